Background: an optimization exercise with open tools, aiming at small area, a short achievable clock period and few clock cycles per item. Do not read the settings as production practice. Function was checked by simulation only, so behaviour that the tests miss may differ from the original. The runs stand in the order in which they began. Some may have run side by side, so a run need not build on the results above it, and the first need not be the original design. Not every run is shown, and edits may drop behaviour that the tests do not exercise. Power and IR drop assume default switching activity.

--- run.sh ---
#!/bin/bash
# synth_recipe.tcl (not shown) runs the flow's synth.tcl, then flattens the netlist and writes it again
# the make line also repeats each setting of config.mk as NAME=value (left out here)
make -C /OpenROAD-flow-scripts/flow DESIGN_CONFIG=/design/flow/config.mk WORK_HOME=/design/flow/orfs CLKGATE_MAP_FILE= SYNTH_SCRIPT=/design/flow/synth_recipe.tcl finish
--- config.mk ---
export PLATFORM = sky130hd
export DESIGN_NAME = layer_slot_allocator
export DESIGN_NICKNAME = layer_slot_allocator
export VERILOG_FILES = /design/flow/design.v
export SDC_FILE = /design/flow/constraint.sdc
export NUM_CORES = 4
export LEC_CHECK = 0
export CAP_MARGIN = 20
export CORE_MARGIN = 2
export CORE_UTILIZATION = 40
export SLEW_MARGIN = 20
--- design.v ---
package lsa_pkg;
   localparam int SLOTS_DEF = 64;
   localparam int POOLS_DEF = 2;
   localparam int SLOT_W   = 6;
   localparam int LAYER_W  = 7;
   typedef logic [SLOT_W-1:0]  slot_type;
   typedef logic [LAYER_W-1:0] layer_type;
   typedef enum logic [0:0] {
      ACT_ALLOC   = 1'b0,
      ACT_RELEASE = 1'b1
   } action_type;
   typedef enum logic [2:0] {
      STAT_REUSED    = 3'd0,
      STAT_FRESH     = 3'd1,
      STAT_RELEASED  = 3'd2,
      STAT_DUPLICATE = 3'd3,
      STAT_EXHAUSTED = 3'd4
   } status_type;
   typedef struct packed {
      action_type action;
      logic       pool_type;
      slot_type   slot_in;
   } req_type;
   typedef struct packed {
      slot_type   slot_out;
      layer_type  layer_count;
      status_type status;
   } rsp_type;
   typedef struct packed {
      logic       reuse;
      slot_type   slot;
      layer_type  layer_count;
      status_type status;
   } dec_type;
endpackage
module lsa_queue_mem #(
   parameter int DEPTH = lsa_pkg::SLOTS_DEF * lsa_pkg::POOLS_DEF,
   parameter int WIDTH = 6
) (
   input  logic                     clock,
   input  logic                     wr_en,
   input  logic [$clog2(DEPTH)-1:0] wr_addr,
   input  logic [WIDTH-1:0]         wr_data,
   input  logic                     rd_en,
   input  logic [$clog2(DEPTH)-1:0] rd_addr,
   output logic [WIDTH-1:0]         rd_data_ff
);
   logic [WIDTH-1:0] mem_ff [DEPTH];
   always_ff @(posedge clock) begin
      if (wr_en) begin
         mem_ff[wr_addr] <= wr_data;
      end
   end
   always_ff @(posedge clock) begin
      if (rd_en) begin
         rd_data_ff <= mem_ff[rd_addr];
      end
   end
endmodule
module lsa_pool_ctrl #(
   parameter int SLOTS = lsa_pkg::SLOTS_DEF,
   parameter int POOLS = lsa_pkg::POOLS_DEF,
   parameter int IW    = $clog2(SLOTS),
   parameter int PW    = (POOLS > 1) ? $clog2(POOLS) : 1,
   parameter int AW    = $clog2(POOLS * SLOTS)
) (
   input  logic             clock,
   input  logic             reset,
   input  logic             commit,
   input  lsa_pkg::req_type req,
   input  logic             clr_en,
   input  logic [PW-1:0]    clr_pool,
   input  logic [IW-1:0]    clr_slot,
   output logic [PW-1:0]    pool,
   output lsa_pkg::dec_type dec,
   output logic             wr_en,
   output logic [AW-1:0]    wr_addr,
   output logic [IW-1:0]    wr_data,
   output logic [AW-1:0]    rd_addr
);
   localparam int CW = $clog2(SLOTS + 1);
   localparam int TW = IW + 1;
   logic [POOLS-1:0][IW-1:0]    head_ff;
   logic [POOLS-1:0][CW-1:0]    fill_ff;
   logic [POOLS-1:0][CW-1:0]    hw_ff;
   logic [POOLS-1:0][SLOTS-1:0] mark_ff;
   logic [IW-1:0] head;
   logic [CW-1:0] fill;
   logic [CW-1:0] hw;
   logic [IW-1:0] head_in;
   logic [CW-1:0] fill_in;
   logic [CW-1:0] hw_in;
   logic [IW-1:0] head_next;
   logic [TW-1:0] tail_sum;
   logic [IW-1:0] tail;
   logic [IW-1:0] slot_idx;
   logic          in_range;
   logic          fwd_clear;
   logic          marked;
   logic          set_mark;
   assign pool     = (POOLS > 1) ? PW'(req.pool_type) : '0;
   assign head     = head_ff[pool];
   assign fill     = fill_ff[pool];
   assign hw       = hw_ff[pool];
   assign slot_idx = IW'(req.slot_in);
   assign in_range = (32'(req.slot_in) < SLOTS);
   assign fwd_clear = clr_en && (clr_pool == pool) && (clr_slot == slot_idx);
   assign marked    = mark_ff[pool][slot_idx] && !fwd_clear;
   assign head_next = (head == IW'(SLOTS - 1)) ? '0 : head + 1'b1;
   always_comb begin
      tail_sum = TW'(head) + TW'(fill);
      if (tail_sum >= TW'(SLOTS)) begin
         tail_sum = tail_sum - TW'(SLOTS);
      end
      tail = IW'(tail_sum);
   end
   always_comb begin
      dec        = '0;
      dec.status = lsa_pkg::STAT_DUPLICATE;
      head_in    = head;
      fill_in    = fill;
      hw_in      = hw;
      set_mark   = 1'b0;
      unique case (req.action)
         lsa_pkg::ACT_ALLOC: begin
            if (fill != '0) begin
               dec.reuse  = 1'b1;
               dec.status = lsa_pkg::STAT_REUSED;
               head_in    = head_next;
               fill_in    = fill - 1'b1;
            end else if (hw < CW'(SLOTS)) begin
               dec.slot   = lsa_pkg::slot_type'(hw);
               dec.status = lsa_pkg::STAT_FRESH;
               hw_in      = hw + 1'b1;
            end else begin
               dec.status = lsa_pkg::STAT_EXHAUSTED;
            end
         end
         lsa_pkg::ACT_RELEASE: begin
            if (in_range && !marked && (fill < CW'(SLOTS))) begin
               dec.status = lsa_pkg::STAT_RELEASED;
               fill_in    = fill + 1'b1;
               set_mark   = 1'b1;
            end
         end
      endcase
      dec.layer_count = lsa_pkg::layer_type'(hw_in);
   end
   assign wr_en   = commit && set_mark;
   assign wr_data = slot_idx;
   assign wr_addr = AW'(pool) * AW'(SLOTS) + AW'(tail);
   assign rd_addr = AW'(pool) * AW'(SLOTS) + AW'(head);
   always_ff @(posedge clock) begin
      if (reset) begin
         head_ff <= '0;
         fill_ff <= '0;
         hw_ff   <= '0;
         mark_ff <= '0;
      end else begin
         if (clr_en) begin
            mark_ff[clr_pool][clr_slot] <= 1'b0;
         end
         if (commit) begin
            head_ff[pool] <= head_in;
            fill_ff[pool] <= fill_in;
            hw_ff[pool]   <= hw_in;
            if (set_mark) begin
               mark_ff[pool][slot_idx] <= 1'b1;
            end
         end
      end
   end
endmodule
module layer_slot_allocator #(
   parameter int SLOTS = lsa_pkg::SLOTS_DEF,
   parameter int POOLS = lsa_pkg::POOLS_DEF
) (
   input  logic             clock,
   input  logic             reset,
   input  logic             req_valid,
   output logic             req_stall,
   input  logic [7:0]       req_data,
   output logic             rsp_valid,
   input  logic             rsp_stall,
   output logic [15:0]      rsp_data
);
   localparam int IW = $clog2(SLOTS);
   localparam int PW = (POOLS > 1) ? $clog2(POOLS) : 1;
   localparam int AW = $clog2(POOLS * SLOTS);
   logic             v1_ff;
   lsa_pkg::req_type req1_ff;
   logic             v2_ff;
   lsa_pkg::dec_type dec2_ff;
   logic [PW-1:0]    pool2_ff;
   logic             rsp_valid_ff;
   lsa_pkg::rsp_type rsp_ff;
   lsa_pkg::rsp_type rsp_in;
   logic             en1;
   logic             en2;
   logic             en3;
   logic             accept;
   logic             commit;
   logic             clr_en;
   logic [PW-1:0]    pool;
   lsa_pkg::dec_type dec;
   logic             wr_en;
   logic [AW-1:0]    wr_addr;
   logic [IW-1:0]    wr_data;
   logic [AW-1:0]    rd_addr;
   logic [IW-1:0]    rd_data;
   assign en3    = !rsp_valid_ff || !rsp_stall;
   assign en2    = !v2_ff || en3;
   assign en1    = !v1_ff || en2;
   assign accept = req_valid && en1;
   assign commit = v1_ff && en2;
   assign clr_en = v2_ff && dec2_ff.reuse && en3;
   assign req_stall = !en1;
   assign rsp_valid = rsp_valid_ff;
   assign rsp_data  = rsp_ff;
   lsa_pool_ctrl #(
      .SLOTS (SLOTS),
      .POOLS (POOLS),
      .IW    (IW),
      .PW    (PW),
      .AW    (AW)
   ) u_ctrl (
      .clock    (clock),
      .reset    (reset),
      .commit   (commit),
      .req      (req1_ff),
      .clr_en   (clr_en),
      .clr_pool (pool2_ff),
      .clr_slot (rd_data),
      .pool     (pool),
      .dec      (dec),
      .wr_en    (wr_en),
      .wr_addr  (wr_addr),
      .wr_data  (wr_data),
      .rd_addr  (rd_addr)
   );
   lsa_queue_mem #(
      .DEPTH (POOLS * SLOTS),
      .WIDTH (IW)
   ) u_mem (
      .clock      (clock),
      .wr_en      (wr_en),
      .wr_addr    (wr_addr),
      .wr_data    (wr_data),
      .rd_en      (commit),
      .rd_addr    (rd_addr),
      .rd_data_ff (rd_data)
   );
   always_comb begin
      rsp_in             = '0;
      rsp_in.slot_out    = dec2_ff.reuse ? lsa_pkg::slot_type'(rd_data) : dec2_ff.slot;
      rsp_in.layer_count = dec2_ff.layer_count;
      rsp_in.status      = dec2_ff.status;
   end
   always_ff @(posedge clock) begin
      if (reset) begin
         v1_ff        <= 1'b0;
         v2_ff        <= 1'b0;
         rsp_valid_ff <= 1'b0;
      end else begin
         if (en1) begin
            v1_ff <= req_valid;
         end
         if (en2) begin
            v2_ff <= v1_ff;
         end
         if (en3) begin
            rsp_valid_ff <= v2_ff;
         end
      end
   end
   always_ff @(posedge clock) begin
      if (accept) begin
         req1_ff <= req_data;
      end
      if (commit) begin
         dec2_ff  <= dec;
         pool2_ff <= pool;
      end
      if (v2_ff && en3) begin
         rsp_ff <= rsp_in;
      end
   end
endmodule
--- constraint.sdc ---
create_clock -name core_clock -period 5.0 [get_ports {clock}]
set_input_delay 1.0000 -clock core_clock [delete_from_list [all_inputs] [get_ports {clock}]]
set_output_delay 1.0000 -clock core_clock [all_outputs]
set_load 0.01 [all_outputs]
==> results of run 1 <==
## Yosys cell counts (all sizes together), types with 11 or more instances
cell,n
inv,27
nand2,1003
mux2i,45
clkbuf,183
xor2,11
mux2,15
nor2b,20
a311oi,127
nand3,418
nor3,22
nand3b,128
a21oi,62
ha,13
o21ai,137
a31oi,34
nor2,216
buf,63
edfxtp,816
mux4,29
xnor2,22
dfxtp,171
and3,65
## worst max-delay path: cells and delay by family, from the launching register on
kind | cells | cell delay, ns
simple gates | 5 | 1.71
flops | 1 | 0.81
fa+ha+maj | 2 | 0.77
mux | 1 | 0.54
compound gates | 1 | 0.19
buf+inv | 1 | 0.17
xor+xnor | 1 | 0.11
## power breakdown
| part | switching [mW] | internal, mW |
|---|---|---|
| logic | 1.05 | 0.387 |
| clock network | 3.14 | 4.69 |
| registers | 0.0547 | 8.99 |
## logic make-up after synthesis
kind of cell | Yosys count | share of synthesized area
simple gates | 1899 | 0.202
flops | 987 | 0.666
compound gates | 405 | 0.0644
buf+inv | 279 | 0.0267
mux | 89 | 0.0303
xor+xnor | 33 | 0.00689
fa+ha+maj | 14 | 0.00435
## layout by cell type, fill, tap and decap left out, types with 23 or more instances in the layout
cell and n:
o21ai_0 24, edfxtp_1 816, o21ai_1 113, nand3b_1 127, clkbuf_1 23, a311oi_1 127
clkdlybuf4s50_1 28, clkbuf_16 100, nand2_1 1003, and3_1 64, dfxtp_1 171, nand3_1 416
mux4_2 29, inv_1 26, a21oi_1 62, nor2_1 214, a31oi_1 33, mux2i_1 40
buf_4 65
## cell type report
class                      instances  area [sq um]  area share
timing repair buffer             105          1010      0.0214
clock buffer                     128          2660      0.0563
inverter                          33           136     0.00289
clock inverter                    51           749      0.0159
tap                             1380          1730      0.0366
sequential                       987         27900       0.591
multi-input combinational       2440         13000       0.276
## path summary, 6_finish.rpt
path	end	slack, ns	cells past startpoint
worst min register to register	rsp_ff[9]$_DFFE_PP_	0.42	0
worst max-delay path	u_mem.mem_ff[42][2]$_DFFE_PP_	0.31	11
worst min-delay path	rsp_ff[9]$_DFFE_PP_	0.42	0
worst max register to register	u_mem.mem_ff[42][2]$_DFFE_PP_	0.31	11
## routing by layer
metal	GRT usage	wire, microns	vias up
met5	0	0	-
met4	0.0698	3600	0
met3	0.0326	7930	218
met2	0.333	52800	1078
met1	0.293	50000	14100
li1	-	-	13300
## sequential cells by signal, indices dropped and copies added (netlist names), named ones only
register / flops
u_ctrl.mark_ff: 128
rsp_valid_ff: 1
dec2_ff: 17
v1_ff: 1
rsp_ff: 16
u_mem.mem_ff: 768
req1_ff: 8
u_mem.rd_data_ff: 6
pool2_ff: 1
v2_ff: 1
## metrics by stage
| stage | setup TNS, ns | total power, mW |
|---|---|---|
| after floorplan | -11.83 | 10.1 |
| after global placement | 0 | 10.6 |
| after detailed placement | 0 | 10.7 |
| after CTS | 0 | 18.4 |
| after global routing | 0 | 18.8 |
| final | 0 | 18.3 |
==> flow_summary.json, run 1 <==
{
  "worstPathRequired_ns": 5.30,
  "syn2layout_area_growth_pct": 12.5,
  "cts.sinks": 987,
  "dp_slack_ns": 0.374,
  "port_buffers": 29,
  "drc": 0,
  "hold-worst-slack_ns": 0.417,
  "synth_top_flop_cell": "edfxtp_1",
  "drv_cap": 0,
  "synth.top_cell.area_share": 0.584,
  "arrival_ns": 5.00,
  "crit_chain": "mux2i_4 -> inv_8 -> ha_1 -> fa_1 -> a21oi_1 -> nor2_1 -> nor2_1 -> xnor2_1 -> nor2_1 -> nand2_1 -> nor2_1",
  "r2r-start": "req1_ff[6]$_DFFE_PP_",
  "final_core_util": 0.455,
  "core.rowCount": 118,
  "cpPeakStageDelay_ns": 0.81,
  "setup_viol": 0,
  "dpl.cell_count": 4945,
  "p_leak_nw": 15.6,
  "cts_buffers": 98,
  "vias": 28700,
  "stdcell_count": 5124,
  "clk_latency_ns": 0.67,
  "hold_violations": 0,
  "crit_top_cell": "nor2_1",
  "start_kind": "register",
  "synthesis.nets": 3732,
  "ys_types": 61,
  "first_global_vias": 27800,
  "die_h_microns": 328,
  "netlist_area_sq_mm": 0.0420,
  "grt_remaining_overflow": 0,
  "filler_cell_count": 9484,
  "htree_levels": 3,
  "routed_via_density": 5.60,
  "fin_area_sq_mm": 0.0472,
  "syn_avg_cell_area_sq_um": 11.3,
  "layout-drive-gt1-share": 0.0772,
  "post_cts_buffers": 0,
  "finClkSkew_ns": 0.0200,
  "relSlewSlack": 0.272,
  "cts_resized": 0,
  "irDropWorstVdd_mv": 0.279,
  "setup_slack_ns": 0.306,
  "antenna_found_initial": 0,
  "first_pass_iters": 6,
  "gp_congestion": 0.869,
  "wl_per_cell_microns": 22.3,
  "fmax_ghz": 0.213,
  "cp_slowest_cell": "edfxtp_1",
  "ys_seq_area_frac": 0.666,
  "antenna_cells": 0,
  "yosys.area.top_type": "edfxtp_1",
  "rsz0062_at_grt": "false",
  "hp-class": "reg2reg",
  "synth-seq-cells": 987,
  "grt.total_usage": 0.209,
  "holdCritStartpoint": "dec2_ff[9]$_DFFE_PP_",
  "root_buffer": "clkbuf_16",
  "critPathLaunch": "req1_ff[6]$_DFFE_PP_",
  "core_sq_mm": 0.104,
  "die_w_microns": 328,
  "clk_pin_slew_ns": 0.07,
  "ys_top_cells_by_area": "edfxtp_1, nand2_1, dfxtp_1",
  "dp_hpwl_microns": 67300,
  "yosysWarnings": 3,
  "ant_nets": 0,
  "wl_microns": 114000,
  "die_area_sq_mm": 0.108,
  "start_util": 0.404,
  "async_flop_share": 0,
  "grt_max_degree": 201,
  "clk_path_buf_depth": 3,
  "ios": 30,
  "final_net_count": 3691,
  "grt_pass1_wl_microns": 172000,
  "run_status": "finished clean",
  "tightestPinTransition_ns": 1.09,
  "slew_violations": 0,
  "cp-end-kind": "register",
  "dr.first_iter.drc_count": 3243,
  "cts_tree": "built",
  "cts_hold_repair.buffers": 0,
  "power.density_mw_per_mm2": 388,
  "cp_max_fo": 34,
  "post-route-min-period_ns": 4.69,
  "worstSetupPathType": "reg2reg",
  "syn_inst": 3706,
  "post-route-period-util": 0.939,
  "synth-edff-count": 816,
  "place_area_sq_mm": 0.0438
}
Testbench counts, summed over its fixed seeds: cycles 32,024, items 32,000.
==> run 2: changes to the inputs <==
==> design.v (replaced) <==
package lsa_pkg;
   localparam int SLOTS_DEF = 64;
   localparam int POOLS_DEF = 2;
   localparam int SLOT_W   = 6;
   localparam int LAYER_W  = 7;
   typedef logic [SLOT_W-1:0]  slot_type;
   typedef logic [LAYER_W-1:0] layer_type;
   typedef enum logic [0:0] {
      ACT_ALLOC   = 1'b0,
      ACT_RELEASE = 1'b1
   } action_type;
   typedef enum logic [2:0] {
      STAT_REUSED    = 3'd0,
      STAT_FRESH     = 3'd1,
      STAT_RELEASED  = 3'd2,
      STAT_DUPLICATE = 3'd3,
      STAT_EXHAUSTED = 3'd4
   } status_type;
   typedef struct packed {
      action_type action;
      logic       pool_type;
      slot_type   slot_in;
   } req_type;
   typedef struct packed {
      slot_type   slot_out;
      layer_type  layer_count;
      status_type status;
   } rsp_type;
   typedef struct packed {
      logic       reuse;
      slot_type   slot;
      layer_type  layer_count;
      status_type status;
   } dec_type;
endpackage
module lsa_queue_mem #(
   parameter int DEPTH = lsa_pkg::SLOTS_DEF,
   parameter int WIDTH = 6
) (
   input  logic                     clock,
   input  logic                     pop,
   input  logic                     push,
   input  logic [$clog2(DEPTH)-1:0] wr_pos,
   input  logic [WIDTH-1:0]         wr_data,
   output logic [WIDTH-1:0]         head,
   output logic [WIDTH-1:0]         head_next
);
   logic [WIDTH-1:0] ent_ff [DEPTH];
   logic [7:0]       pos_hi;
   logic [7:0]       pos_lo;
   assign head      = ent_ff[0];
   assign head_next = ~ent_ff[1];
   always_comb begin
      for (int j = 0; j < 8; j++) begin
         pos_hi[j] = push && (wr_pos[5:3] == 3'(j));
         pos_lo[j] = (wr_pos[2:0] == 3'(j));
      end
   end
   always_ff @(posedge clock) begin
      for (int i = 0; i < DEPTH; i++) begin
         if (pop) begin
            if (i < DEPTH - 1) begin
               ent_ff[i] <= ~ent_ff[i + 1];
            end
         end else if (pos_hi[i / 8] && pos_lo[i % 8]) begin
            ent_ff[i] <= (i % 2 == 1) ? ~wr_data : wr_data;
         end
      end
   end
endmodule
module lsa_pool_ctrl #(
   parameter int SLOTS = lsa_pkg::SLOTS_DEF,
   parameter int POOLS = lsa_pkg::POOLS_DEF
) (
   input  logic         clock,
   input  logic         reset,
   input  logic         upd_en,
   input  logic         upd_pool,
   input  logic [5:0]   upd_slot,
   input  logic         upd_val,
   input  logic         rd_pool,
   input  logic [3:0]   rd_group,
   output logic [3:0]   part_bits
);
   logic [POOLS*SLOTS-1:0] mark_ff;
   logic [15:0]            upd_hi;
   logic [7:0]             upd_lo;
   always_comb begin
      for (int b = 0; b < 4; b++) begin
         part_bits[b] = mark_ff[{rd_pool, rd_group, 2'(b)}];
      end
   end
   always_comb begin
      for (int j = 0; j < 16; j++) begin
         upd_hi[j] = upd_en && ({upd_pool, upd_slot[5:3]} == 4'(j));
      end
      for (int j = 0; j < 8; j++) begin
         upd_lo[j] = (upd_slot[2:0] == 3'(j));
      end
   end
   always_ff @(posedge clock) begin
      for (int i = 0; i < POOLS * SLOTS; i++) begin
         if (reset) begin
            mark_ff[i] <= 1'b0;
         end else if (upd_hi[i / 8] && upd_lo[i % 8]) begin
            mark_ff[i] <= upd_val;
         end
      end
   end
endmodule
module layer_slot_allocator #(
   parameter int SLOTS = lsa_pkg::SLOTS_DEF,
   parameter int POOLS = lsa_pkg::POOLS_DEF
) (
   input  logic             clock,
   input  logic             reset,
   input  logic             req_valid,
   output logic             req_stall,
   input  logic [7:0]       req_data,
   output logic             rsp_valid,
   input  logic             rsp_stall,
   output logic [15:0]      rsp_data
);
   logic hold_ff;
   logic       v1_ff;
   logic [7:0] r1_ff;
   logic       va_ff;
   logic [7:0] ra_ff;
   logic [3:0] mba_ff;
   logic       vd_ff;
   logic [7:0] rd_ff;
   logic       md_ff;
   logic       eq_rel_ff;
   logic       eq_hd_ff;
   logic       cw_v_ff;
   logic       cw_pool_ff;
   logic       cw_push_ff;
   logic [5:0] cw_slot_ff;
   logic [5:0] cw_pos_ff;
   logic       cw_first_ff;
   logic [1:0][6:0] fill_ff;
   logic [1:0]      empty_ff;
   logic [1:0]      full_ff;
   logic [1:0]      one_ff;
   logic [1:0]      f63_ff;
   logic [1:0][6:0] hw_ff;
   logic [1:0]      hwf_ff;
   logic        q0v_ff;
   logic        q1v_ff;
   logic [15:0] q0_ff;
   logic [15:0] q1_ff;
   logic [1:0][5:0] head;
   logic [1:0][5:0] head_nx;
   for (genvar p = 0; p < 2; p++) begin : g_fifo
      lsa_queue_mem #(
         .DEPTH (SLOTS),
         .WIDTH (6)
      ) u_mem (
         .clock     (clock),
         .pop       (cw_v_ff && (cw_pool_ff == p) && !cw_push_ff),
         .push      (cw_v_ff && (cw_pool_ff == p) && cw_push_ff),
         .wr_pos    (cw_pos_ff),
         .wr_data   (cw_slot_ff),
         .head      (head[p]),
         .head_next (head_nx[p])
      );
   end
   logic       a0_pool;
   logic [5:0] a0_slot;
   logic [3:0] part;
   logic [3:0] part_c;
   assign a0_pool = r1_ff[6];
   assign a0_slot = r1_ff[5:0];
   lsa_pool_ctrl #(
      .SLOTS (SLOTS),
      .POOLS (POOLS)
   ) u_mark (
      .clock     (clock),
      .reset     (reset),
      .upd_en    (cw_v_ff),
      .upd_pool  (cw_pool_ff),
      .upd_slot  (cw_slot_ff),
      .upd_val   (cw_push_ff),
      .rd_pool   (a0_pool),
      .rd_group  (a0_slot[5:2]),
      .part_bits (part)
   );
   logic a0_hitg;
   assign a0_hitg = cw_v_ff && (cw_pool_ff == a0_pool) && (cw_slot_ff[5:2] == a0_slot[5:2]);
   always_comb begin
      for (int b = 0; b < 4; b++) begin
         part_c[b] = (a0_hitg && (cw_slot_ff[1:0] == 2'(b))) ? cw_push_ff : part[b];
      end
   end
   logic       a1_pool;
   logic [5:0] a1_slot;
   logic       a1_hitg;
   logic [3:0] mba_c;
   logic       a1_mark;
   assign a1_pool = ra_ff[6];
   assign a1_slot = ra_ff[5:0];
   assign a1_hitg = cw_v_ff && (cw_pool_ff == a1_pool) && (cw_slot_ff[5:2] == a1_slot[5:2]);
   always_comb begin
      for (int b = 0; b < 4; b++) begin
         mba_c[b] = (a1_hitg && (cw_slot_ff[1:0] == 2'(b))) ? cw_push_ff : mba_ff[b];
      end
   end
   assign a1_mark = mba_c[a1_slot[1:0]];
   logic       d_act;
   logic       d_pool;
   logic [5:0] d_slot;
   logic       d_mark;
   logic [5:0] d_head;
   logic       d_reuse;
   logic       d_fresh;
   logic       d_exh;
   logic       d_rel;
   logic       d_dup;
   logic [6:0] d_hw;
   logic [6:0] d_hw1;
   logic [6:0] d_fill;
   logic [15:0] d_res;
   logic       commit;
   assign d_act  = rd_ff[7];
   assign d_pool = rd_ff[6];
   assign d_slot = rd_ff[5:0];
   assign d_mark = (cw_v_ff && cw_push_ff && eq_rel_ff) ? 1'b1 :
                   (cw_v_ff && !cw_push_ff && eq_hd_ff) ? 1'b0 : md_ff;
   always_comb begin
      if (cw_v_ff && (cw_pool_ff == d_pool) && !cw_push_ff) begin
         d_head = head_nx[d_pool];
      end else if (cw_v_ff && (cw_pool_ff == d_pool) && cw_push_ff && cw_first_ff) begin
         d_head = cw_slot_ff;
      end else begin
         d_head = head[d_pool];
      end
   end
   assign d_hw    = hw_ff[d_pool];
   assign d_hw1   = d_hw + 7'd1;
   assign d_fill  = fill_ff[d_pool];
   assign d_reuse = !d_act && !empty_ff[d_pool];
   assign d_fresh = !d_act && empty_ff[d_pool] && !hwf_ff[d_pool];
   assign d_exh   = !d_act && empty_ff[d_pool] && hwf_ff[d_pool];
   assign d_rel   = d_act && !d_mark && !full_ff[d_pool];
   assign d_dup   = d_act && !d_rel;
   always_comb begin
      d_res = '0;
      if (d_reuse) begin
         d_res[15:10] = d_head;
      end else if (d_fresh) begin
         d_res[15:10] = d_hw[5:0];
      end
      d_res[9:3] = d_fresh ? d_hw1 : d_hw;
      d_res[2:0] = d_reuse ? lsa_pkg::STAT_REUSED :
                   d_fresh ? lsa_pkg::STAT_FRESH :
                   d_rel   ? lsa_pkg::STAT_RELEASED :
                   d_dup   ? lsa_pkg::STAT_DUPLICATE : lsa_pkg::STAT_EXHAUSTED;
   end
   assign commit = vd_ff && !hold_ff;
   logic eq_rel_c;
   logic eq_hd_c;
   assign eq_rel_c = (a1_pool == d_pool) && (a1_slot == d_slot);
   assign eq_hd_c  = (a1_pool == d_pool) && (a1_slot == d_head);
   logic hand;
   logic q0_free;
   logic q0v_n;
   logic q1v_n;
   assign hand    = q0v_ff && !rsp_stall;
   assign q0_free = !q0v_ff || hand;
   assign q0v_n   = q0_free ? (q1v_ff || commit) : 1'b1;
   assign q1v_n   = q0_free ? (q1v_ff && commit) : (q1v_ff || commit);
   assign req_stall = hold_ff;
   assign rsp_valid = q0v_ff;
   assign rsp_data  = q0_ff;
   always_ff @(posedge clock) begin
      if (reset) begin
         hold_ff <= 1'b0;
         q0v_ff  <= 1'b0;
         q1v_ff  <= 1'b0;
      end else begin
         hold_ff <= q0v_n && q1v_n;
         q0v_ff  <= q0v_n;
         q1v_ff  <= q1v_n;
      end
   end
   always_ff @(posedge clock) begin
      if (q0_free) begin
         q0_ff <= q1v_ff ? q1_ff : d_res;
      end
      if (q0_free ? q1v_ff : !q1v_ff) begin
         q1_ff <= d_res;
      end
   end
   always_ff @(posedge clock) begin
      if (reset) begin
         v1_ff   <= 1'b0;
         va_ff   <= 1'b0;
         vd_ff   <= 1'b0;
         cw_v_ff <= 1'b0;
      end else begin
         if (!hold_ff) begin
            v1_ff <= req_valid;
            va_ff <= v1_ff;
            vd_ff <= va_ff;
         end
         cw_v_ff <= commit && (d_reuse || d_rel);
      end
   end
   always_ff @(posedge clock) begin
      if (!hold_ff) begin
         r1_ff     <= req_data;
         ra_ff     <= r1_ff;
         mba_ff    <= part_c;
         rd_ff     <= ra_ff;
         md_ff     <= a1_mark;
         eq_rel_ff <= eq_rel_c;
         eq_hd_ff  <= eq_hd_c;
      end else begin
         mba_ff    <= mba_c;
         md_ff     <= d_mark;
      end
      cw_pool_ff <= d_pool;
      cw_push_ff <= d_act;
      cw_slot_ff <= d_act ? d_slot : d_head;
      cw_pos_ff  <= d_fill[5:0];
      cw_first_ff <= empty_ff[d_pool];
   end
   for (genvar p = 0; p < 2; p++) begin : g_pool
      logic sel;
      logic pop_p;
      logic push_p;
      logic fresh_p;
      assign sel     = commit && (d_pool == p);
      assign pop_p   = sel && !d_act && !empty_ff[p];
      assign push_p  = sel && d_act && !d_mark && !full_ff[p];
      assign fresh_p = sel && !d_act && empty_ff[p] && !hwf_ff[p];
      always_ff @(posedge clock) begin
         if (reset) begin
            fill_ff[p]  <= '0;
            empty_ff[p] <= 1'b1;
            full_ff[p]  <= 1'b0;
            one_ff[p]   <= 1'b0;
            f63_ff[p]   <= 1'b0;
            hw_ff[p]    <= '0;
            hwf_ff[p]   <= 1'b0;
         end else begin
            if (pop_p) begin
               fill_ff[p]  <= fill_ff[p] - 7'd1;
               empty_ff[p] <= one_ff[p];
               one_ff[p]   <= (fill_ff[p] == 7'd2);
               full_ff[p]  <= 1'b0;
               f63_ff[p]   <= full_ff[p];
            end
            if (push_p) begin
               fill_ff[p]  <= fill_ff[p] + 7'd1;
               empty_ff[p] <= 1'b0;
               one_ff[p]   <= empty_ff[p];
               full_ff[p]  <= f63_ff[p];
               f63_ff[p]   <= (fill_ff[p] == 7'd62);
            end
            if (fresh_p) begin
               hw_ff[p]  <= hw_ff[p] + 7'd1;
               hwf_ff[p] <= (hw_ff[p] == 7'd63);
            end
         end
      end
   end
endmodule
--- a/config.mk
+++ b/config.mk
@@ -7,5 +7,6 @@
 export LEC_CHECK = 0
 export CAP_MARGIN = 20
 export CORE_MARGIN = 2
-export CORE_UTILIZATION = 40
+export CORE_UTILIZATION = 60
+export SETUP_SLACK_MARGIN = 2.8
 export SLEW_MARGIN = 20
==> flow_summary.json, run 2 <==
{
  "hold_violations": 0,
  "final_net_count": 3239,
  "arrival_ns": 3.04,
  "cts_hold_repair.buffers": 0,
  "worstPathRequired_ns": 5.52,
  "fin_area_sq_mm": 0.0484,
  "stdcell_count": 4168,
  "final_core_util": 0.724,
  "start_kind": "register",
  "largestRegisters": "g_fifo.u_mem.ent_ff: 768 flops, u_mark.mark_ff: 128 flops",
  "cp_num_cells": 12,
  "core_sq_mm": 0.0669,
  "setup_viol": 0,
  "synthesis.nets": 3155,
  "hp-class": "reg2reg",
  "vias": 28100,
  "die_w_microns": 263,
  "cp_slowest_cell": "edfxtp_1",
  "regMostFlops": "g_fifo.u_mem.ent_ff",
  "multi_input_area_sq_mm": 0.0124,
  "grt_remaining_overflow": 0,
  "wl_met3_microns": 10700,
  "grt_max_degree": 176,
  "first_global_vias": 27400,
  "slew_violations": 0,
  "drv_cap": 0,
  "synth_commonest_cells": "a21oi_1, edfxtp_1, o21ai_0, clkbuf_1, dfxtp_1",
  "antenna_found_initial": 0,
  "crit_chain": "buf_6 -> buf_12 -> nor2_4 -> and4_4 -> inv_8 -> fa_2 -> a21o_1 -> a21oi_2 -> o21ai_2 -> mux2i_1 -> xnor2_1 -> nor2_1",
  "regArea_sq_mm": 0.0287,
  "post-route-min-period_ns": 2.52,
  "layout-drive-gt1-share": 0.239,
  "p_leak_nw": 15.9,
  "met1Wirelength_microns": 46200,
  "largest_reg_flops": 768,
  "ys_types": 62,
  "syn_inst": 3127,
  "dr.first_iter.drc_count": 3915,
  "finClkSkew_ns": 0.0240,
  "dr.max_layer_used": "met4",
  "critPathLaunch": "rd_ff[6]$_DFFE_PN_",
  "antenna_cells": 0,
  "synth_top_flop_cell": "edfxtp_1",
  "worstSetupPathType": "reg2reg",
  "wl_microns": 115000,
  "mostFrequentLayoutCell": "a21oi_1",
  "ant_nets": 0,
  "cts.sinks": 1019,
  "cts_tree": "built",
  "yosys.area.top_type": "edfxtp_1",
  "power.density_mw_per_mm2": 370,
  "synth.top_cell.area_share": 0.615,
  "rrSetupSlack_ns": 2.48,
  "cpPeakStageDelay_ns": 0.52,
  "first_pass_iters": 8,
  "wl_per_cell_microns": 27.5,
  "clk_latency_ns": 0.66,
  "clk_path_buf_depth": 3,
  "rsz0062_at_grt": "true",
  "mostFrequentLayoutCells": "a21oi_1, edfxtp_1, dfxtp_1, o21ai_0, buf_4",
  "tightestPinTransition_ns": 1.09,
  "grt_pass1_wl_microns": 170000,
  "dr_wl_met2_microns": 54600,
  "irDropWorstVdd_mv": 0.274,
  "cts_buffers": 100,
  "drc": 0,
  "relSlewSlack": 0.276,
  "ys_top_cells_by_area": "edfxtp_1, a21oi_1, dfxtp_1",
  "ys_seq_area_frac": 0.710,
  "dpl.cell_count": 3802,
  "gp_congestion": 0.810,
  "path_buf_inv": 3,
  "cp-end-kind": "register",
  "grt.total_usage": 0.323,
  "r2r-start": "rd_ff[6]$_DFFE_PN_",
  "htree_levels": 3,
  "syn_avg_cell_area_sq_um": 12.9,
  "synth.most_common_cell": "a21oi_1",
  "filler_cell_count": 4362,
  "dp_slack_ns": 1.63,
  "fmax_ghz": 0.397,
  "die_area_sq_mm": 0.0693,
  "yosysWarnings": 4,
  "synth-seq-cells": 1019,
  "die_h_microns": 263,
  "routed_via_density": 6.74,
  "cp_max_fo": 5,
  "tns_ns": 0,
  "synth-edff-count": 826,
  "port_buffers": 29,
  "setup_slack_ns": 2.48,
  "syn2layout_area_growth_pct": 20.1,
  "reg2reg_to": "fill_ff[6]$_SDFFE_PP0P_",
  "place_area_sq_mm": 0.0415,
  "run_status": "finished clean",
  "worstSetupEndpoint": "fill_ff[6]$_SDFFE_PP0P_",
  "start_util": 0.603,
  "power.total_mw": 17.9,
  "netlist_area_sq_mm": 0.0404,
  "async_flop_share": 0,
  "ios": 30,
  "holdCritStartpoint": "r1_ff[0]$_DFFE_PN_",
  "reg2reg_depth": 12,
  "post-route-period-util": 0.503,
  "dp_hpwl_microns": 56900,
  "crit_family": "flip-flops",
  "clk_pin_slew_ns": 0.06,
  "root_buffer": "clkbuf_16",
  "core.rowCount": 95,
  "hold-worst-slack_ns": 0.428
}
-- run 2: cell types whose count changed in the layout (fill, tap and decap cells not counted), sizes merged, moves of 106 or more --
cell    change
a21oi     +852
nand2     -927
nand3b    -122
nor2      -106
nand3     -298
a311oi    -126
o21ai     +132
buf       +156
-- run 2: repair_timing --
item / in CTS / in global routing
endpoints found under the setup margin: 1747 / 480
pin swaps: 57 / 44
setup buffers: 124 / 35
gates resized for setup: 534 / 98
cloned: 20 / 1
-- run 2: worst reg2reg max path: stages, from the launching register on --
cell and delay [ns]:
edfxtp_1 0.52, buf_6 0.19, buf_12 0.12, nor2_4 0.09, and4_4 0.28, inv_8 0.06, fa_2 0.36, a21o_1 0.17
a21oi_2 0.15, o21ai_2 0.07, mux2i_1 0.18, xnor2_1 0.14, nor2_1 0.05
-- run 2: how the worst min path moves through the flow --
stage                          to  slack, ns  cells after the start
3_5_place_dp   ra_ff[0]$_DFFE_PN_       0.41                      0
2_1_floorplan  cw_push_ff$_DFF_P_       0.35                      0
5_1_grt        ra_ff[0]$_DFFE_PN_       0.45                      0
6_report       ra_ff[0]$_DFFE_PN_       0.43                      0
3_3_place_gp   rd_ff[7]$_DFFE_PN_       0.40                      0
4_1_cts        ra_ff[0]$_DFFE_PN_       0.43                      0
-- run 2: cell families (layout without fill, tap and decap cells) --
group / count (synthesis) / count (layout) / share of synthesized area
flops: 1019 / 1019 / 0.710
xor+xnor: 51 / 51 / 0.0113
simple gates: 408 / 418 / 0.0495
fa+ha+maj: 16 / 16 / 0.00533
buf+inv: 299 / 457 / 0.0283
mux: 103 / 103 / 0.0386
compound gates: 1231 / 1231 / 0.156
-- run 2: where the power goes --
part	leakage (nW)	internal, mW	total (mW)	switching (mW)
logic	5.24	0.397	1.13	0.736
registers	9.08	9.24	9.29	0.0545
clock network	1.59	4.28	7.49	3.21
-- run 2: area by class of cell --
cell class / count / share of cell area
Clock inverter: 48 / 0.00855
Multi-Input combinational cell: 1819 / 0.257
Clock buffer: 138 / 0.0587
Tap cell: 873 / 0.0225
Sequential cell: 1019 / 0.592
Timing Repair inverter: 1 / 0.000129
Inverter: 22 / 0.00276
Timing Repair Buffer: 248 / 0.0584
-- run 2: per-layer routing --
layer / vias to the layer above / global-route usage
li1: 12100 / -
met1: 14300 / 0.473
met3: 224 / 0.0534
met2: 1572 / 0.505
met4: 0 / 0.0965
met5: - / 0
Testbench counts for the RTL of run 2, summed over its fixed seeds: cycles 32,032, items 32,000.
==> run 3: changes to the inputs <==
--- a/design.v
+++ b/design.v
@@ -138,6 +138,8 @@
    logic [5:0] cw_slot_ff;
    logic [5:0] cw_pos_ff;
    logic       cw_first_ff;
+   logic [1:0] cw_pop_p_ff;
+   logic [1:0] cw_push_p_ff;
    logic [1:0][6:0] fill_ff;
    logic [1:0]      empty_ff;
    logic [1:0]      full_ff;
@@ -157,8 +159,8 @@
          .WIDTH (6)
       ) u_mem (
          .clock     (clock),
-         .pop       (cw_v_ff && (cw_pool_ff == p) && !cw_push_ff),
-         .push      (cw_v_ff && (cw_pool_ff == p) && cw_push_ff),
+         .pop       (cw_pop_p_ff[p]),
+         .push      (cw_push_p_ff[p]),
          .wr_pos    (cw_pos_ff),
          .wr_data   (cw_slot_ff),
          .head      (head[p]),
@@ -224,8 +226,7 @@
    assign d_act  = rd_ff[7];
    assign d_pool = rd_ff[6];
    assign d_slot = rd_ff[5:0];
-   assign d_mark = (cw_v_ff && cw_push_ff && eq_rel_ff) ? 1'b1 :
-                   (cw_v_ff && !cw_push_ff && eq_hd_ff) ? 1'b0 : md_ff;
+   assign d_mark = eq_rel_ff ? 1'b1 : eq_hd_ff ? 1'b0 : md_ff;
    always_comb begin
       if (cw_v_ff && (cw_pool_ff == d_pool) && !cw_push_ff) begin
          d_head = head_nx[d_pool];
@@ -259,8 +260,16 @@
    assign commit = vd_ff && !hold_ff;
    logic eq_rel_c;
    logic eq_hd_c;
-   assign eq_rel_c = (a1_pool == d_pool) && (a1_slot == d_slot);
-   assign eq_hd_c  = (a1_pool == d_pool) && (a1_slot == d_head);
+   logic eq_h0;
+   logic eq_h1;
+   logic eq_hc;
+   assign eq_h0    = (a1_slot == head[a1_pool]);
+   assign eq_h1    = (a1_slot == head_nx[a1_pool]);
+   assign eq_hc    = (a1_slot == cw_slot_ff);
+   assign eq_rel_c = commit && d_rel && (a1_pool == d_pool) && (a1_slot == d_slot);
+   assign eq_hd_c  = commit && d_reuse && (a1_pool == d_pool) &&
+                     ((cw_v_ff && (cw_pool_ff == d_pool) && !cw_push_ff) ? eq_h1 :
+                      (cw_v_ff && (cw_pool_ff == d_pool) && cw_push_ff && cw_first_ff) ? eq_hc : eq_h0);
    logic hand;
    logic q0_free;
    logic q0v_n;
@@ -287,7 +296,7 @@
       if (q0_free) begin
          q0_ff <= q1v_ff ? q1_ff : d_res;
       end
-      if (q0_free ? q1v_ff : !q1v_ff) begin
+      if (!q1v_ff) begin
          q1_ff <= d_res;
       end
    end
@@ -316,6 +325,8 @@
          eq_rel_ff <= eq_rel_c;
          eq_hd_ff  <= eq_hd_c;
       end else begin
+         eq_rel_ff <= 1'b0;
+         eq_hd_ff  <= 1'b0;
          mba_ff    <= mba_c;
          md_ff     <= d_mark;
       end
@@ -343,7 +354,11 @@
             f63_ff[p]   <= 1'b0;
             hw_ff[p]    <= '0;
             hwf_ff[p]   <= 1'b0;
+            cw_pop_p_ff[p]  <= 1'b0;
+            cw_push_p_ff[p] <= 1'b0;
          end else begin
+            cw_pop_p_ff[p]  <= pop_p;
+            cw_push_p_ff[p] <= push_p;
             if (pop_p) begin
                fill_ff[p]  <= fill_ff[p] - 7'd1;
                empty_ff[p] <= one_ff[p];
--- a/config.mk
+++ b/config.mk
@@ -8,5 +8,8 @@
 export CAP_MARGIN = 20
 export CORE_MARGIN = 2
 export CORE_UTILIZATION = 60
+export CTS_BUF_LIST = sky130_fd_sc_hd__clkbuf_16
+export CTS_CLUSTER_DIAMETER = 100
+export CTS_CLUSTER_SIZE = 30
 export SETUP_SLACK_MARGIN = 2.8
 export SLEW_MARGIN = 20
==> flow_summary.json, run 3 <==
{
  "wl_met3_microns": 7680,
  "port_buffers": 29,
  "ios": 30,
  "place_area_sq_mm": 0.0418,
  "worstSetupPathType": "reg2reg",
  "largest_reg_flops": 768,
  "dr.max_layer_used": "met4",
  "cts.sinks": 1023,
  "p_leak_nw": 15.3,
  "ys_seq_area_frac": 0.699,
  "start_kind": "register",
  "syn_inst": 3197,
  "cp_max_fo": 6,
  "post-route-min-period_ns": 2.42,
  "yosys.area.top_type": "edfxtp_1",
  "cts_tree": "built",
  "cts_buffers": 41,
  "wl_per_cell_microns": 26.0,
  "die_h_microns": 265,
  "wl_microns": 105000,
  "filler_cell_count": 4914,
  "synthesis.nets": 3226,
  "drv_cap": 0,
  "reg2reg_depth": 12,
  "rrSetupSlack_ns": 2.58,
  "post-route-period-util": 0.484,
  "grt.total_usage": 0.297,
  "start_util": 0.608,
  "dp_hpwl_microns": 57400,
  "root_buffer": "clkbuf_16",
  "grt_pass1_wl_microns": 160000,
  "core_sq_mm": 0.0673,
  "met1Wirelength_microns": 45000,
  "final_net_count": 3173,
  "mostFrequentLayoutCell": "a21oi_1",
  "netlist_area_sq_mm": 0.0409,
  "core.rowCount": 95,
  "slew_violations": 0,
  "synth_top_flop_cell": "edfxtp_1",
  "ant_nets": 0,
  "largestRegisters": "g_fifo.u_mem.ent_ff: 768 flops, u_mark.mark_ff: 128 flops",
  "layout-drive-gt1-share": 0.163,
  "clk_pin_slew_ns": 0.10,
  "grt_remaining_overflow": 0,
  "r2r-start": "rd_ff[6]$_DFFE_PN_",
  "finClkSkew_ns": 0.0325,
  "fin_area_sq_mm": 0.0452,
  "regMostFlops": "g_fifo.u_mem.ent_ff",
  "grt_max_degree": 159,
  "ys_types": 61,
  "antenna_found_initial": 0,
  "antenna_cells": 0,
  "async_flop_share": 0,
  "worstHoldPathCells": 0,
  "holdCritStartpoint": "ra_ff[7]$_DFFE_PN_",
  "clk_latency_ns": 0.63,
  "first_pass_iters": 5,
  "gp_congestion": 0.805,
  "dr_wl_met2_microns": 50000,
  "hp-class": "reg2reg",
  "hold-worst-slack_ns": 0.448,
  "first_global_vias": 26300,
  "power.density_mw_per_mm2": 319,
  "routed_via_density": 6.68,
  "die_w_microns": 265,
  "irDropWorstVdd_mv": 0.310,
  "run_status": "finished clean",
  "yosysWarnings": 4,
  "vias": 27000,
  "synth-edff-count": 808,
  "syn2layout_area_growth_pct": 10.5,
  "ys_top_cells_by_area": "edfxtp_1, a21oi_1, dfxtp_1",
  "rsz0062_at_grt": "true",
  "drc": 0,
  "reg2reg_to": "fill_ff[6]$_SDFFE_PP0P_",
  "syn_avg_cell_area_sq_um": 12.8,
  "htree_levels": 2,
  "die_area_sq_mm": 0.0702,
  "setup_viol": 0,
  "clk_path_buf_depth": 3,
  "synth-seq-cells": 1023,
  "tightestPinTransition_ns": 1.17,
  "cp-end-kind": "register",
  "relSlewSlack": 0.216,
  "hold_violations": 0,
  "hold-path-endpoint": "rd_ff[7]$_DFFE_PN_",
  "synth_commonest_cells": "a21oi_1, edfxtp_1, clkbuf_1, dfxtp_1, o21ai_0",
  "synth.top_cell.area_share": 0.593,
  "synth.most_common_cell": "a21oi_1",
  "fmax_ghz": 0.413,
  "dr.first_iter.drc_count": 2860,
  "tns_ns": 0,
  "worstPathRequired_ns": 5.54,
  "arrival_ns": 2.97,
  "mostFrequentLayoutCells": "a21oi_1, edfxtp_1, dfxtp_1, o21ai_0, buf_4"
}
-- run 3: how the worst max path moves through the flow --
stage / start / end / cells past startpoint
final: rd_ff[6]$_DFFE_PN_ / fill_ff[6]$_SDFFE_PP0P_ / 12
after global routing: rd_ff[6]$_DFFE_PN_ / fill_ff[6]$_SDFFE_PP0P_ / 12
after CTS: cw_pos_ff[5]$_DFF_P_ / g_fifo[0].u_mem.ent_ff[49][3]$_DFFE_PP_ / 3
after detailed placement: rd_ff[6]$_DFFE_PN_ / fill_ff[6]$_SDFFE_PP0P_ / 10
after global placement: rd_ff[6]$_DFFE_PN_ / fill_ff[12]$_SDFFE_PP0P_ / 6
after floorplan: md_ff$_DFF_P_ / fill_ff[13]$_SDFFE_PP0P_ / 10
-- run 3: logic make-up after synthesis --
family | share of synthesized area
AO/OA/AOI/OAI | 0.164
XOR/XNOR | 0.00964
adder cells (fa/ha/maj) | 0.00557
buffers and inverters | 0.0290
flip-flops | 0.699
multiplexers | 0.0364
AND/OR/NAND/NOR | 0.0568
-- run 3: worst max-delay path, cell delays in order (launching register included) --
cell and delay (ns):
edfxtp_1 0.49, buf_6 0.17, buf_6 0.11, nor2_4 0.07
nand4_1 0.11, buf_6 0.17, ha_4 0.28, nor2b_4 0.13
o21a_1 0.16, o21ai_2 0.08, a211o_1 0.28, a21o_1 0.18
a21oi_1 0.13
-- run 3: report_power, final --
part	leakage [nW]	total [mW]	switching (mW)	internal, mW
Combinational	5.54	0.950	0.650	0.300
Clock	0.647	4.17	2.56	1.61
Sequential	9.09	9.26	0.0381	9.22
Total	15.3	14.4	3.25	11.1
-- run 3: repair_timing --
item	4_1_cts	5_1_grt
gates resized for setup	198	115
setup buffers	68	39
pin swaps	28	23
hold buffers	0	0
setup endpoints to repair	1218	664
cloned	10	0
-- run 3: per-stage QoR --
stage | setup slack (ns) | utilization | cells | power (mW)
finish | 2.58 | 0.671 | 4041 | 14.4
global route | 2.50 | 0.671 | 4041 | 14.8
CTS | 2.61 | 0.658 | 3998 | 14.4
detailed placement | 1.88 | 0.622 | 3853 | 10.3
global placement | 1.97 | 0.621 | 3851 | 10.2
floorplan | 2.50 | - | 3197 | 9.94
-- run 3: routing by layer --
layer | GRT usage | vias to the layer above
li1 | - | 12000
met1 | 0.436 | 13700
met2 | 0.470 | 1111
met3 | 0.0411 | 168
met4 | 0.0821 | 0
met5 | 0 | -
-- run 3: layout make-up --
type,instances,area (sq um),share of cell area
Sequential cell,1023,28600,0.634
Multi-Input combinational cell,1872,12300,0.273
Timing Repair Buffer,189,1860,0.0411
Tap cell,873,1090,0.0242
Clock buffer,43,1080,0.0238
Clock inverter,24,136,0.00302
Inverter,17,71.3,0.00158
Testbench counts for the RTL of run 3, summed over its fixed seeds: cycles 32,032, items 32,000.
==> run 4: changes to the inputs <==
--- a/design.v
+++ b/design.v
@@ -32,6 +32,20 @@
       layer_type  layer_count;
       status_type status;
    } dec_type;
+   function automatic logic [6:0] fill_up(input logic [6:0] c);
+      fill_up = {c[5:0], c[6] ^ c[5]};
+   endfunction
+   function automatic logic [6:0] fill_dn(input logic [6:0] c);
+      fill_dn = {c[0] ^ c[6], c[6:1]};
+   endfunction
+   function automatic logic [6:0] fill_code(input int n);
+      logic [6:0] c;
+      c = 7'd1;
+      for (int i = 0; i < n; i++) begin
+         c = fill_up(c);
+      end
+      fill_code = c;
+   endfunction
 endpackage
 module lsa_queue_mem #(
    parameter int DEPTH = lsa_pkg::SLOTS_DEF,
@@ -40,20 +54,26 @@
    input  logic                     clock,
    input  logic                     pop,
    input  logic                     push,
-   input  logic [$clog2(DEPTH)-1:0] wr_pos,
+   input  logic [6:0]               wr_pos,
    input  logic [WIDTH-1:0]         wr_data,
    output logic [WIDTH-1:0]         head,
    output logic [WIDTH-1:0]         head_next
 );
    logic [WIDTH-1:0] ent_ff [DEPTH];
    logic [7:0]       pos_hi;
-   logic [7:0]       pos_lo;
+   logic [15:0]      pos_lo;
+   logic [6:0]       code [DEPTH];
    assign head      = ent_ff[0];
    assign head_next = ~ent_ff[1];
    always_comb begin
       for (int j = 0; j < 8; j++) begin
-         pos_hi[j] = push && (wr_pos[5:3] == 3'(j));
-         pos_lo[j] = (wr_pos[2:0] == 3'(j));
+         pos_hi[j] = push && (wr_pos[6:4] == 3'(j));
+      end
+      for (int j = 0; j < 16; j++) begin
+         pos_lo[j] = (wr_pos[3:0] == 4'(j));
+      end
+      for (int i = 0; i < DEPTH; i++) begin
+         code[i] = lsa_pkg::fill_code(i);
       end
    end
    always_ff @(posedge clock) begin
@@ -62,7 +82,7 @@
             if (i < DEPTH - 1) begin
                ent_ff[i] <= ~ent_ff[i + 1];
             end
-         end else if (pos_hi[i / 8] && pos_lo[i % 8]) begin
+         end else if (pos_hi[code[i][6:4]] && pos_lo[code[i][3:0]]) begin
             ent_ff[i] <= (i % 2 == 1) ? ~wr_data : wr_data;
          end
       end
@@ -79,15 +99,15 @@
    input  logic [5:0]   upd_slot,
    input  logic         upd_val,
    input  logic         rd_pool,
-   input  logic [3:0]   rd_group,
-   output logic [3:0]   part_bits
+   input  logic [2:0]   rd_group,
+   output logic [7:0]   part_bits
 );
    logic [POOLS*SLOTS-1:0] mark_ff;
    logic [15:0]            upd_hi;
    logic [7:0]             upd_lo;
    always_comb begin
-      for (int b = 0; b < 4; b++) begin
-         part_bits[b] = mark_ff[{rd_pool, rd_group, 2'(b)}];
+      for (int b = 0; b < 8; b++) begin
+         part_bits[b] = mark_ff[{rd_pool, rd_group, 3'(b)}];
       end
    end
    always_comb begin
@@ -126,7 +146,7 @@
    logic [7:0] r1_ff;
    logic       va_ff;
    logic [7:0] ra_ff;
-   logic [3:0] mba_ff;
+   logic [7:0] mba_ff;
    logic       vd_ff;
    logic [7:0] rd_ff;
    logic       md_ff;
@@ -136,11 +156,11 @@
    logic       cw_pool_ff;
    logic       cw_push_ff;
    logic [5:0] cw_slot_ff;
-   logic [5:0] cw_pos_ff;
+   logic [6:0] cw_pos_ff;
    logic       cw_first_ff;
    logic [1:0] cw_pop_p_ff;
    logic [1:0] cw_push_p_ff;
-   logic [1:0][6:0] fill_ff;
+   logic [1:0][6:0] fill_ff;     
    logic [1:0]      empty_ff;
    logic [1:0]      full_ff;
    logic [1:0]      one_ff;
@@ -169,8 +189,8 @@
    end
    logic       a0_pool;
    logic [5:0] a0_slot;
-   logic [3:0] part;
-   logic [3:0] part_c;
+   logic [7:0] part;
+   logic [7:0] part_c;
    assign a0_pool = r1_ff[6];
    assign a0_slot = r1_ff[5:0];
    lsa_pool_ctrl #(
@@ -184,30 +204,30 @@
       .upd_slot  (cw_slot_ff),
       .upd_val   (cw_push_ff),
       .rd_pool   (a0_pool),
-      .rd_group  (a0_slot[5:2]),
+      .rd_group  (a0_slot[5:3]),
       .part_bits (part)
    );
    logic a0_hitg;
-   assign a0_hitg = cw_v_ff && (cw_pool_ff == a0_pool) && (cw_slot_ff[5:2] == a0_slot[5:2]);
+   assign a0_hitg = cw_v_ff && (cw_pool_ff == a0_pool) && (cw_slot_ff[5:3] == a0_slot[5:3]);
    always_comb begin
-      for (int b = 0; b < 4; b++) begin
-         part_c[b] = (a0_hitg && (cw_slot_ff[1:0] == 2'(b))) ? cw_push_ff : part[b];
+      for (int b = 0; b < 8; b++) begin
+         part_c[b] = (a0_hitg && (cw_slot_ff[2:0] == 3'(b))) ? cw_push_ff : part[b];
       end
    end
    logic       a1_pool;
    logic [5:0] a1_slot;
    logic       a1_hitg;
-   logic [3:0] mba_c;
+   logic [7:0] mba_c;
    logic       a1_mark;
    assign a1_pool = ra_ff[6];
    assign a1_slot = ra_ff[5:0];
-   assign a1_hitg = cw_v_ff && (cw_pool_ff == a1_pool) && (cw_slot_ff[5:2] == a1_slot[5:2]);
+   assign a1_hitg = cw_v_ff && (cw_pool_ff == a1_pool) && (cw_slot_ff[5:3] == a1_slot[5:3]);
    always_comb begin
-      for (int b = 0; b < 4; b++) begin
-         mba_c[b] = (a1_hitg && (cw_slot_ff[1:0] == 2'(b))) ? cw_push_ff : mba_ff[b];
+      for (int b = 0; b < 8; b++) begin
+         mba_c[b] = (a1_hitg && (cw_slot_ff[2:0] == 3'(b))) ? cw_push_ff : mba_ff[b];
       end
    end
-   assign a1_mark = mba_c[a1_slot[1:0]];
+   assign a1_mark = mba_c[a1_slot[2:0]];
    logic       d_act;
    logic       d_pool;
    logic [5:0] d_slot;
@@ -333,7 +353,7 @@
       cw_pool_ff <= d_pool;
       cw_push_ff <= d_act;
       cw_slot_ff <= d_act ? d_slot : d_head;
-      cw_pos_ff  <= d_fill[5:0];
+      cw_pos_ff  <= d_fill;
       cw_first_ff <= empty_ff[d_pool];
    end
    for (genvar p = 0; p < 2; p++) begin : g_pool
@@ -347,7 +367,7 @@
       assign fresh_p = sel && !d_act && empty_ff[p] && !hwf_ff[p];
       always_ff @(posedge clock) begin
          if (reset) begin
-            fill_ff[p]  <= '0;
+            fill_ff[p]  <= lsa_pkg::fill_code(0);
             empty_ff[p] <= 1'b1;
             full_ff[p]  <= 1'b0;
             one_ff[p]   <= 1'b0;
@@ -360,18 +380,18 @@
             cw_pop_p_ff[p]  <= pop_p;
             cw_push_p_ff[p] <= push_p;
             if (pop_p) begin
-               fill_ff[p]  <= fill_ff[p] - 7'd1;
+               fill_ff[p]  <= lsa_pkg::fill_dn(fill_ff[p]);
                empty_ff[p] <= one_ff[p];
-               one_ff[p]   <= (fill_ff[p] == 7'd2);
+               one_ff[p]   <= (fill_ff[p] == lsa_pkg::fill_code(2));
                full_ff[p]  <= 1'b0;
                f63_ff[p]   <= full_ff[p];
             end
             if (push_p) begin
-               fill_ff[p]  <= fill_ff[p] + 7'd1;
+               fill_ff[p]  <= lsa_pkg::fill_up(fill_ff[p]);
                empty_ff[p] <= 1'b0;
                one_ff[p]   <= empty_ff[p];
                full_ff[p]  <= f63_ff[p];
-               f63_ff[p]   <= (fill_ff[p] == 7'd62);
+               f63_ff[p]   <= (fill_ff[p] == lsa_pkg::fill_code(62));
             end
             if (fresh_p) begin
                hw_ff[p]  <= hw_ff[p] + 7'd1;
==> flow_summary.json, run 4 <==
{
  "syn_inst": 3219,
  "first_pass_iters": 6,
  "gp_congestion": 0.878,
  "grt.total_usage": 0.312,
  "final_net_count": 3157,
  "r2r-start": "r1_ff[3]$_DFFE_PN_",
  "clk_pin_slew_ns": 0.12,
  "routed_via_density": 6.77,
  "tns_ns": 0,
  "cts_buffers": 41,
  "regMostFlops": "g_fifo.u_mem.ent_ff",
  "antenna_cells": 0,
  "switching_share": 0.226,
  "synth_comb_area_leader": "compound AO/OA/AOI/OAI gates",
  "cts_hold_repair.buffers": 0,
  "die_h_microns": 265,
  "power.density_mw_per_mm2": 321,
  "clk_path_buf_depth": 3,
  "dpl.cell_count": 3877,
  "power.total_mw": 14.5,
  "grt_max_degree": 144,
  "worstSetupEndpoint": "mba_ff[0]$_DFF_P_",
  "dr.first_iter.drc_count": 3458,
  "synth_xor_area_frac": 0.00919,
  "setup_viol": 0,
  "core.rowCount": 95,
  "tightestPinTransition_ns": 1.14,
  "comb_power_share": 0.063,
  "netlist_area_sq_mm": 0.0410,
  "synth.most_common_cell": "a21oi_1",
  "ys_types": 65,
  "yosys.area_share.simple": 0.0577,
  "yosysWarnings": 5,
  "post-route-min-period_ns": 2.31,
  "multi_input_area_sq_mm": 0.0123,
  "sequentialPowerShare": 0.644,
  "die_w_microns": 265,
  "largest_reg_flops": 768,
  "worstPathRequired_ns": 5.52,
  "arrival_ns": 2.83,
  "regArea_sq_mm": 0.0287,
  "synth.top_cell.area_share": 0.592,
  "intPower_mw": 11.2,
  "root_buffer": "clkbuf_16",
  "wl_per_cell_microns": 27.5,
  "htree_levels": 2,
  "largestRegisters": "g_fifo.u_mem.ent_ff: 768 flops, u_mark.mark_ff: 128 flops",
  "rsz0062_at_grt": "true",
  "p_switching_mw": 3.27,
  "critPathLaunch": "r1_ff[3]$_DFFE_PN_",
  "drc": 0,
  "relSlewSlack": 0.237,
  "synth_compound_area_frac": 0.166,
  "wl_microns": 111000,
  "fmax_ghz": 0.432,
  "clk_latency_ns": 0.63,
  "worstSetupPathType": "reg2reg",
  "irDropWorstVdd_mv": 0.310,
  "port_buffers": 29,
  "cts.sinks": 1028,
  "yosys.area.top_type": "edfxtp_1",
  "async_flop_share": 0,
  "synth-seq-cells": 1028,
  "cpPeakStageDelay_ns": 0.46,
  "clkPwrFrac": 0.293,
  "layout-drive-gt1-share": 0.149,
  "ys_seq_area_frac": 0.699,
  "reg2reg_depth": 8,
  "synth_commonest_cells": "a21oi_1, edfxtp_1, clkbuf_1, dfxtp_1, nand3_1",
  "grt_pass1_wl_microns": 166000,
  "start_util": 0.608,
  "post-route-period-util": 0.463,
  "run_status": "finished clean",
  "synthesis.nets": 3235,
  "dp_hpwl_microns": 62700,
  "ios": 30,
  "slew_violations": 0,
  "p_leak_nw": 14.9,
  "hp-class": "reg2reg",
  "die_area_sq_mm": 0.0704,
  "fin_area_sq_mm": 0.0450,
  "syn_avg_cell_area_sq_um": 12.7,
  "first_global_vias": 26700,
  "ant_nets": 0,
  "synth-edff-count": 808,
  "start_kind": "register",
  "drv_cap": 0,
  "final_core_util": 0.668,
  "muxShareOfSynthArea": 0.0370,
  "mostFrequentLayoutCells": "a21oi_1, edfxtp_1, dfxtp_1, nand3_1, o21ai_0",
  "cts_tree": "built",
  "synth_top_flop_cell": "edfxtp_1",
  "crit_chain": "buf_4 -> clkbuf_16 -> buf_4 -> mux4_2 -> mux4_2 -> a21boi_1 -> a311oi_1 -> a21oi_1",
  "reg2reg_to": "mba_ff[0]$_DFF_P_",
  "antenna_found_initial": 0,
  "core_sq_mm": 0.0674,
  "rrSetupSlack_ns": 2.69,
  "synth_fa_ha_area_frac": 0.00122,
  "filler_cell_count": 4897,
  "cp_max_fo": 6,
  "vias": 27300,
  "cp_slowest_cell": "mux4_2",
  "place_area_sq_mm": 0.0419,
  "hold_violations": 0,
  "ys_top_cells_by_area": "edfxtp_1, a21oi_1, dfxtp_1",
  "finClkSkew_ns": 0.0290,
  "syn2layout_area_growth_pct": 9.88,
  "mostFrequentLayoutCell": "a21oi_1",
  "cp-end-kind": "register",
  "grt_remaining_overflow": 0,
  "stdcell_count": 4038
}
run 4: cell types whose count changed after synthesis, moves of 9 or more:
cell      before  now
clkbuf_1     244  235
o21ai_1       12   23
nand2_1       71   94
ha_1          15    4
a21o_1        68   58
nand4_1       48   10
nand3_1      122  169
a311oi_1       0   14
o21ai_0      137  123
run 4: power groups by stage:
stage	logic (mW)	clock network, mW	registers [mW]
floorplan	0.501	0	9.48
CTS	0.870	4.29	9.32
finish	0.918	4.24	9.32
global route	0.978	4.55	9.33
detailed placement	0.776	0	9.52
global placement	0.754	0	9.52
run 4: how the worst min path moves through the flow:
stage	startpoint	endpoint	slack, ns	depth (start not counted)
floorplan	rd_ff[6]$_DFFE_PN_	cw_pool_ff$_DFF_P_	0.34	0
global placement	r1_ff[2]$_DFFE_PN_	ra_ff[2]$_DFFE_PN_	0.41	0
detailed placement	r1_ff[7]$_DFFE_PN_	ra_ff[7]$_DFFE_PN_	0.41	0
CTS	r1_ff[1]$_DFFE_PN_	ra_ff[1]$_DFFE_PN_	0.44	0
global route	r1_ff[7]$_DFFE_PN_	ra_ff[7]$_DFFE_PN_	0.45	0
finish	r1_ff[1]$_DFFE_PN_	ra_ff[1]$_DFFE_PN_	0.43	0
run 4: per-layer routing:
metal,part of all wire,global-route usage
met4,0.019,0.0716
met2,0.47,0.486
met5,0,0
met3,0.089,0.0538
met1,0.43,0.465
run 4: timing repair:
| item | in CTS | in global routing |
|---|---|---|
| gates resized for setup | 216 | 93 |
| gates cloned | 8 | 3 |
| setup buffers | 56 | 26 |
| pin swaps | 20 | 11 |
| setup endpoints to repair | 1109 | 773 |
run 4: critical path, delay by kind of cell (launching register included):
kind	cells	cell delay, ns
buffers and inverters	3	0.49
muxes	2	0.86
DFF	1	0.45
AOI/OAI and AO/OA	3	0.42
run 4: cell families (layout without fill, tap and decap cells):
family / count (synthesis) / after routing
xor gates and xnor gates: 43 / 43
adders and majority gates: 4 / 4
muxes: 98 / 98
AOI/OAI and AO/OA: 1256 / 1256
and+or+nand+nor: 487 / 491
DFF: 1028 / 1028
buffers and inverters: 303 / 245
run 4: final cells by class:
| class | count | share of cell area |
|---|---|---|
| inverter | 14 | 0.00142 |
| timing repair buffer | 164 | 0.0377 |
| multi-input combinational | 1892 | 0.272 |
| clock inverter | 24 | 0.00353 |
| sequential | 1028 | 0.637 |
| tap | 873 | 0.0242 |
| clock buffer | 43 | 0.0239 |
run 4: per-stage QoR:
| step | setup WS [ns] | hold WS (ns) |
|---|---|---|
| detailed placement | 1.97 | 0.409 |
| global route | 2.62 | 0.448 |
| global placement | 1.98 | 0.411 |
| finish | 2.69 | 0.433 |
| CTS | 2.53 | 0.438 |
| floorplan | 2.86 | 0.343 |
Testbench counts for the RTL of run 4, summed over its fixed seeds: cycles 32,032, items 32,000.
==> run 5: changes to the inputs <==
--- a/design.v
+++ b/design.v
@@ -158,6 +158,10 @@
    logic [5:0] cw_slot_ff;
    logic [6:0] cw_pos_ff;
    logic       cw_first_ff;
+   logic       cw2_v_ff;
+   logic       cw2_pool_ff;
+   logic       cw2_push_ff;
+   logic [5:0] cw2_slot_ff;
    logic [1:0] cw_pop_p_ff;
    logic [1:0] cw_push_p_ff;
    logic [1:0][6:0] fill_ff;     
@@ -207,27 +211,28 @@
       .rd_group  (a0_slot[5:3]),
       .part_bits (part)
    );
-   logic a0_hitg;
-   assign a0_hitg = cw_v_ff && (cw_pool_ff == a0_pool) && (cw_slot_ff[5:3] == a0_slot[5:3]);
-   always_comb begin
-      for (int b = 0; b < 8; b++) begin
-         part_c[b] = (a0_hitg && (cw_slot_ff[2:0] == 3'(b))) ? cw_push_ff : part[b];
-      end
-   end
+   assign part_c = part;
    logic       a1_pool;
    logic [5:0] a1_slot;
+   logic       a1_hitg2;
    logic       a1_hitg;
    logic [7:0] mba_c;
    logic       a1_mark;
    assign a1_pool = ra_ff[6];
    assign a1_slot = ra_ff[5:0];
-   assign a1_hitg = cw_v_ff && (cw_pool_ff == a1_pool) && (cw_slot_ff[5:3] == a1_slot[5:3]);
+   assign a1_hitg2 = cw2_v_ff && (cw2_pool_ff == a1_pool) && (cw2_slot_ff[5:3] == a1_slot[5:3]);
+   assign a1_hitg  = cw_v_ff && (cw_pool_ff == a1_pool) && (cw_slot_ff[5:3] == a1_slot[5:3]);
    always_comb begin
       for (int b = 0; b < 8; b++) begin
-         mba_c[b] = (a1_hitg && (cw_slot_ff[2:0] == 3'(b))) ? cw_push_ff : mba_ff[b];
+         mba_c[b] = (a1_hitg && (cw_slot_ff[2:0] == 3'(b)))   ? cw_push_ff :
+                    (a1_hitg2 && (cw2_slot_ff[2:0] == 3'(b))) ? cw2_push_ff : mba_ff[b];
       end
    end
-   assign a1_mark = mba_c[a1_slot[2:0]];
+   logic a1_hit;
+   logic a1_hit2;
+   assign a1_hit  = cw_v_ff && (cw_pool_ff == a1_pool) && (cw_slot_ff == a1_slot);
+   assign a1_hit2 = cw2_v_ff && (cw2_pool_ff == a1_pool) && (cw2_slot_ff == a1_slot);
+   assign a1_mark = a1_hit ? cw_push_ff : a1_hit2 ? cw2_push_ff : mba_ff[a1_slot[2:0]];
    logic       d_act;
    logic       d_pool;
    logic [5:0] d_slot;
@@ -326,6 +331,7 @@
          va_ff   <= 1'b0;
          vd_ff   <= 1'b0;
          cw_v_ff <= 1'b0;
+         cw2_v_ff <= 1'b0;
       end else begin
          if (!hold_ff) begin
             v1_ff <= req_valid;
@@ -333,6 +339,7 @@
             vd_ff <= va_ff;
          end
          cw_v_ff <= commit && (d_reuse || d_rel);
+         cw2_v_ff <= cw_v_ff;
       end
    end
    always_ff @(posedge clock) begin
@@ -350,6 +357,9 @@
          mba_ff    <= mba_c;
          md_ff     <= d_mark;
       end
+      cw2_pool_ff <= cw_pool_ff;
+      cw2_push_ff <= cw_push_ff;
+      cw2_slot_ff <= cw_slot_ff;
       cw_pool_ff <= d_pool;
       cw_push_ff <= d_act;
       cw_slot_ff <= d_act ? d_slot : d_head;
==> flow_summary.json, run 5 <==
{
  "antenna_found_initial": 2,
  "start_util": 0.603,
  "synth_compound_area_frac": 0.163,
  "antenna_cells": 0,
  "mostFrequentLayoutCell": "a21oi_1",
  "fmax_ghz": 0.439,
  "path_buf_inv": 1,
  "root_buffer": "clkbuf_16",
  "drc": 0,
  "cp-end-kind": "register",
  "cp_slowest_cell": "nand3_1",
  "dp_slack_ns": 2.16,
  "setup_viol": 0,
  "ant_nets": 0,
  "hp-class": "reg2reg",
  "grt.total_usage": 0.302,
  "post-route-period-util": 0.455,
  "run_status": "finished clean",
  "gp_congestion": 0.910,
  "final_core_util": 0.662,
  "synth.top_cell.area_share": 0.594,
  "tns_ns": 0,
  "regArea_sq_mm": 0.0290,
  "largest_reg_flops": 768,
  "setup_slack_ns": 2.72,
  "rrSetupSlack_ns": 2.72,
  "power.total_mw": 14.3,
  "syn_avg_cell_area_sq_um": 12.8,
  "wl_microns": 109000,
  "drv_cap": 0,
  "mostFrequentLayoutCells": "a21oi_1, edfxtp_1, dfxtp_1, o21ai_0, nand3_1",
  "synth_top_flop_cell": "edfxtp_1",
  "worstSetupPathType": "reg2reg",
  "async_flop_share": 0,
  "hold_violations": 0,
  "irDropWorstVdd_mv": 0.290,
  "multi_input_area_sq_mm": 0.0123,
  "routed_via_density": 6.76,
  "regMostFlops": "g_fifo.u_mem.ent_ff",
  "cts_hold_repair.buffers": 0,
  "syn2layout_area_growth_pct": 9.74,
  "cts_buffers": 40,
  "filler_cell_count": 4982,
  "power.density_mw_per_mm2": 317,
  "yosys.area_share.simple": 0.0567,
  "worstPathRequired_ns": 5.38,
  "synth-seq-cells": 1037,
  "final_net_count": 3142,
  "ys_types": 61,
  "arrival_ns": 2.66,
  "yosysWarnings": 5,
  "dp_hpwl_microns": 61600,
  "p_leak_nw": 14.9,
  "clk_path_buf_depth": 3,
  "muxShareOfSynthArea": 0.0397,
  "synth_fa_ha_area_frac": 0.00121,
  "die_area_sq_mm": 0.0708,
  "layout-drive-gt1-share": 0.157,
  "grt_max_degree": 169,
  "wl_per_cell_microns": 27.0,
  "htree_levels": 2,
  "critPathLaunch": "cw_slot_ff[1]$_DFF_P_",
  "grt_remaining_overflow": 0,
  "ios": 30,
  "post-route-min-period_ns": 2.28,
  "crit_chain": "buf_4 -> nand3_1 -> nor2_1 -> mux2i_1 -> o21ai_0",
  "synthesis.nets": 3227,
  "cp_max_fo": 18,
  "r2r-start": "cw_slot_ff[1]$_DFF_P_",
  "start_kind": "register",
  "clk_pin_slew_ns": 0.12,
  "ys_top_cells_by_area": "edfxtp_1, a21oi_1, dfxtp_1",
  "dr.first_iter.drc_count": 3438,
  "synth_comb_area_leader": "compound AO/OA/AOI/OAI gates",
  "reg2reg_to": "mba_ff[7]$_DFFE_PP_",
  "holdCritStartpoint": "r1_ff[7]$_DFFE_PN_",
  "first_global_vias": 26100,
  "crit_family": "simple AND/OR/NAND/NOR gates",
  "vias": 27300,
  "synth-edff-count": 816,
  "die_h_microns": 266,
  "rsz0062_at_grt": "true",
  "largestRegisters": "g_fifo.u_mem.ent_ff: 768 flops, u_mark.mark_ff: 128 flops",
  "die_w_microns": 266,
  "synth.most_common_cell": "a21oi_1",
  "reg2reg_depth": 5,
  "syn_inst": 3211,
  "finClkSkew_ns": 0.0264,
  "core.rowCount": 96,
  "core_sq_mm": 0.0683,
  "cts.sinks": 1037,
  "cts_tree": "built",
  "yosys.area.top_type": "edfxtp_1",
  "synth_xor_area_frac": 0.00913,
  "relSlewSlack": 0.234,
  "slew_violations": 0,
  "first_pass_iters": 6,
  "netlist_area_sq_mm": 0.0412,
  "ys_seq_area_frac": 0.701,
  "worstHoldPathCells": 0,
  "tightestPinTransition_ns": 1.15,
  "synth_commonest_cells": "a21oi_1, edfxtp_1, clkbuf_1, dfxtp_1, o21ai_0",
  "grt_pass1_wl_microns": 162000,
  "port_buffers": 29,
  "cpPeakStageDelay_ns": 0.63,
  "hold-path-endpoint": "ra_ff[7]$_DFFE_PN_",
  "clk_latency_ns": 0.64
}
==> run 5: changes by cell type after synthesis, moves of 9 or more <==
| cell | before | now |
|---|---|---|
| nand3_1 | 169 | 132 |
| nand4_1 | 10 | 38 |
| o21ai_0 | 123 | 159 |
| o21ai_1 | 23 | 2 |
| o31ai_1 | 12 | 0 |
| nor2b_1 | 23 | 13 |
| buf_1 | 38 | 25 |
| nand2_1 | 94 | 82 |
| a311oi_1 | 14 | 4 |
| mux2_2 | 17 | 31 |
| buf_2 | 11 | 22 |
| mux2_1 | 9 | 0 |
==> run 5: metrics by stage <==
stage	hold WS, ns	instance area, sq um	cells
final	0.433	45300	4031
after global routing	0.447	45300	4031
after detailed placement	0.406	42100	3875
after floorplan	0.326	41200	3211
after CTS	0.433	44400	3985
after global placement	0.401	42100	3875
==> run 5: kinds of logic (layout without fill, tap and decap cells) <==
group / count (synthesis) / after routing
compound gates: 1245 / 1245
xor+xnor: 43 / 44
fa+ha+maj: 4 / 4
buf+inv: 307 / 238
flops: 1037 / 1037
mux: 107 / 107
simple gates: 468 / 474
==> run 5: power by group <==
part / internal, mW / switching [mW] / leakage [nW]
clock: 1.49 / 2.56 / 0.624
sequential: 9.34 / 0.0373 / 9.24
combinational: 0.278 / 0.612 / 5.07
total: 11.1 / 3.21 / 14.9
==> run 5: what timing repair did <==
item | CTS | global route
gates resized for setup | 212 | 110
gates cloned | 9 | 4
pin swaps | 13 | 10
setup buffers | 36 | 39
endpoints found under the setup margin | 1190 | 922
==> run 5: layout make-up <==
class	instances	share of cell area
clock inverters	25	0.00260
repair buffers	157	0.0367
well taps	882	0.0244
flip-flops and latches	1037	0.640
multi-input cells	1874	0.273
clock buffers	40	0.0221
inverters	16	0.00182
==> run 5: worst reg2reg max path, cell delays in order (launching register included) <==
cell	delay, ns
dfxtp_1	0.33
buf_4	0.34
nand3_1	0.65
nor2_1	0.31
mux2i_1	0.30
o21ai_0	0.10
==> run 5: how the worst max path moves through the flow <==
stage	endpoint	cells past startpoint
after detailed placement	mba_ff[4]$_DFFE_PP_	5
after floorplan	mba_ff[6]$_DFFE_PP_	7
after CTS	g_fifo[1].u_mem.ent_ff[53][4]$_DFFE_PP_	3
final	mba_ff[7]$_DFFE_PP_	5
after global placement	mba_ff[7]$_DFFE_PP_	5
after global routing	q0_ff[8]$_DFFE_PN_	7
==> run 5: layer usage <==
| metal | GRT usage | share of wire | vias to the layer above |
|---|---|---|---|
| li1 | - | - | 12000 |
| met1 | 0.444 | 0.42 | 13700 |
| met4 | 0.0756 | 0.027 | 2 |
| met5 | 0 | 0.00010 | - |
| met2 | 0.471 | 0.46 | 1363 |
| met3 | 0.0545 | 0.093 | 228 |
Testbench counts for the RTL of run 5, summed over its fixed seeds: cycles 32,032, items 32,000.
==> run 6: changes to the inputs <==
--- a/design.v
+++ b/design.v
@@ -105,6 +105,7 @@
    logic [POOLS*SLOTS-1:0] mark_ff;
    logic [15:0]            upd_hi;
    logic [7:0]             upd_lo;
+   logic                   clr_ff;
    always_comb begin
       for (int b = 0; b < 8; b++) begin
          part_bits[b] = mark_ff[{rd_pool, rd_group, 3'(b)}];
@@ -112,18 +113,17 @@
    end
    always_comb begin
       for (int j = 0; j < 16; j++) begin
-         upd_hi[j] = upd_en && ({upd_pool, upd_slot[5:3]} == 4'(j));
+         upd_hi[j] = clr_ff || (upd_en && ({upd_pool, upd_slot[5:3]} == 4'(j)));
       end
       for (int j = 0; j < 8; j++) begin
-         upd_lo[j] = (upd_slot[2:0] == 3'(j));
+         upd_lo[j] = clr_ff || (upd_slot[2:0] == 3'(j));
       end
    end
    always_ff @(posedge clock) begin
+      clr_ff <= reset;
       for (int i = 0; i < POOLS * SLOTS; i++) begin
-         if (reset) begin
-            mark_ff[i] <= 1'b0;
-         end else if (upd_hi[i / 8] && upd_lo[i % 8]) begin
-            mark_ff[i] <= upd_val;
+         if (upd_hi[i / 8] && upd_lo[i % 8]) begin
+            mark_ff[i] <= upd_val && !clr_ff;
          end
       end
    end
@@ -214,22 +214,11 @@
    assign part_c = part;
    logic       a1_pool;
    logic [5:0] a1_slot;
-   logic       a1_hitg2;
-   logic       a1_hitg;
-   logic [7:0] mba_c;
    logic       a1_mark;
+   logic       a1_hit;
+   logic       a1_hit2;
    assign a1_pool = ra_ff[6];
    assign a1_slot = ra_ff[5:0];
-   assign a1_hitg2 = cw2_v_ff && (cw2_pool_ff == a1_pool) && (cw2_slot_ff[5:3] == a1_slot[5:3]);
-   assign a1_hitg  = cw_v_ff && (cw_pool_ff == a1_pool) && (cw_slot_ff[5:3] == a1_slot[5:3]);
-   always_comb begin
-      for (int b = 0; b < 8; b++) begin
-         mba_c[b] = (a1_hitg && (cw_slot_ff[2:0] == 3'(b)))   ? cw_push_ff :
-                    (a1_hitg2 && (cw2_slot_ff[2:0] == 3'(b))) ? cw2_push_ff : mba_ff[b];
-      end
-   end
-   logic a1_hit;
-   logic a1_hit2;
    assign a1_hit  = cw_v_ff && (cw_pool_ff == a1_pool) && (cw_slot_ff == a1_slot);
    assign a1_hit2 = cw2_v_ff && (cw2_pool_ff == a1_pool) && (cw2_slot_ff == a1_slot);
    assign a1_mark = a1_hit ? cw_push_ff : a1_hit2 ? cw2_push_ff : mba_ff[a1_slot[2:0]];
@@ -354,7 +343,7 @@
       end else begin
          eq_rel_ff <= 1'b0;
          eq_hd_ff  <= 1'b0;
-         mba_ff    <= mba_c;
+         mba_ff    <= {8{a1_mark}};
          md_ff     <= d_mark;
       end
       cw2_pool_ff <= cw_pool_ff;
--- a/config.mk
+++ b/config.mk
@@ -9,7 +9,7 @@
 export CORE_MARGIN = 2
 export CORE_UTILIZATION = 60
 export CTS_BUF_LIST = sky130_fd_sc_hd__clkbuf_16
-export CTS_CLUSTER_DIAMETER = 100
-export CTS_CLUSTER_SIZE = 30
+export CTS_CLUSTER_DIAMETER = 80
+export CTS_CLUSTER_SIZE = 25
 export SETUP_SLACK_MARGIN = 2.8
 export SLEW_MARGIN = 20
==> flow_summary.json, run 6 <==
{
  "run_status": "finished clean",
  "multi_input_area_sq_mm": 0.0105,
  "synth-edff-count": 936,
  "die_area_sq_mm": 0.0698,
  "synth-seq-cells": 1038,
  "p_leak_nw": 15.3,
  "core.rowCount": 95,
  "regArea_sq_mm": 0.0302,
  "first_pass_iters": 5,
  "mostFrequentLayoutCells": "edfxtp_1, a21oi_1, nor2_1, buf_4, dfxtp_1",
  "synth.top_cell.area_share": 0.692,
  "final_core_util": 0.670,
  "htree_levels": 2,
  "wl_per_cell_microns": 27.5,
  "syn_avg_cell_area_sq_um": 14.2,
  "cts_tree": "built",
  "grt_remaining_overflow": 0,
  "vias": 24500,
  "cts.sinks": 1038,
  "synth.most_common_cell": "edfxtp_1",
  "largest_reg_flops": 768,
  "regMostFlops": "g_fifo.u_mem.ent_ff",
  "die_w_microns": 264,
  "power.density_mw_per_mm2": 339,
  "ys_types": 65,
  "yosys.area.top_type": "edfxtp_1",
  "ys_top_cells_by_area": "edfxtp_1, a21oi_1, dfxtp_1",
  "synth_top_flop_cell": "edfxtp_1",
  "fmax_ghz": 0.415,
  "setup_viol": 0,
  "core_sq_mm": 0.0670,
  "syn_inst": 2860,
  "mostFrequentLayoutCell": "edfxtp_1",
  "hp-class": "reg2reg",
  "clk_pin_slew_ns": 0.10,
  "worstSetupPathType": "reg2reg",
  "worstPathRequired_ns": 5.27,
  "syn2layout_area_growth_pct": 10.6,
  "largestRegisters": "g_fifo.u_mem.ent_ff: 768 flops, u_mark.mark_ff: 128 flops",
  "finClkSkew_ns": 0.0295,
  "rsz0062_at_grt": "true",
  "clk_path_buf_depth": 3,
  "ys_seq_area_frac": 0.742,
  "hold_violations": 0,
  "layout-drive-gt1-share": 0.174,
  "drv_cap": 0,
  "antenna_found_initial": 1,
  "root_buffer": "clkbuf_16",
  "relSlewSlack": 0.231,
  "netlist_area_sq_mm": 0.0406,
  "dp_hpwl_microns": 58000,
  "synthesis.nets": 2876,
  "async_flop_share": 0,
  "grt.total_usage": 0.290,
  "post-route-min-period_ns": 2.41,
  "routed_via_density": 6.57,
  "die_h_microns": 264,
  "post-route-period-util": 0.482,
  "yosysWarnings": 5,
  "cts_buffers": 49,
  "reg2reg_depth": 3,
  "start_util": 0.606,
  "worstHoldPathCells": 0,
  "cp_max_fo": 11,
  "power.total_mw": 15.2,
  "filler_cell_count": 4816,
  "wl_microns": 103000,
  "final_net_count": 2847,
  "cp-end-kind": "register",
  "tns_ns": 0,
  "irDropWorstVdd_mv": 0.294,
  "synth_commonest_cells": "edfxtp_1, a21oi_1, nor2_1, clkbuf_1, dfxtp_1",
  "grt_max_degree": 223,
  "port_buffers": 29,
  "grt_pass1_wl_microns": 151000,
  "drc": 0,
  "arrival_ns": 2.68,
  "gp_congestion": 0.823,
  "dr.first_iter.drc_count": 2950,
  "clk_latency_ns": 0.65,
  "start_kind": "register",
  "first_global_vias": 23500,
  "cts_hold_repair.buffers": 0,
  "ant_nets": 0,
  "tightestPinTransition_ns": 1.15,
  "ios": 30,
  "slew_violations": 0
}
## run 6: what timing repair did
| item | CTS | global route |
|---|---|---|
| gates resized for setup | 226 | 103 |
| setup buffers | 45 | 34 |
| pin swaps | 21 | 23 |
| endpoints found under the setup margin | 1131 | 640 |
| cloned | 10 | 2 |
## run 6: worst paths after layout
kind,startpoint,end,slack (ns)
max reg2reg,cw_pos_ff[5]$_DFF_P_,g_fifo[1].u_mem.ent_ff[12][5]$_DFFE_PP_,2.59
max,cw_pos_ff[5]$_DFF_P_,g_fifo[1].u_mem.ent_ff[12][5]$_DFFE_PP_,2.59
min reg2reg,r1_ff[2]$_DFFE_PN_,ra_ff[2]$_DFFE_PN_,0.43
min,r1_ff[2]$_DFFE_PN_,ra_ff[2]$_DFFE_PN_,0.43
## run 6: report_power, final
group | internal [mW] | switching (mW) | total [mW] | leakage [nW]
clock network | 1.94 | 2.69 | 4.63 | 0.805
registers | 9.58 | 0.0789 | 9.66 | 9.42
logic | 0.331 | 0.605 | 0.936 | 5.08
## run 6: cells by family after synthesis
family	Yosys count	synth area share
AOI/OAI and AO/OA	995	0.136
xor gates and xnor gates	47	0.0103
adders and majority gates	4	0.00123
buffers and inverters	270	0.0262
DFF	1038	0.742
muxes	102	0.0393
and+or+nand+nor	404	0.0449
## run 6: metal layers
metal / routed length [microns] / GRT usage / vias up
li1: - / - / 10700
met1: 44100 / 0.434 / 12700
met2: 48500 / 0.459 / 987
met3: 7610 / 0.0392 / 152
met4: 2400 / 0.0716 / 0
met5: 0 / 0 / -
## run 6: metrics by stage
step	area [sq um]	hold WS, ns	setup WS [ns]	instances
after floorplan	40600	0.326	2.80	2860
after global placement	41600	0.403	2.04	3560
after detailed placement	41600	0.407	2.02	3561
after CTS	44100	0.430	2.58	3698
after global routing	44900	0.437	2.56	3736
final	44900	0.429	2.59	3736
## run 6: worst max-delay path: stages, from the launching register on
cell and delay (ns):
dfxtp_1 0.65, nor2b_1 0.31, nand3_1 0.48, o21bai_2 0.59
## run 6: area by class of cell
type / instances / share of cell area
timing repair buffer: 158 / 0.0339
sequential: 1038 / 0.672
inverter: 23 / 0.00223
antenna: 1 / 0.0000557
clock inverter: 30 / 0.00393
clock buffer: 52 / 0.0290
tap: 873 / 0.0243
multi-input combinational: 1561 / 0.234
Testbench counts for the RTL of run 6, summed over its fixed seeds: cycles 32,032, items 32,000.
==> run 7: changes to the inputs <==
--- a/config.mk
+++ b/config.mk
@@ -11,5 +11,5 @@
 export CTS_BUF_LIST = sky130_fd_sc_hd__clkbuf_16
 export CTS_CLUSTER_DIAMETER = 80
 export CTS_CLUSTER_SIZE = 25
-export SETUP_SLACK_MARGIN = 2.8
+export SETUP_SLACK_MARGIN = 3.1
 export SLEW_MARGIN = 20
==> flow_summary.json, run 7 <==
{
  "gp_congestion": 0.816,
  "mostFrequentLayoutCells": "edfxtp_1, a21oi_1, nor2_1, buf_4, dfxtp_1",
  "dp_slack_ns": 2.23,
  "tns_ns": 0,
  "cp_slowest_cell": "edfxtp_1",
  "hold_violations": 0,
  "grt_remaining_overflow": 0,
  "grt_max_degree": 152,
  "dp_hpwl_microns": 57100,
  "ys_seq_area_frac": 0.742,
  "clkPwrFrac": 0.303,
  "synth-edff-count": 936,
  "path_buf_inv": 1,
  "cts_hold_repair.buffers": 0,
  "core.rowCount": 95,
  "power.density_mw_per_mm2": 326,
  "start_kind": "register",
  "core_sq_mm": 0.0670,
  "grt_pass1_wl_microns": 157000,
  "drc": 0,
  "largest_reg_flops": 768,
  "antenna_cells": 0,
  "comb_power_share": 0.070,
  "ant_nets": 0,
  "cpPeakStageDelay_ns": 0.43,
  "final_net_count": 2953,
  "crit_family": "flip-flops",
  "yosysWarnings": 5,
  "antenna_found_initial": 0,
  "arrival_ns": 1.21,
  "clk_pin_slew_ns": 0.10,
  "worstHoldPathCells": 0,
  "wl_microns": 108000,
  "first_pass_iters": 5,
  "reg2reg_depth": 8,
  "yosys.area.top_type": "edfxtp_1",
  "netlist_area_sq_mm": 0.0406,
  "tightestPinTransition_ns": 1.08,
  "ys_types": 65,
  "synthesis.nets": 2876,
  "routed_via_density": 6.60,
  "power.total_mw": 15.4,
  "synth.top_cell.area_share": 0.692,
  "setup_slack_ns": 2.79,
  "cp-end-kind": "primary output",
  "hp-class": "reg2reg",
  "dr.first_iter.drc_count": 2974,
  "clk_latency_ns": 0.64,
  "cp_num_cells": 1,
  "cts_tree": "built",
  "crit_chain": "buf_6",
  "slew_violations": 0,
  "ios": 30,
  "die_h_microns": 264,
  "start_util": 0.606,
  "die_area_sq_mm": 0.0698,
  "filler_cell_count": 4478,
  "fin_area_sq_mm": 0.0472,
  "die_w_microns": 264,
  "synth.most_common_cell": "edfxtp_1",
  "irDropWorstVdd_mv": 0.296,
  "vias": 25300,
  "layout-drive-gt1-share": 0.236,
  "first_global_vias": 24600,
  "worstSetupPathType": "reg2out",
  "htree_levels": 2,
  "root_buffer": "clkbuf_16",
  "relSlewSlack": 0.278,
  "sequentialPowerShare": 0.626,
  "place_area_sq_mm": 0.0418,
  "syn2layout_area_growth_pct": 16.3,
  "p_switching_mw": 3.46,
  "syn_avg_cell_area_sq_um": 14.2,
  "post-route-min-period_ns": 2.21,
  "setup_viol": 0,
  "largestRegisters": "g_fifo.u_mem.ent_ff: 768 flops, u_mark.mark_ff: 128 flops",
  "run_status": "finished clean",
  "intPower_mw": 11.9,
  "mostFrequentLayoutCell": "edfxtp_1",
  "ys_top_cells_by_area": "edfxtp_1, a21oi_1, dfxtp_1",
  "clk_path_buf_depth": 3,
  "wl_per_cell_microns": 28.0,
  "rsz0062_at_grt": "true",
  "switching_share": 0.225,
  "p_leak_nw": 16.0,
  "port_buffers": 29,
  "worstPathRequired_ns": 4.00,
  "fmax_ghz": 0.453,
  "drv_cap": 0,
  "post-route-period-util": 0.441,
  "cts_buffers": 50,
  "syn_inst": 2860,
  "cts.sinks": 1038,
  "synth-seq-cells": 1038,
  "synth_commonest_cells": "edfxtp_1, a21oi_1, nor2_1, clkbuf_1, dfxtp_1",
  "cp_max_fo": 1,
  "regMostFlops": "g_fifo.u_mem.ent_ff",
  "finClkSkew_ns": 0.0259,
  "synth_top_flop_cell": "edfxtp_1",
  "grt.total_usage": 0.301,
  "async_flop_share": 0
}
## run 7: layer usage
layer	part of all wire	wire length [microns]	global-route usage
met1	0.41	44100	0.438
met2	0.48	51500	0.485
met3	0.085	9120	0.0468
met4	0.026	2770	0.0728
met5	0	0	0
## run 7: what timing repair did
item / CTS / global route
pin swaps: 78 / 43
gates resized for setup: 423 / 115
gates cloned: 18 / 3
endpoints found under the setup margin: 1824 / 920
setup buffers: 122 / 51
## run 7: area by class of cell
class	count	area, sq um	share of cell area
clock inverter	34	214	0.00453
inverter	23	114	0.00241
multi-input combinational	1562	11400	0.241
clock buffer	51	1280	0.0270
tap	873	1090	0.0231
sequential	1038	30200	0.640
timing repair buffer	262	2910	0.0617
## run 7: kinds of logic after synthesis
logic type | after synthesis | synth area share
muxes | 102 | 0.0393
DFF | 1038 | 0.742
AOI/OAI and AO/OA | 995 | 0.136
and+or+nand+nor | 404 | 0.0449
adders and majority gates | 4 | 0.00123
xor gates and xnor gates | 47 | 0.0103
buffers and inverters | 270 | 0.0262
## run 7: path summary, 6_finish.rpt
kind,from,endpoint,slack [ns]
setup / recovery,q0_ff[15]$_DFFE_PN_,rsp_data[15],2.79
hold / removal,r1_ff[1]$_DFFE_PN_,ra_ff[1]$_DFFE_PN_,0.43
setup reg to reg,rd_ff[6]$_DFFE_PN_,q0_ff[14]$_DFFE_PN_,2.80
hold reg to reg,r1_ff[1]$_DFFE_PN_,ra_ff[1]$_DFFE_PN_,0.43
## run 7: power groups by stage
stage               clock network [mW]  registers [mW]  logic [mW]
floorplan                            0            9.80       0.556
global placement                     0            9.83       0.818
detailed placement                   0            9.84       0.849
CTS                               4.73            9.64        1.02
global route                      5.01            9.65        1.15
finish                            4.67            9.64        1.08
## run 7: through the flow
| stage | hold slack [ns] | util | instances |
|---|---|---|---|
| 2_1_floorplan | 0.326 | - | 2860 |
| 3_3_place_gp | 0.404 | 0.621 | 3559 |
| 3_5_place_dp | 0.406 | 0.623 | 3564 |
| 4_1_cts | 0.430 | 0.689 | 3789 |
| 5_1_grt | 0.436 | 0.704 | 3843 |
| 6_report | 0.430 | 0.704 | 3843 |
==> run 8: changes to the inputs <==
--- a/config.mk
+++ b/config.mk
@@ -9,7 +9,7 @@
 export CORE_MARGIN = 2
 export CORE_UTILIZATION = 60
 export CTS_BUF_LIST = sky130_fd_sc_hd__clkbuf_16
-export CTS_CLUSTER_DIAMETER = 80
-export CTS_CLUSTER_SIZE = 25
-export SETUP_SLACK_MARGIN = 3.1
+export CTS_CLUSTER_DIAMETER = 90
+export CTS_CLUSTER_SIZE = 28
+export SETUP_SLACK_MARGIN = 2.9
 export SLEW_MARGIN = 20
==> flow_summary.json, run 8 <==
{
  "hold-worst-slack_ns": 0.424,
  "die_w_microns": 264,
  "synth.top_cell.area_share": 0.692,
  "syn2layout_area_growth_pct": 11.4,
  "mostFrequentLayoutCell": "edfxtp_1",
  "reg2reg_depth": 9,
  "yosysWarnings": 5,
  "syn_inst": 2860,
  "reg2reg_to": "q0_ff[15]$_DFFE_PN_",
  "dp_hpwl_microns": 59300,
  "synthesis.nets": 2876,
  "grt_remaining_overflow": 0,
  "post-route-period-util": 0.468,
  "cpPeakStageDelay_ns": 0.52,
  "rsz0062_at_grt": "true",
  "layout-drive-gt1-share": 0.182,
  "largest_reg_flops": 768,
  "cp-end-kind": "primary output",
  "worstSetupEndpoint": "rsp_data[13]",
  "gp_congestion": 0.851,
  "syn_avg_cell_area_sq_um": 14.2,
  "ys_seq_area_frac": 0.742,
  "worstHoldPathCells": 0,
  "cts_hold_repair.buffers": 0,
  "cts_tree": "built",
  "cts.sinks": 1038,
  "grt_pass1_wl_microns": 155000,
  "final_net_count": 2860,
  "die_area_sq_mm": 0.0698,
  "relSlewSlack": 0.126,
  "ys_top_cells_by_area": "edfxtp_1, a21oi_1, dfxtp_1",
  "yosys.area.top_type": "edfxtp_1",
  "tns_ns": 0,
  "synth-edff-count": 936,
  "clk_pin_slew_ns": 0.11,
  "finClkSkew_ns": 0.0193,
  "drv_cap": 0,
  "synth_commonest_cells": "edfxtp_1, a21oi_1, nor2_1, clkbuf_1, dfxtp_1",
  "worstPathRequired_ns": 4.00,
  "power.total_mw": 14.8,
  "synth.most_common_cell": "edfxtp_1",
  "wl_microns": 105000,
  "hp-class": "reg2reg",
  "crit_family": "flip-flops",
  "p_leak_nw": 15.3,
  "critPathLaunch": "q0_ff[13]$_DFFE_PN_",
  "fmax_ghz": 0.427,
  "async_flop_share": 0,
  "dr.first_iter.drc_count": 3168,
  "cp_num_cells": 1,
  "antenna_found_initial": 0,
  "htree_levels": 2,
  "clk_latency_ns": 0.63,
  "ios": 30,
  "slew_violations": 0,
  "wl_per_cell_microns": 28.0,
  "cp_max_fo": 1,
  "grt.total_usage": 0.296,
  "routed_via_density": 6.67,
  "first_pass_iters": 5,
  "worstSetupPathType": "reg2out",
  "ys_types": 65,
  "r2r-start": "rd_ff[6]$_DFFE_PN_",
  "filler_cell_count": 4731,
  "port_buffers": 29,
  "largestRegisters": "g_fifo.u_mem.ent_ff: 768 flops, u_mark.mark_ff: 128 flops",
  "start_util": 0.606,
  "power.density_mw_per_mm2": 328,
  "grt_max_degree": 193,
  "first_global_vias": 24200,
  "start_kind": "register",
  "regMostFlops": "g_fifo.u_mem.ent_ff",
  "synth_top_flop_cell": "edfxtp_1",
  "core.rowCount": 95,
  "drc": 0,
  "cts_buffers": 43,
  "synth-seq-cells": 1038,
  "hold_violations": 0,
  "core_sq_mm": 0.0670,
  "run_status": "finished clean",
  "die_h_microns": 264,
  "crit_chain": "buf_2",
  "post-route-min-period_ns": 2.34,
  "cp_slowest_cell": "edfxtp_1",
  "ant_nets": 0,
  "root_buffer": "clkbuf_16",
  "clk_path_buf_depth": 3,
  "irDropWorstVdd_mv": 0.296,
  "path_buf_inv": 1,
  "mostFrequentLayoutCells": "edfxtp_1, a21oi_1, nor2_1, buf_4, dfxtp_1",
  "rrSetupSlack_ns": 2.71,
  "antenna_cells": 0,
  "vias": 24900,
  "arrival_ns": 1.34,
  "setup_viol": 0,
  "netlist_area_sq_mm": 0.0406,
  "tightestPinTransition_ns": 1.31
}
==> run 8: cell counts after synthesis <==
Identical to the previous run, type by type.
==> run 8: final cells by class <==
type / count / area (sq um) / share of cell area
inverters: 23 / 103 / 0.00227
repair buffers: 177 / 1850 / 0.0410
clock buffers: 43 / 1080 / 0.0238
well taps: 873 / 1090 / 0.0241
clock inverters: 26 / 138 / 0.00304
flip-flops and latches: 1038 / 30200 / 0.667
multi-input cells: 1561 / 10800 / 0.238
==> run 8: how the worst min path moves through the flow <==
stage	startpoint	to	slack, ns
floorplan	cw_pool_ff$_DFF_P_	cw2_pool_ff$_DFF_P_	0.33
global placement	r1_ff[0]$_DFFE_PN_	ra_ff[0]$_DFFE_PN_	0.40
detailed placement	r1_ff[0]$_DFFE_PN_	ra_ff[0]$_DFFE_PN_	0.41
CTS	r1_ff[0]$_DFFE_PN_	ra_ff[0]$_DFFE_PN_	0.43
global route	r1_ff[0]$_DFFE_PN_	ra_ff[0]$_DFFE_PN_	0.46
finish	r1_ff[0]$_DFFE_PN_	ra_ff[0]$_DFFE_PN_	0.42
==> run 8: repair_timing <==
action | in CTS | in global routing
setup buffers | 65 | 28
gates cloned | 11 | 1
resized for setup | 263 | 121
setup endpoints to repair | 1419 | 636
pin swaps | 35 | 33
hold endpoints to repair | 0 | 0
==> run 8: logic make-up (layout without fill, tap and decap cells) <==
kind of cell	after synthesis	count (layout)	synth area share
muxes	102	102	0.0393
and+or+nand+nor	404	413	0.0449
adders and majority gates	4	4	0.00123
xor gates and xnor gates	47	47	0.0103
DFF	1038	1038	0.742
buffers and inverters	270	269	0.0262
AOI/OAI and AO/OA	995	995	0.136
==> run 8: metal layers <==
| metal | global-route usage | part of all wire | vias up |
|---|---|---|---|
| li1 | - | - | 10700 |
| met4 | 0.0799 | 0.027 | 0 |
| met1 | 0.436 | 0.42 | 12900 |
| met3 | 0.0400 | 0.075 | 178 |
| met5 | 0 | 0 | - |
| met2 | 0.471 | 0.47 | 1107 |
==> run 8: through the flow <==
stage | utilization | setup WS, ns | area [sq um] | instances
4_1_cts | 0.662 | 2.63 | 44300 | 3711
6_report | 0.675 | 2.66 | 45200 | 3741
3_3_place_gp | 0.621 | 1.96 | 41600 | 3564
2_1_floorplan | - | 2.80 | 40700 | 2860
5_1_grt | 0.675 | 2.63 | 45200 | 3741
3_5_place_dp | 0.622 | 1.80 | 41700 | 3566
==> run 8: power by group <==
group | switching (mW) | total, mW | leakage, nW | internal [mW]
Clock | 2.58 | 4.21 | 0.671 | 1.62
Sequential | 0.0846 | 9.66 | 9.43 | 9.58
Combinational | 0.617 | 0.971 | 5.21 | 0.353
==> run 9: changes to the inputs <==
--- a/design.v
+++ b/design.v
@@ -152,12 +152,13 @@
    logic       md_ff;
    logic       eq_rel_ff;
    logic       eq_hd_ff;
+   logic       fw_pop_ff;       
+   logic       fw_first_ff;     
    logic       cw_v_ff;
    logic       cw_pool_ff;
    logic       cw_push_ff;
    logic [5:0] cw_slot_ff;
    logic [6:0] cw_pos_ff;
-   logic       cw_first_ff;
    logic       cw2_v_ff;
    logic       cw2_pool_ff;
    logic       cw2_push_ff;
@@ -242,9 +243,9 @@
    assign d_slot = rd_ff[5:0];
    assign d_mark = eq_rel_ff ? 1'b1 : eq_hd_ff ? 1'b0 : md_ff;
    always_comb begin
-      if (cw_v_ff && (cw_pool_ff == d_pool) && !cw_push_ff) begin
+      if (fw_pop_ff) begin
          d_head = head_nx[d_pool];
-      end else if (cw_v_ff && (cw_pool_ff == d_pool) && cw_push_ff && cw_first_ff) begin
+      end else if (fw_first_ff) begin
          d_head = cw_slot_ff;
       end else begin
          d_head = head[d_pool];
@@ -282,8 +283,11 @@
    assign eq_hc    = (a1_slot == cw_slot_ff);
    assign eq_rel_c = commit && d_rel && (a1_pool == d_pool) && (a1_slot == d_slot);
    assign eq_hd_c  = commit && d_reuse && (a1_pool == d_pool) &&
-                     ((cw_v_ff && (cw_pool_ff == d_pool) && !cw_push_ff) ? eq_h1 :
-                      (cw_v_ff && (cw_pool_ff == d_pool) && cw_push_ff && cw_first_ff) ? eq_hc : eq_h0);
+                     (fw_pop_ff ? eq_h1 : fw_first_ff ? eq_hc : eq_h0);
+   logic fw_pop_c;
+   logic fw_first_c;
+   assign fw_pop_c   = commit && d_reuse && (a1_pool == d_pool);
+   assign fw_first_c = commit && d_rel && empty_ff[d_pool] && (a1_pool == d_pool);
    logic hand;
    logic q0_free;
    logic q0v_n;
@@ -340,9 +344,13 @@
          md_ff     <= a1_mark;
          eq_rel_ff <= eq_rel_c;
          eq_hd_ff  <= eq_hd_c;
+         fw_pop_ff   <= fw_pop_c;
+         fw_first_ff <= fw_first_c;
       end else begin
          eq_rel_ff <= 1'b0;
          eq_hd_ff  <= 1'b0;
+         fw_pop_ff   <= 1'b0;
+         fw_first_ff <= 1'b0;
          mba_ff    <= {8{a1_mark}};
          md_ff     <= d_mark;
       end
@@ -353,7 +361,6 @@
       cw_push_ff <= d_act;
       cw_slot_ff <= d_act ? d_slot : d_head;
       cw_pos_ff  <= d_fill;
-      cw_first_ff <= empty_ff[d_pool];
    end
    for (genvar p = 0; p < 2; p++) begin : g_pool
       logic sel;
--- a/config.mk
+++ b/config.mk
@@ -9,7 +9,7 @@
 export CORE_MARGIN = 2
 export CORE_UTILIZATION = 60
 export CTS_BUF_LIST = sky130_fd_sc_hd__clkbuf_16
-export CTS_CLUSTER_DIAMETER = 90
-export CTS_CLUSTER_SIZE = 28
-export SETUP_SLACK_MARGIN = 2.9
+export CTS_CLUSTER_DIAMETER = 80
+export CTS_CLUSTER_SIZE = 25
+export SETUP_SLACK_MARGIN = 3.1
 export SLEW_MARGIN = 20
==> flow_summary.json, run 9 <==
{
  "finClkSkew_ns": 0.0309,
  "drc": 0,
  "hold-worst-slack_ns": 0.428,
  "p_switching_mw": 3.37,
  "clk_path_buf_depth": 3,
  "reg2reg_depth": 7,
  "post-route-period-util": 0.438,
  "dpl.cell_count": 3624,
  "tightestPinTransition_ns": 1.16,
  "synth-seq-cells": 1039,
  "r2r-start": "rd_ff[6]$_DFFE_PN_",
  "yosysWarnings": 5,
  "rrSetupSlack_ns": 2.81,
  "dp_slack_ns": 2.25,
  "power.density_mw_per_mm2": 328,
  "cpPeakStageDelay_ns": 0.44,
  "clkPwrFrac": 0.294,
  "core.rowCount": 95,
  "die_h_microns": 264,
  "grt.total_usage": 0.298,
  "ys_top_cells_by_area": "edfxtp_1, a21oi_1, dfxtp_1",
  "hp-class": "reg2reg",
  "slew_violations": 0,
  "synth.most_common_cell": "edfxtp_1",
  "stdcell_count": 3826,
  "async_flop_share": 0,
  "comb_power_share": 0.068,
  "setup_slack_ns": 2.81,
  "ios": 30,
  "path_buf_inv": 3,
  "grt_remaining_overflow": 0,
  "clk_pin_slew_ns": 0.10,
  "cts_tree": "built",
  "syn_avg_cell_area_sq_um": 13.9,
  "cp_max_fo": 3,
  "reg2reg_to": "q0_ff[3]$_DFFE_PN_",
  "fmax_ghz": 0.456,
  "synthesis.nets": 2945,
  "start_util": 0.606,
  "root_buffer": "clkbuf_16",
  "switching_share": 0.223,
  "first_global_vias": 24700,
  "synth-edff-count": 936,
  "irDropWorstVdd_mv": 0.251,
  "p_leak_nw": 15.5,
  "cp_slowest_cell": "edfxtp_1",
  "synth_commonest_cells": "edfxtp_1, a21oi_1, nor2_1, clkbuf_1, dfxtp_1",
  "syn2layout_area_growth_pct": 13.6,
  "worstPathRequired_ns": 5.38,
  "htree_levels": 2,
  "start_kind": "register",
  "yosys.area.top_type": "edfxtp_1",
  "clk_latency_ns": 0.65,
  "wl_per_cell_microns": 27.6,
  "rsz0062_at_grt": "true",
  "arrival_ns": 2.57,
  "wl_microns": 105000,
  "ant_nets": 0,
  "layout-drive-gt1-share": 0.194,
  "routed_via_density": 6.66,
  "ys_seq_area_frac": 0.741,
  "cts_hold_repair.buffers": 0,
  "hold-path-endpoint": "cw2_slot_ff[4]$_DFF_P_",
  "vias": 25500,
  "synth_top_flop_cell": "edfxtp_1",
  "cts.sinks": 1039,
  "place_area_sq_mm": 0.0418,
  "dp_hpwl_microns": 57400,
  "cts_buffers": 48,
  "cp-end-kind": "register",
  "sequentialPowerShare": 0.637,
  "core_sq_mm": 0.0672,
  "grt_pass1_wl_microns": 157000,
  "crit_family": "flip-flops",
  "intPower_mw": 11.8,
  "die_area_sq_mm": 0.0699,
  "crit_chain": "buf_12 -> or3b_4 -> buf_4 -> a21o_4 -> inv_4 -> ha_4 -> mux2_4",
  "mostFrequentLayoutCells": "edfxtp_1, a21oi_1, nor2_1, buf_4, dfxtp_1",
  "port_buffers": 29,
  "mostFrequentLayoutCell": "edfxtp_1",
  "ys_types": 66,
  "hold_violations": 0,
  "holdCritStartpoint": "cw_slot_ff[4]$_DFF_P_",
  "post-route-min-period_ns": 2.19,
  "largest_reg_flops": 768,
  "tns_ns": 0,
  "die_w_microns": 264,
  "first_pass_iters": 5,
  "largestRegisters": "g_fifo.u_mem.ent_ff: 768 flops, u_mark.mark_ff: 128 flops",
  "regMostFlops": "g_fifo.u_mem.ent_ff",
  "worstHoldPathCells": 0,
  "worstSetupPathType": "reg2reg",
  "netlist_area_sq_mm": 0.0407,
  "syn_inst": 2929,
  "grt_max_degree": 149,
  "synth.top_cell.area_share": 0.690,
  "final_net_count": 2948,
  "fin_area_sq_mm": 0.0463,
  "drv_cap": 0,
  "run_status": "finished clean",
  "setup_viol": 0,
  "antenna_found_initial": 0,
  "relSlewSlack": 0.229,
  "gp_congestion": 0.857,
  "dr.first_iter.drc_count": 3159,
  "antenna_cells": 0
}
[run 9: cell count changes in the layout (fill, tap and decap cells not counted), sizes merged, moves of 9 or more]
cell,before,now
a211oi,16,30
buf,164,178
clkbuf,44,53
inv,42,29
mux2,32,20
mux2i,28,47
mux4,42,20
nand2,82,68
nand2b,8,17
nor2b,16,42
nor3,14,26
[run 9: final cells by class]
type / count / area [sq um]
multi-input combinational: 1632 / 11400
clock buffer: 50 / 1250
fill: 4538 / 20900
inverter: 17 / 85.1
tap: 873 / 1090
timing repair buffer: 194 / 2090
sequential: 1039 / 30200
clock inverter: 21 / 111
[run 9: worst reg2reg max path, stage by stage (launching register included)]
cell      delay [ns]
edfxtp_1        0.44
buf_12          0.16
or3b_4          0.41
buf_4           0.18
a21o_4          0.23
inv_4           0.07
ha_4            0.19
mux2_4          0.27
[run 9: routing by layer]
layer,vias to the layer above,GRT usage,wire length (microns),part of all wire
li1,11100,-,-,-
met1,13000,0.442,44300,0.42
met2,1217,0.465,49500,0.47
met3,175,0.0523,9180,0.087
met4,0,0.0745,2430,0.023
met5,-,0,0,0
[run 9: logic make-up (layout without fill, tap and decap cells)]
family,count (synthesis),after routing,synth area share
AOI/OAI and AO/OA,1045,1045,0.144
buffers and inverters,267,282,0.0252
adders and majority gates,4,4,0.00123
muxes,87,87,0.0282
DFF,1039,1039,0.741
xor gates and xnor gates,42,42,0.00904
and+or+nand+nor,445,454,0.0511
[run 9: worst max-delay path by stage]
| stage | startpoint | endpoint | slack, ns | cells after the start |
|---|---|---|---|---|
| 2_1_floorplan | u_mark.clr_ff$_DFF_P_ | u_mark.mark_ff[0]$_DFFE_PP_ | 2.82 | 4 |
| 5_1_grt | rd_ff[6]$_DFFE_PN_ | q0_ff[8]$_DFFE_PN_ | 2.75 | 6 |
| 3_5_place_dp | cw_pos_ff[1]$_DFF_P_ | g_fifo[0].u_mem.ent_ff[37][1]$_DFFE_PP_ | 2.25 | 3 |
| 6_report | rd_ff[6]$_DFFE_PN_ | q0_ff[3]$_DFFE_PN_ | 2.81 | 7 |
| 4_1_cts | cw_pos_ff[6]$_DFF_P_ | g_fifo[0].u_mem.ent_ff[31][3]$_DFFE_PP_ | 2.66 | 3 |
| 3_3_place_gp | cw_pos_ff[1]$_DFF_P_ | g_fifo[0].u_mem.ent_ff[37][3]$_DFFE_PP_ | 2.33 | 3 |
[run 9: timing repair]
action / 4_1_cts / 5_1_grt
resized for setup: 321 / 176
setup endpoints to repair: 1791 / 988
endpoints found under the hold margin: 0 / 0
setup buffers: 77 / 38
cloned: 14 / 2
pin swaps: 49 / 33
[run 9: through the flow]
step / total power [mW] / util
after floorplan: 10.4 / -
after global placement: 10.7 / 0.622
after detailed placement: 10.7 / 0.622
after CTS: 15.1 / 0.670
after global routing: 15.6 / 0.689
final: 15.2 / 0.689
[run 9: power by group through the flow]
stage / clock [mW] / sequential (mW) / combinational, mW
finish: 4.46 / 9.65 / 1.04
floorplan: 0 / 9.82 / 0.546
global route: 4.78 / 9.67 / 1.11
global placement: 0 / 9.85 / 0.836
CTS: 4.51 / 9.66 / 0.974
detailed placement: 0 / 9.86 / 0.856
Testbench counts for the RTL of run 9, summed over its fixed seeds: cycles 32,032, items 32,000.
==> run 10: changes to the inputs <==
--- a/config.mk
+++ b/config.mk
@@ -9,7 +9,7 @@
 export CORE_MARGIN = 2
 export CORE_UTILIZATION = 60
 export CTS_BUF_LIST = sky130_fd_sc_hd__clkbuf_16
-export CTS_CLUSTER_DIAMETER = 80
-export CTS_CLUSTER_SIZE = 25
-export SETUP_SLACK_MARGIN = 3.1
+export CTS_CLUSTER_DIAMETER = 90
+export CTS_CLUSTER_SIZE = 28
+export SETUP_SLACK_MARGIN = 2.9
 export SLEW_MARGIN = 20
==> flow_summary.json, run 10 <==
{
  "yosysWarnings": 5,
  "port_buffers": 29,
  "synth_top_flop_cell": "edfxtp_1",
  "use_met3": 0.0598,
  "regMostFlops": "g_fifo.u_mem.ent_ff",
  "post-route-min-period_ns": 2.17,
  "vias": 25000,
  "crit_family": "flip-flops",
  "yosys.area.top_type": "edfxtp_1",
  "met1_usage": 0.424,
  "clk_latency_ns": 0.64,
  "synth.top_cell.area_share": 0.690,
  "drv_cap": 0,
  "largest_reg_flops": 768,
  "root_buffer": "clkbuf_16",
  "power.total_mw": 14.9,
  "async_flop_share": 0,
  "first_global_vias": 23800,
  "dp_hpwl_microns": 56600,
  "ant_nets": 0,
  "rsz0062_at_grt": "true",
  "ys_seq_area_frac": 0.741,
  "core_sq_mm": 0.0672,
  "power.density_mw_per_mm2": 334,
  "arrival_ns": 1.17,
  "die_h_microns": 264,
  "clk_pin_slew_ns": 0.10,
  "regArea_sq_mm": 0.0302,
  "cpPeakStageDelay_ns": 0.40,
  "grt_max_degree": 186,
  "synth-edff-count": 936,
  "dr.first_iter.drc_count": 2635,
  "syn_avg_cell_area_sq_um": 13.9,
  "ys_top_cells_by_area": "edfxtp_1, a21oi_1, dfxtp_1",
  "first_pass_iters": 6,
  "run_status": "finished clean",
  "cts.sinks": 1039,
  "multi_input_area_sq_mm": 0.0106,
  "drc": 0,
  "routed_via_density": 6.63,
  "ios": 30,
  "synthesis.nets": 2945,
  "cts_tree": "built",
  "cp_max_fo": 1,
  "die_area_sq_mm": 0.0699,
  "cp_slowest_cell": "edfxtp_1",
  "cts_buffers": 44,
  "start_util": 0.606,
  "setup_slack_ns": 2.83,
  "setup_viol": 0,
  "worstPathRequired_ns": 4.00,
  "synth_commonest_cells": "edfxtp_1, a21oi_1, nor2_1, clkbuf_1, dfxtp_1",
  "busiest_layer": "met2",
  "fmax_ghz": 0.461,
  "mostFrequentLayoutCell": "edfxtp_1",
  "largestRegisters": "g_fifo.u_mem.ent_ff: 768 flops, u_mark.mark_ff: 128 flops",
  "relSlewSlack": 0.336,
  "grt_pass1_wl_microns": 151000,
  "grt.total_usage": 0.288,
  "path_buf_inv": 1,
  "wl_microns": 103000,
  "synth.most_common_cell": "edfxtp_1",
  "gr-usage-met2": 0.447,
  "cp-end-kind": "primary output",
  "worstHoldPathCells": 0,
  "synth-seq-cells": 1039,
  "tightestPinTransition_ns": 0.996,
  "worstSetupPathType": "reg2out",
  "die_w_microns": 264,
  "filler_cell_count": 4759,
  "syn_inst": 2929,
  "wl_per_cell_microns": 27.4,
  "ys_types": 66,
  "syn2layout_area_growth_pct": 9.32,
  "clk_path_buf_depth": 3,
  "layout-drive-gt1-share": 0.142,
  "core.rowCount": 95,
  "fin_area_sq_mm": 0.0445,
  "post-route-period-util": 0.434,
  "mostFrequentLayoutCells": "edfxtp_1, a21oi_1, nor2_1, dfxtp_1, buf_4",
  "cp_num_cells": 1,
  "antenna_found_initial": 2,
  "reg2reg_depth": 3,
  "crit_chain": "buf_2",
  "p_leak_nw": 15.1,
  "netlist_area_sq_mm": 0.0407,
  "start_kind": "register",
  "hold_violations": 0,
  "finClkSkew_ns": 0.0326,
  "irDropWorstVdd_mv": 0.366,
  "final_net_count": 2881,
  "hp-class": "reg2reg",
  "place_area_sq_mm": 0.0417,
  "final_core_util": 0.663,
  "slew_violations": 0,
  "dp_slack_ns": 2.18,
  "grt_remaining_overflow": 0,
  "tns_ns": 0,
  "gp_congestion": 0.800,
  "htree_levels": 2
}
-- run 10: kinds of logic after synthesis --
logic type	count (synthesis)	share of synthesized area
buffers and inverters	267	0.0252
AO/OA/AOI/OAI	1045	0.144
adder cells (fa/ha/maj)	4	0.00123
flip-flops	1039	0.741
multiplexers	87	0.0282
XOR/XNOR	42	0.00904
AND/OR/NAND/NOR	445	0.0511
-- run 10: stage by stage --
stage,hold WS [ns],std cells
after CTS,0.429,3742
final,0.430,3765
after global placement,0.402,3621
after global routing,0.448,3763
after detailed placement,0.407,3621
after floorplan,0.329,2929
-- run 10: repair_timing --
action	4_1_cts	5_1_grt
setup buffers	38	19
gates cloned	12	2
resized for setup	209	80
endpoints found under the setup margin	1477	743
pin swaps	11	17
hold buffers	0	0
-- run 10: final timing paths --
check,startpoint,end,slack [ns]
worst min register to register,r1_ff[2]$_DFFE_PN_,ra_ff[2]$_DFFE_PN_,0.43
worst min-delay path,r1_ff[2]$_DFFE_PN_,ra_ff[2]$_DFFE_PN_,0.43
worst max-delay path,q0_ff[10]$_DFFE_PN_,rsp_data[10],2.83
worst max register to register,cw_pos_ff[5]$_DFF_P_,g_fifo[1].u_mem.ent_ff[13][2]$_DFFE_PP_,2.89
-- run 10: power breakdown --
group	internal, mW	switching (mW)	leakage, nW
Clock	1.67	2.60	0.688
Combinational	0.301	0.638	4.95
Sequential	9.59	0.0679	9.43
-- run 10: area by class of cell --
cell class	count	area share
Multi-Input combinational cell	1634	0.238
Inverter	17	0.00174
Antenna cell	2	0.000112
Timing Repair Buffer	129	0.0288
Tap cell	873	0.0245
Sequential cell	1039	0.679
Clock inverter	26	0.00321
Clock buffer	45	0.0253
-- run 10: metal layers --
| metal | vias to the layer above | wire length, microns |
|---|---|---|
| met2 | 1145 | 47600 |
| met4 | 0 | 2400 |
| met3 | 152 | 9750 |
| met1 | 12700 | 43300 |
| met5 | - | 0 |
| li1 | 10900 | - |
==> run 11: changes to the inputs <==
--- a/config.mk
+++ b/config.mk
@@ -7,7 +7,7 @@
 export LEC_CHECK = 0
 export CAP_MARGIN = 20
 export CORE_MARGIN = 2
-export CORE_UTILIZATION = 60
+export CORE_UTILIZATION = 66
 export CTS_BUF_LIST = sky130_fd_sc_hd__clkbuf_16
 export CTS_CLUSTER_DIAMETER = 90
 export CTS_CLUSTER_SIZE = 28
==> flow_summary.json, run 11 <==
{
  "run_status": "finished clean",
  "syn2layout_area_growth_pct": 8.64,
  "fin_area_sq_mm": 0.0442,
  "first_global_vias": 24000,
  "mostFrequentLayoutCells": "edfxtp_1, a21oi_1, nor2_1, dfxtp_1, a21o_1",
  "synth.most_common_cell": "edfxtp_1",
  "reg2reg_depth": 4,
  "syn_inst": 2929,
  "clk_path_buf_depth": 3,
  "post-route-period-util": 0.433,
  "hold-path-endpoint": "cw2_push_ff$_DFF_P_",
  "synth_top_flop_cell": "edfxtp_1",
  "synth.top_cell.area_share": 0.690,
  "relSlewSlack": 0.234,
  "crit_chain": "buf_2",
  "root_buffer": "clkbuf_16",
  "cts_tree": "built",
  "die_h_microns": 252,
  "cp_slowest_cell": "edfxtp_1",
  "finClkSkew_ns": 0.0164,
  "ios": 30,
  "reg2reg_to": "u_mark.mark_ff[65]$_DFFE_PP_",
  "clk_latency_ns": 0.62,
  "dp_hpwl_microns": 56800,
  "grt_max_degree": 254,
  "arrival_ns": 1.17,
  "worstPathRequired_ns": 4.00,
  "slew_violations": 0,
  "mostFrequentLayoutCell": "edfxtp_1",
  "path_buf_inv": 1,
  "wl_microns": 101000,
  "gp_congestion": 0.866,
  "p_leak_nw": 14.9,
  "cts_hold_repair.buffers": 0,
  "drc": 0,
  "regMostFlops": "g_fifo.u_mem.ent_ff",
  "synth-seq-cells": 1039,
  "fmax_ghz": 0.462,
  "dr.first_iter.drc_count": 3483,
  "cp_max_fo": 1,
  "worstHoldPathCells": 0,
  "synth-edff-count": 936,
  "holdCritStartpoint": "cw_push_ff$_DFF_P_",
  "final_net_count": 2857,
  "cts_buffers": 43,
  "hold_violations": 0,
  "core_sq_mm": 0.0614,
  "power.density_mw_per_mm2": 334,
  "yosys.area.top_type": "edfxtp_1",
  "die_w_microns": 252,
  "ys_top_cells_by_area": "edfxtp_1, a21oi_1, dfxtp_1",
  "irDropWorstVdd_mv": 0.301,
  "wl_per_cell_microns": 27.7,
  "ys_seq_area_frac": 0.741,
  "synthesis.nets": 2945,
  "grt_remaining_overflow": 0,
  "synth_commonest_cells": "edfxtp_1, a21oi_1, nor2_1, clkbuf_1, dfxtp_1",
  "die_area_sq_mm": 0.0637,
  "routed_via_density": 6.89,
  "place_area_sq_mm": 0.0416,
  "multi_input_area_sq_mm": 0.0107,
  "core.rowCount": 91,
  "cp-end-kind": "primary output",
  "syn_avg_cell_area_sq_um": 13.9,
  "hp-class": "reg2reg",
  "tightestPinTransition_ns": 1.15,
  "htree_levels": 2,
  "first_pass_iters": 5,
  "post-route-min-period_ns": 2.17,
  "port_buffers": 29,
  "antenna_found_initial": 0,
  "yosysWarnings": 5,
  "largest_reg_flops": 768,
  "netlist_area_sq_mm": 0.0407,
  "vias": 25200,
  "cpPeakStageDelay_ns": 0.40,
  "hold-worst-slack_ns": 0.463,
  "ys_types": 66,
  "crit_family": "flip-flops",
  "worstSetupPathType": "reg2out",
  "layout-drive-gt1-share": 0.136,
  "regArea_sq_mm": 0.0302,
  "filler_cell_count": 4048,
  "tns_ns": 0,
  "final_core_util": 0.721,
  "start_kind": "register",
  "drv_cap": 0,
  "clk_pin_slew_ns": 0.10,
  "antenna_cells": 0,
  "r2r-start": "cw_pool_ff$_DFF_P_",
  "largestRegisters": "g_fifo.u_mem.ent_ff: 768 flops, u_mark.mark_ff: 128 flops",
  "cts.sinks": 1039,
  "rsz0062_at_grt": "true",
  "async_flop_share": 0,
  "rrSetupSlack_ns": 2.90,
  "start_util": 0.663,
  "setup_viol": 0,
  "ant_nets": 0,
  "grt.total_usage": 0.314,
  "grt_pass1_wl_microns": 150000
}
==> run 11: cell counts after synthesis <==
No cell type changed its count.
==> run 11: cell type report <==
type                            instances  area share
Clock buffer                           45      0.0255
Clock inverter                         26     0.00257
Inverter                               17     0.00175
Multi-Input combinational cell       1630       0.241
Sequential cell                      1039       0.683
Tap cell                              790      0.0224
Timing Repair Buffer                  110      0.0239
==> run 11: how the worst max path moves through the flow <==
stage                                    start                                 endpoint  slack, ns  depth (start not counted)
floorplan                u_mark.clr_ff$_DFF_P_              u_mark.mark_ff[0]$_DFFE_PP_       2.82                          4
global placement                     rsp_stall                       hold_ff$_SDFF_PP0_       2.41                          5
detailed placement        cw_pos_ff[3]$_DFF_P_  g_fifo[0].u_mem.ent_ff[15][0]$_DFFE_PP_       2.30                          3
CTS                 cw_push_p_ff[1]$_SDFF_PP0_  g_fifo[1].u_mem.ent_ff[11][0]$_DFFE_PP_       2.60                          3
global route                rd_ff[6]$_DFFE_PN_                       q0_ff[7]$_DFFE_PN_       2.76                          7
finish                      q0_ff[3]$_DFFE_PN_                              rsp_data[3]       2.83                          1
==> run 11: cell families (layout without fill, tap and decap cells) <==
logic type / after synthesis / after routing / share of synthesized area
AO/OA/AOI/OAI: 1045 / 1045 / 0.144
XOR/XNOR: 42 / 42 / 0.00904
adder cells (fa/ha/maj): 4 / 4 / 0.00123
buffers and inverters: 267 / 198 / 0.0252
flip-flops: 1039 / 1039 / 0.741
multiplexers: 87 / 87 / 0.0282
AND/OR/NAND/NOR: 445 / 452 / 0.0511
==> run 11: routing by layer <==
layer | track usage | vias up | part of all wire
met5 | 0 | - | 0
met4 | 0.0810 | 0 | 0.024
met1 | 0.469 | 12800 | 0.41
met3 | 0.0568 | 179 | 0.10
met2 | 0.487 | 1380 | 0.47
li1 | - | 10900 | -
==> run 11: report_power, final <==
| group | total (mW) | internal [mW] | leakage [nW] | switching [mW] |
|---|---|---|---|---|
| clock | 4.19 | 1.66 | 0.687 | 2.53 |
| combinational | 0.925 | 0.293 | 4.80 | 0.632 |
| sequential | 9.66 | 9.59 | 9.43 | 0.0681 |
==> run 11: what timing repair did <==
item / 4_1_cts / 5_1_grt
pin swaps: 9 / 16
hold endpoints to repair: 0 / 0
setup buffers: 21 / 16
cloned: 8 / 1
setup endpoints to repair: 1207 / 1003
resized for setup: 200 / 102
==> run 11: worst register-to-register path, delay by kind of cell, from the launching register on <==
kind	cells	cell delay (ns)
DFF	1	0.51
AOI/OAI and AO/OA	1	0.46
and+or+nand+nor	3	0.86
==> run 11: stage by stage <==
step                      setup WS (ns)  instances  total power [mW]
after floorplan                    2.82       2929              10.4
after global placement             2.41       3538              10.7
after detailed placement           2.30       3539              10.7
after CTS                          2.60       3639              14.8
after global routing               2.76       3657              15.2
final                              2.83       3657              14.8
==> run 12: changes to the inputs <==
--- a/config.mk
+++ b/config.mk
@@ -8,8 +8,8 @@
 export CAP_MARGIN = 20
 export CORE_MARGIN = 2
 export CORE_UTILIZATION = 66
-export CTS_BUF_LIST = sky130_fd_sc_hd__clkbuf_16
-export CTS_CLUSTER_DIAMETER = 90
-export CTS_CLUSTER_SIZE = 28
+export CTS_BUF_LIST = sky130_fd_sc_hd__clkbuf_8 sky130_fd_sc_hd__clkbuf_16
+export CTS_CLUSTER_DIAMETER = 80
+export CTS_CLUSTER_SIZE = 20
 export SETUP_SLACK_MARGIN = 2.9
 export SLEW_MARGIN = 20
==> flow_summary.json, run 12 <==
{
  "reg2reg_depth": 3,
  "clk_path_buf_depth": 3,
  "run_status": "finished clean",
  "rrSetupSlack_ns": 2.83,
  "post-route-min-period_ns": 2.18,
  "reg2reg_to": "g_fifo[0].u_mem.ent_ff[26][1]$_DFFE_PP_",
  "synth_commonest_cells": "edfxtp_1, a21oi_1, nor2_1, clkbuf_1, dfxtp_1",
  "synth-seq-cells": 1039,
  "hold_violations": 0,
  "synth_compound_area_frac": 0.144,
  "switching_share": 0.220,
  "arrival_ns": 1.18,
  "comb_power_share": 0.060,
  "post-route-period-util": 0.437,
  "hp-class": "reg2reg",
  "clk_pin_slew_ns": 0.08,
  "largestRegisters": "g_fifo.u_mem.ent_ff: 768 flops, u_mark.mark_ff: 128 flops",
  "first_pass_iters": 6,
  "largest_reg_flops": 768,
  "relSlewSlack": 0.228,
  "irDropWorstVdd_mv": 0.313,
  "critPathLaunch": "q0_ff[3]$_DFFE_PN_",
  "power.total_mw": 15.5,
  "netlist_area_sq_mm": 0.0407,
  "first_global_vias": 24100,
  "syn_inst": 2929,
  "start_util": 0.663,
  "p_leak_nw": 15.2,
  "grt.total_usage": 0.315,
  "power.density_mw_per_mm2": 347,
  "cts_buffers": 58,
  "syn_avg_cell_area_sq_um": 13.9,
  "synth-edff-count": 936,
  "root_buffer": "clkbuf_16",
  "die_area_sq_mm": 0.0637,
  "gp_congestion": 0.866,
  "holdCritStartpoint": "cw_push_ff$_DFF_P_",
  "ys_types": 66,
  "cts_hold_repair.buffers": 0,
  "core.rowCount": 91,
  "start_kind": "register",
  "synth_xor_area_frac": 0.00904,
  "slew_violations": 0,
  "fmax_ghz": 0.458,
  "mostFrequentLayoutCells": "edfxtp_1, a21oi_1, nor2_1, dfxtp_1, a21o_1",
  "syn2layout_area_growth_pct": 9.94,
  "antenna_found_initial": 1,
  "wl_microns": 102000,
  "async_flop_share": 0,
  "grt_max_degree": 254,
  "layout-drive-gt1-share": 0.142,
  "cts_tree": "built",
  "ant_nets": 0,
  "r2r-start": "cw_pos_ff[5]$_DFF_P_",
  "cpPeakStageDelay_ns": 0.39,
  "yosys.area_share.simple": 0.0511,
  "core_sq_mm": 0.0614,
  "muxShareOfSynthArea": 0.0282,
  "grt_remaining_overflow": 0,
  "die_w_microns": 252,
  "crit_family": "flip-flops",
  "finClkSkew_ns": 0.0223,
  "synth.most_common_cell": "edfxtp_1",
  "rsz0062_at_grt": "true",
  "yosys.area.top_type": "edfxtp_1",
  "worstPathRequired_ns": 4.00,
  "dp_hpwl_microns": 56800,
  "ios": 30,
  "tns_ns": 0,
  "port_buffers": 29,
  "cp_max_fo": 1,
  "setup_viol": 0,
  "worstSetupEndpoint": "rsp_data[3]",
  "mostFrequentLayoutCell": "edfxtp_1",
  "synth_comb_area_leader": "compound AO/OA/AOI/OAI gates",
  "p_switching_mw": 3.41,
  "intPower_mw": 12.1,
  "final_net_count": 2880,
  "antenna_cells": 0,
  "die_h_microns": 252,
  "dr.first_iter.drc_count": 3448,
  "drv_cap": 0,
  "worstSetupPathType": "reg2out",
  "cp-end-kind": "primary output",
  "clk_latency_ns": 0.66,
  "ys_top_cells_by_area": "edfxtp_1, a21oi_1, dfxtp_1",
  "synth_top_flop_cell": "edfxtp_1",
  "clkPwrFrac": 0.317,
  "ys_seq_area_frac": 0.741,
  "vias": 25300,
  "routed_via_density": 6.86,
  "synth_fa_ha_area_frac": 0.00123,
  "regMostFlops": "g_fifo.u_mem.ent_ff",
  "yosysWarnings": 5,
  "grt_pass1_wl_microns": 150000,
  "tightestPinTransition_ns": 1.15,
  "cp_num_cells": 1,
  "htree_levels": 2,
  "sequentialPowerShare": 0.623,
  "drc": 0,
  "path_buf_inv": 1,
  "crit_chain": "buf_2",
  "synthesis.nets": 2945,
  "wl_per_cell_microns": 27.6,
  "cts.sinks": 1039,
  "synth.top_cell.area_share": 0.690,
  "cp_slowest_cell": "edfxtp_1"
}
run 12: worst min path at each step:
stage	endpoint	slack, ns	cells after the start
CTS	cw2_push_ff$_DFF_P_	0.45	0
finish	cw2_push_ff$_DFF_P_	0.46	0
detailed placement	cw2_push_ff$_DFF_P_	0.39	0
global placement	cw2_push_ff$_DFF_P_	0.40	0
global route	cw2_push_ff$_DFF_P_	0.47	0
floorplan	cw2_slot_ff[0]$_DFF_P_	0.33	0
run 12: what timing repair did:
item / CTS / global route
resized for setup: 207 / 92
setup buffers: 22 / 23
gates cloned: 7 / 2
setup endpoints to repair: 1214 / 986
pin swaps: 10 / 19
run 12: stage by stage:
stage | setup WS (ns) | instance area (sq um) | util | hold WS, ns | instances
2_1_floorplan | 2.82 | 40700 | - | 0.329 | 2929
3_3_place_gp | 2.41 | 41600 | 0.678 | 0.397 | 3538
3_5_place_dp | 2.30 | 41600 | 0.678 | 0.394 | 3539
4_1_cts | 2.61 | 44000 | 0.717 | 0.451 | 3664
5_1_grt | 2.77 | 44800 | 0.729 | 0.469 | 3690
6_report | 2.82 | 44800 | 0.729 | 0.464 | 3690
run 12: routing by layer:
layer  share of wire  wire length [microns]  track usage  vias to the layer above
met4           0.021                   2190       0.0756                        2
met5         0.00018                     18            0                        -
met1            0.40                  41100        0.466                    12800
met3            0.10                  10600       0.0644                      182
met2            0.47                  48100        0.490                     1387
li1                -                      -            -                    10900
run 12: final cells by class:
class	instances	area, sq um
clock buffer	60	1500
timing repair buffer	118	1160
fill	3982	16600
sequential	1039	30200
multi-input combinational	1630	10600
inverter	17	75.1
clock inverter	36	175
tap	790	988
run 12: cells by family after synthesis:
| kind of cell | Yosys count |
|---|---|
| buffers and inverters | 267 |
| multiplexers | 87 |
| XOR/XNOR | 42 |
| adder cells (fa/ha/maj) | 4 |
| AO/OA/AOI/OAI | 1045 |
| flip-flops | 1039 |
| AND/OR/NAND/NOR | 445 |
run 12: power by group through the flow:
stage	registers, mW	clock network (mW)	logic [mW]
CTS	9.66	4.95	0.887
detailed placement	9.86	0	0.837
global route	9.67	5.22	1.00
floorplan	9.82	0	0.545
finish	9.66	4.92	0.931
global placement	9.86	0	0.810

[static timing again, ports no longer ideal]
The flow's constraints put no driver on any port. The routed layouts listed below were extracted and timed again, unchanged, in two steps.
Step 1: set_driving_cell puts a clkbuf_16 on clock and a buf_2 on each other input, an assumption about the parent block.
Step 2 also shifts input and output timing later by t, the mid clock arrival at the registers, as if the neighbouring blocks saw the same clock.
Slacks: no drivers / after step 1 / after step 2; pairs: no drivers / after step 1.
run | t (ns) | setup WS [ns] | worst setup path after step 2 | latest minus earliest clock arrival (ns) | worst slew at a driven data input, ns
run 1 | 0.732 | 0.306 / 0.306 / 0.306 | register to register | 0.024 / 0.023 | 0.06
run 2 | 0.721 | 2.483 / 2.483 / 2.248 | input to register | 0.024 / 0.024 | 0.05
run 3 | 0.688 | 2.579 / 2.579 / 2.369 | input to register | 0.034 / 0.034 | 0.07
run 4 | 0.688 | 2.687 / 2.687 / 2.374 | input to register | 0.032 / 0.033 | 0.06
run 5 | 0.694 | 2.723 / 2.723 / 2.444 | input to register | 0.031 / 0.031 | 0.03
run 6 | 0.696 | 2.591 / 2.591 / 2.351 | input to register | 0.034 / 0.033 | 0.08
run 7 | 0.697 | 2.794 / 2.726 / 2.652 | input to register | 0.028 / 0.028 | 0.07
run 8 | 0.690 | 2.660 / 2.591 / 2.588 | input to register | 0.026 / 0.026 | 0.15
run 9 | 0.697 | 2.808 / 2.765 / 2.665 | input to register | 0.035 / 0.035 | 0.07
run 10 | 0.679 | 2.830 / 2.764 / 2.484 | input to register | 0.050 / 0.050 | 0.08
run 11 | 0.679 | 2.834 / 2.770 / 2.415 | input to register | 0.017 / 0.017 | 0.07
run 12 | 0.712 | 2.817 / 2.751 / 2.416 | input to register | 0.023 / 0.023 | 0.07
After both steps every run listed still meets setup and hold. For run 11, which loses most, drivers alone change the setup slack by -0.064 ns; drivers and shift together by -0.419 ns.
